Source: an optimization exercise on an open RTL-to-GDS flow (aim: small area, a short achievable clock period and few clock cycles per item). Production flows keep margins and buffers that such runs may drop. Function was checked by simulation only, so behaviour that the tests miss may differ from the original. The runs stand in the order in which they began. Some may have run side by side, so a run need not build on the results above it, and the first need not be the original design. Not every run is shown, and edits may drop behaviour that the tests do not exercise. No activity file was given, so power comes from the tool's default toggle rates.

File: design/flow/run.sh
#!/bin/bash
# synth_recipe.tcl (not shown) runs the flow's synth.tcl, then flattens the netlist and writes it again
# the make line also repeats each setting of config.mk as NAME=value (left out here)
make -C /OpenROAD-flow-scripts/flow DESIGN_CONFIG=/design/flow/config.mk WORK_HOME=/design/flow/orfs CLKGATE_MAP_FILE= SYNTH_SCRIPT=/design/flow/synth_recipe.tcl finish
File: design/flow/config.mk
export PLATFORM = sky130hd
export DESIGN_NAME = dcache_ctrl_wb
export DESIGN_NICKNAME = dcache_ctrl_wb
export VERILOG_FILES = /design/flow/design.v
export SDC_FILE = /design/flow/constraint.sdc
export NUM_CORES = 4
export LEC_CHECK = 0
export CAP_MARGIN = 20
export CORE_MARGIN = 2
export CORE_UTILIZATION = 40
export SLEW_MARGIN = 20
File: design/flow/constraint.sdc
create_clock -name core_clock -period 10.0 [get_ports {i_clk}]
set_input_delay 2.0000 -clock core_clock [delete_from_list [all_inputs] [get_ports {i_clk}]]
set_output_delay 2.0000 -clock core_clock [all_outputs]
set_load 0.01 [all_outputs]
File: design/flow/design.v
module dcache_ctrl_wb #(
  parameter  int ADDR_W  = 13,
  parameter  int DATA_W  = 16,
  parameter  int OFFS_W  = 2,
  parameter  int INDEX_W = 6,
  localparam int TAG_W   = ADDR_W - INDEX_W - OFFS_W,
  localparam int LINE_W  = DATA_W << OFFS_W,
  localparam int LINES   = 1 << INDEX_W
) (
  input  logic                       i_clk,
  input  logic                       i_rst,
  input  logic [ADDR_W-1:0]          i_addr,
  input  logic [DATA_W-1:0]          i_wr_data,
  input  logic                       i_we,
  input  logic                       i_re,
  output logic [DATA_W-1:0]          o_rd_data,
  output logic                       o_hit,
  output logic                       o_stall,
  output logic [ADDR_W-OFFS_W-1:0]   o_mem_addr,
  output logic [LINE_W-1:0]          o_mem_wr_data,
  output logic                       o_mem_we,
  output logic                       o_mem_re,
  input  logic [LINE_W-1:0]          i_mem_rd_data,
  input  logic                       i_mem_rdy,
  input  logic [ADDR_W-1:0]          i_snoop_addr,
  input  logic                       i_snoop_req,
  input  logic                       i_snoop_inv,
  output logic                       o_snoop_found,
  output logic                       o_snoop_dirty,
  output logic [TAG_W-1:0]           o_tag_out
);
  typedef enum logic [1:0] {
    S_IDLE    = 2'd0,
    S_WB      = 2'd1,
    S_FILL    = 2'd2,
    S_INSTALL = 2'd3
  } state_t;
  state_t              r_state;
  logic [LINES-1:0]    r_valid;
  logic [LINES-1:0]    r_dirty;
  logic [TAG_W-1:0]    r_tag  [LINES];
  logic [LINE_W-1:0]   r_data [LINES];
  logic [LINE_W-1:0]   r_fill_line;
  logic                r_mem_we;
  logic                r_mem_re;
  logic [ADDR_W-OFFS_W-1:0] r_mem_addr;
  logic [LINE_W-1:0]   r_mem_wr_data;
  logic [TAG_W-1:0]    w_tag;
  logic [INDEX_W-1:0]  w_idx;
  logic [OFFS_W-1:0]   w_off;
  logic [TAG_W-1:0]    w_stag;
  logic [INDEX_W-1:0]  w_sidx;
  logic [LINE_W-1:0]   w_line;
  logic                w_req;
  logic                w_hit;
  logic                w_miss;
  logic                w_store_hit;
  logic                w_snoop_kill;
  logic                w_unused_soff;
  assign w_tag  = i_addr[ADDR_W-1 -: TAG_W];
  assign w_idx  = i_addr[OFFS_W +: INDEX_W];
  assign w_off  = i_addr[OFFS_W-1:0];
  assign w_stag = i_snoop_addr[ADDR_W-1 -: TAG_W];
  assign w_sidx = i_snoop_addr[OFFS_W +: INDEX_W];
  assign w_unused_soff = ^i_snoop_addr[OFFS_W-1:0];
  assign w_line      = r_data[w_idx];
  assign w_req       = i_we | i_re;
  assign w_hit       = w_req & r_valid[w_idx] & (r_tag[w_idx] == w_tag) & (r_state == S_IDLE);
  assign w_miss      = w_req & ~w_hit & (r_state == S_IDLE);
  assign w_store_hit = w_hit & i_we;
  assign o_snoop_found = r_valid[w_sidx] & (r_tag[w_sidx] == w_stag);
  assign o_snoop_dirty = o_snoop_found & r_dirty[w_sidx];
  assign w_snoop_kill  = i_snoop_req & i_snoop_inv & o_snoop_found;
  assign o_rd_data     = w_line[int'(w_off)*DATA_W +: DATA_W];
  assign o_hit         = w_hit;
  assign o_stall       = (r_state == S_IDLE) ? (w_req & ~w_hit) : 1'b1;
  assign o_tag_out     = r_tag[w_idx];
  assign o_mem_addr    = r_mem_addr;
  assign o_mem_wr_data = r_mem_wr_data;
  assign o_mem_we      = r_mem_we;
  assign o_mem_re      = r_mem_re;
  always_ff @(posedge i_clk) begin
    if (i_rst) begin
      r_state       <= S_IDLE;
      r_valid       <= '0;
      r_dirty       <= '0;
      r_mem_we      <= 1'b0;
      r_mem_re      <= 1'b0;
      r_mem_addr    <= '0;
      r_mem_wr_data <= '0;
      r_fill_line   <= '0;
    end else begin
      case (r_state)
        S_IDLE: begin
          if (w_miss) begin
            if (r_valid[w_idx] && r_dirty[w_idx]) begin
              r_state       <= S_WB;
              r_mem_we      <= 1'b1;
              r_mem_addr    <= {r_tag[w_idx], w_idx};
              r_mem_wr_data <= w_line;
            end else begin
              r_state    <= S_FILL;
              r_mem_re   <= 1'b1;
              r_mem_addr <= {w_tag, w_idx};
            end
          end
        end
        S_WB: begin
          if (i_mem_rdy) begin
            r_state    <= S_FILL;
            r_mem_we   <= 1'b0;
            r_mem_re   <= 1'b1;
            r_mem_addr <= {w_tag, w_idx};
          end
        end
        S_FILL: begin
          if (i_mem_rdy) begin
            r_state     <= S_INSTALL;
            r_mem_re    <= 1'b0;
            r_fill_line <= i_mem_rd_data;
          end
        end
        S_INSTALL: r_state <= S_IDLE;
        default:   r_state <= S_IDLE;
      endcase
      if (w_store_hit) r_dirty[w_idx] <= 1'b1;
      if (w_snoop_kill) begin
        r_valid[w_sidx] <= 1'b0;
        r_dirty[w_sidx] <= 1'b0;
      end
      if (r_state == S_INSTALL) begin
        r_valid[w_idx] <= 1'b1;
        r_dirty[w_idx] <= 1'b0;
      end
    end
  end
  always_ff @(posedge i_clk) begin
    if (!i_rst) begin
      if (w_store_hit) begin
        r_data[w_idx][int'(w_off)*DATA_W +: DATA_W] <= i_wr_data;
      end else if (r_state == S_INSTALL) begin
        r_data[w_idx] <= r_fill_line;
        r_tag[w_idx]  <= w_tag;
      end
    end
  end
endmodule
==> results of run 1 <==
synthesized netlist by cell type, drive strengths merged (173+ instances only):
master / number
edfxtp: 4416
clkbuf: 489
nor3: 204
mux4: 225
mux2: 182
o21ai: 173
a31oi: 228
a221oi: 442
mux2i: 290
nor2: 623
buf: 322
a22oi: 1031
a22o: 291
a21oi: 369
dfxtp: 271
nand2: 456
state kept, by name (all words and copies together) (netlist names):
register,count
r_data,4096
r_dirty,64
r_fill_line,64
r_mem_addr,11
r_mem_re,1
r_mem_we,1
r_mem_wr_data,64
r_state,2
r_tag,320
r_valid,64
stage by stage:
stage	cell area, um2	power (mW)	setup WS (ns)
3_3_place_gp	194300	24.81	0.8468
3_5_place_dp	194400	24.87	0.8177
6_report	209300	41.79	0.5971
5_1_grt	209300	42.61	0.6843
2_1_floorplan	181000	23.32	2.634
4_1_cts	209100	41.72	0.7884
metal layers:
| layer | track usage | part of all wire | vias up |
|---|---|---|---|
| met1 | 0.3803 | 0.37 | 59580 |
| met2 | 0.4170 | 0.43 | 9017 |
| li1 | - | - | 45881 |
| met5 | 0 | 0.00030 | - |
| met4 | 0.1657 | 0.068 | 28 |
| met3 | 0.08199 | 0.13 | 1488 |
final timing paths:
check	depth (start not counted)	to	startpoint	slack, ns
worst max-delay path	11	o_rd_data[6]	i_addr[4]	0.60
worst min register to register	2	r_fill_line[3]$_SDFFE_PP0P_	r_fill_line[3]$_SDFFE_PP0P_	0.46
worst max register to register	12	r_data[1][22]$_DFFE_PP_	r_tag[35][2]$_DFFE_PP_	4.02
worst min-delay path	2	r_fill_line[3]$_SDFFE_PP0P_	r_fill_line[3]$_SDFFE_PP0P_	0.46
worst max-delay path: stages:
cell	delay [ns]
buf_8	0.68
and3b_4	0.55
buf_4	0.27
buf_4	0.22
a22o_1	0.20
a221oi_1	0.25
a31oi_1	0.37
nor4_1	0.72
nand3_1	0.77
mux4_2	0.71
clkdlybuf4s50_1	0.51
cell families after synthesis:
logic type / synth area share
AOI/OAI and AO/OA: 0.1197
xor gates and xnor gates: 0.0008710
adders and majority gates: 0.0008987
buffers and inverters: 0.01858
DFF: 0.7626
muxes: 0.05536
and+or+nand+nor: 0.04195
cells in the final DEF (no fill, tap or decap), types with 64 or more instances in the layout:
cell and n:
o22ai_1 79, a21oi_1 368, edfxtp_1 4416, clkinv_1 102, o21ai_0 171, nand4_1 107
clkbuf_1 89, clkinv_2 86, mux4_2 225, mux2_2 182, a221oi_1 442, nor2_2 238
dfxtp_1 271, clkbuf_16 463, clkdlybuf4s50_1 195, a22o_2 64, buf_12 73, nor2_1 355
buf_4 604, a22o_1 227, a31oi_1 224, a22oi_1 1031, nor3_1 200, nand3_1 87
mux2i_1 290, nand2_1 439
power by group:
part / switching [mW] / internal (mW)
sequential: 0.0424 / 21.5
combinational: 2.21 / 0.789
clock: 7.55 / 9.66
total: 9.80 / 32.0
layout make-up:
type / instances / area (um2)
inverters: 23 / 97.59
fillers: 38002 / 242200
flip-flops and latches: 4687 / 138000
clock buffers: 555 / 11960
diodes: 27 / 67.56
repair buffers: 888 / 8127
multi-input cells: 5352 / 40780
clock inverters: 277 / 2793
well taps: 5976 / 7477
==> metrics.yaml, run 1 <==
outcome:
  status: "finished clean"
drt:
  vias: 115994
  drc: 0
  wl_um: 677000
  drt_iter0_markers: 20418
  ant_nets: 0
  detail_route.wl_per_cell_um: 38.07
  vias_per_cell: 6.522
  drt_first_pass_iters: 10
cells_and_area:
  instances_no_fill: 17785
  post-route-util: 0.4636
  area_growth_pct: 15.66
  drive_gt1_frac: 0.1818
  layout.nets: 11537
floorplanning:
  die_h_um: 676.7
  die_w_um: 676.7
  rows: 247
  ios: 215
  start_util: 0.4009
  core_area_mm2: 0.4515
  design.die.area_mm2: 0.4579
yosys:
  synth.avg_cell_area_um2: 16.65
  syn_area_mm2: 0.1810
  syn_inst: 10873
  postSynth.asyncResetShare: 0
  synth_edf_count: 4416
  synth-seq-cells: 4687
  ys.flop_type: "edfxtp_1"
  synth_nets: 10999
  yosysWarnings: 1
  yosysTopAreaCell: "edfxtp_1"
  ys_seq_area_frac: 0.7626
  synth_area_leaders: "edfxtp_1, a22oi_1, dfxtp_1, mux4_2, a221oi_1"
  synth_top_cell_area_share: 0.7326
  synth.distinct_cells: 82
sta:
  tightest_slew_ns: 1.330
  slew_headroom: 0.1109
  drv_slew: 0
  fin_skew_ns: 0.08440
  final_hold_viol_count: 0
  whs_ns: 0.4590
  rsz0062_at_grt: "false"
  setup_viol: 0
  post-route-period-util: 0.9403
  period_minus_slack_ns: 9.403
  setup_tns_ns: 0
  achievable-frequency_ghz: 0.1064
global_routing:
  grt_pass1_wl_um: 914700
  grt_overflow: 0
  grt_util_all_layers: 0.2852
  grt_pass1_vias: 109063
  grt_antenna_before_repair: 57
  grt_max_degree: 114
placement:
  routabilityCongestion: 0.9297
  dp_hpwl_um: 419200
  dp.cells: 16923
  portBuffers: 212
worst_setup_path:
  critPathKind: "input pin to output pin"
  endpoint_kind: "output pin"
  cp-start-kind: "input pin"
  cp.arrival_ns: 7.40
  cp.required_ns: 8.00
  critPathMaxFanout: 66
power_and_ir_drop:
  ir_worst_vdd_mv: 0.1571
  p_leak_nw: 65.86
  power_density_mw_per_mm2: 199.6
cts:
  insertion_delay_ns: 1.07
  tritoncts: "done"
  cts_sinks: 4687
  cts-resized-gates: 0
  post-cts-setup-buffer-count: 0
  path_clk_slew_ns: 0.06
  cts_buffer_depth: 4
  numCtsBuffers: 459
  root_buffer: "clkbuf_16"
  ctsHoldBuffers: 0
  htree_levels: 5
flow_run:
  cap_violations: 0
worst_hold_path:
  holdCritPathClass: "register to register"
Testbench counts, summed over its fixed seeds: cycles 53,818, items 24,000.
==> run 2, diff against run 1 <==
==> design/flow/design.v (replaced) <==
module dcache_ctrl_wb #(
  parameter  int ADDR_W  = 13,
  parameter  int DATA_W  = 16,
  parameter  int OFFS_W  = 2,
  parameter  int INDEX_W = 6,
  localparam int TAG_W   = ADDR_W - INDEX_W - OFFS_W,
  localparam int LINE_W  = DATA_W << OFFS_W,
  localparam int LINES   = 1 << INDEX_W,
  localparam int WORDS   = 1 << OFFS_W
) (
  input  logic                       i_clk,
  input  logic                       i_rst,
  input  logic [ADDR_W-1:0]          i_addr,
  input  logic [DATA_W-1:0]          i_wr_data,
  input  logic                       i_we,
  input  logic                       i_re,
  output logic [DATA_W-1:0]          o_rd_data,
  output logic                       o_hit,
  output logic                       o_stall,
  output logic [ADDR_W-OFFS_W-1:0]   o_mem_addr,
  output logic [LINE_W-1:0]          o_mem_wr_data,
  output logic                       o_mem_we,
  output logic                       o_mem_re,
  input  logic [LINE_W-1:0]          i_mem_rd_data,
  input  logic                       i_mem_rdy,
  input  logic [ADDR_W-1:0]          i_snoop_addr,
  input  logic                       i_snoop_req,
  input  logic                       i_snoop_inv,
  output logic                       o_snoop_found,
  output logic                       o_snoop_dirty,
  output logic [TAG_W-1:0]           o_tag_out
);
  logic [LINES-1:0]    r_valid;
  logic [LINES-1:0]    r_dirty;
  logic [TAG_W-1:0]    r_tag  [LINES];
  logic [LINE_W-1:0]   r_data [LINES];
  logic [TAG_W-1:0]    w_tag;
  logic [INDEX_W-1:0]  w_idx;
  logic [OFFS_W-1:0]   w_off;
  logic [TAG_W-1:0]    w_stag;
  logic [INDEX_W-1:0]  w_sidx;
  logic [LINE_W-1:0]   w_line;
  logic [TAG_W-1:0]    w_ctag;
  logic                w_req;
  logic                w_match;
  logic                w_victim;
  logic                w_wb_done;
  logic                w_fill_done;
  logic                w_store_hit;
  logic                w_snoop_kill;
  logic [LINE_W-1:0]   w_wline;
  logic [WORDS-1:0]    w_wen;
  logic                w_unused_soff;
  logic [LINES-1:0]    w_sel;
  logic [LINES-1:0]    w_ssel;
  logic                w_cvalid;
  logic                w_cdirty;
  logic                w_svalid;
  logic                w_sdirty;
  logic [TAG_W-1:0]    w_sctag;
  assign w_tag  = i_addr[ADDR_W-1 -: TAG_W];
  assign w_idx  = i_addr[OFFS_W +: INDEX_W];
  assign w_off  = i_addr[OFFS_W-1:0];
  assign w_stag = i_snoop_addr[ADDR_W-1 -: TAG_W];
  assign w_sidx = i_snoop_addr[OFFS_W +: INDEX_W];
  assign w_unused_soff = ^i_snoop_addr[OFFS_W-1:0];
  assign w_sel  = LINES'(1) << w_idx;
  assign w_ssel = LINES'(1) << w_sidx;
  always_comb begin
    w_line   = '0;
    w_ctag   = '0;
    w_cvalid = 1'b0;
    w_cdirty = 1'b0;
    w_sctag  = '0;
    w_svalid = 1'b0;
    w_sdirty = 1'b0;
    for (int l = 0; l < LINES; l++) begin
      w_line   |= {LINE_W{w_sel[l]}} & r_data[l];
      w_ctag   |= {TAG_W{w_sel[l]}} & r_tag[l];
      w_cvalid |= w_sel[l] & r_valid[l];
      w_cdirty |= w_sel[l] & r_dirty[l];
      w_sctag  |= {TAG_W{w_ssel[l]}} & r_tag[l];
      w_svalid |= w_ssel[l] & r_valid[l];
      w_sdirty |= w_ssel[l] & r_dirty[l];
    end
  end
  assign w_req    = i_we | i_re;
  assign w_match  = w_cvalid & (w_ctag == w_tag);
  assign w_victim = w_cvalid & w_cdirty;
  assign o_mem_we      = w_req & ~w_match & w_victim;
  assign o_mem_re      = w_req & ~w_match & ~w_victim;
  assign o_mem_addr    = {w_victim ? w_ctag : w_tag, w_idx};
  assign o_mem_wr_data = w_line;
  assign w_wb_done   = o_mem_we & i_mem_rdy;
  assign w_fill_done = o_mem_re & i_mem_rdy;
  assign o_hit       = w_req & (w_match | (~w_victim & i_mem_rdy));
  assign o_stall     = w_req & ~o_hit;
  assign w_store_hit = i_we & w_match;
  always_comb begin
    o_rd_data = w_match ? w_line[int'(w_off)*DATA_W +: DATA_W]
                        : i_mem_rd_data[int'(w_off)*DATA_W +: DATA_W];
  end
  assign o_snoop_found = w_svalid & (w_sctag == w_stag);
  assign o_snoop_dirty = o_snoop_found & w_sdirty;
  assign w_snoop_kill  = i_snoop_req & i_snoop_inv & o_snoop_found;
  assign o_tag_out     = w_ctag;
  always_comb begin
    for (int w = 0; w < WORDS; w++) begin
      if (i_we && w_off == OFFS_W'(w)) begin
        w_wline[w*DATA_W +: DATA_W] = i_wr_data;
        w_wen[w] = w_fill_done | w_store_hit;
      end else begin
        w_wline[w*DATA_W +: DATA_W] = i_mem_rd_data[w*DATA_W +: DATA_W];
        w_wen[w] = w_fill_done;
      end
    end
  end
  always_ff @(posedge i_clk) begin
    if (i_rst) begin
      r_valid <= '0;
    end else begin
      if (w_store_hit) r_dirty[w_idx] <= 1'b1;
      if (w_wb_done)   r_dirty[w_idx] <= 1'b0;
      if (w_snoop_kill) begin
        r_valid[w_sidx] <= 1'b0;
        r_dirty[w_sidx] <= 1'b0;
      end
      if (w_fill_done) begin
        r_valid[w_idx] <= 1'b1;
        r_dirty[w_idx] <= i_we;
      end
    end
  end
  always_ff @(posedge i_clk) begin
    if (!i_rst) begin
      for (int w = 0; w < WORDS; w++) begin
        if (w_wen[w]) r_data[w_idx][w*DATA_W +: DATA_W] <= w_wline[w*DATA_W +: DATA_W];
      end
      if (w_fill_done) r_tag[w_idx] <= w_tag;
    end
  end
endmodule
==> run 2 against run 1 <==
Against the previous run: now fails the layout checks on setup timing; non-clock buffer count rose by 487; worst setup slack got worse by 0.66 ns; first-iteration DRC count is 38% higher; via count grew 9.4%; wire length up 30%; final cell count grew 1.2%; largest cell class unchanged.
==> metrics.yaml, run 2 <==
outcome:
  status: "finished with violations"  # was finished clean
  violations: "setup timing"
placement:
  dp_hpwl_um: 556800  # was 419200 um
  routabilityCongestion: 1.032  # was 0.9297
  portBuffers: 212  # unchanged
  dp.cells: 17094  # was 16923
  dpl_cell_area_mm2: 0.1943  # was 0.1944 mm2
worst_hold_path:
  holdCritPathClass: "register to register"  # unchanged
  worstHoldStart: "r_valid[20]$_SDFF_PP0_"  # was r_fill_line[3]$_SDFFE_PP0P_
drt:
  vias_per_cell: 7.048  # was 6.522
  detail_route.wl_per_cell_um: 48.72  # was 38.07 um
  drt_iter0_markers: 28099  # was 20418
  vias: 126846  # was 115994
  drc: 0  # unchanged
  ant_nets: 0  # unchanged
  wl_um: 876800  # was 677000 um
  drt_first_pass_iters: 7  # was 10
yosys:
  synth_edf_count: 4480  # was 4416
  synth_nets: 10842  # was 10999
  synth_comb_area_leader: "compound AO/OA/AOI/OAI gates"  # unchanged
  yosysWarnings: 1  # unchanged
  synth_compound_area_frac: 0.1172  # was 0.1197
  synthAdderAreaFrac: 0.0008599  # was 0.0008987
  syn_area_mm2: 0.1746  # was 0.1810 mm2
  synthTopCellsByCount: "edfxtp_1, a22oi_1, nand2_1, clkbuf_1, nor2_1"  # was edfxtp_1, a22oi_1, nor2_1, clkbuf_1, nand2_1
  synth_area_leaders: "edfxtp_1, a22oi_1, nand2_1, a22o_1, nand3_1"  # was edfxtp_1, a22oi_1, dfxtp_1, mux4_2, a221oi_1
  syn_inst: 10717  # was 10873
  ys_seq_area_frac: 0.7778  # was 0.7626
  synth_top_cell_area_share: 0.7705  # was 0.7326
  synthMuxAreaShare: 0.01460  # was 0.05536
  yosysTopAreaCell: "edfxtp_1"  # unchanged
  synth.avg_cell_area_um2: 16.29  # was 16.65 um2
  synth_xor_area_frac: 0.0006019  # was 0.0008710
  postSynth.asyncResetShare: 0  # unchanged
  synthSimpleGateAreaFrac: 0.07158  # was 0.04195
  ys.flop_type: "edfxtp_1"  # unchanged
  synth-seq-cells: 4544  # was 4687
  synth_most_common_cell: "edfxtp_1"  # unchanged
  synth.distinct_cells: 92  # was 82
cells_and_area:
  area_growth_pct: 20.03  # was 15.66%
  largest_reg_flops: 4096  # unchanged
  post-route-util: 0.4824  # was 0.4636
  instances_no_fill: 17997  # was 17785
  layout.nets: 11943  # was 11537
  regArea_mm2: 0.1358  # was 0.1380 mm2
  multiInputGateArea_mm2: 0.03726  # was 0.04078 mm2
  drive_gt1_frac: 0.1949  # was 0.1818
  n_fill_cell: 36099  # was 38002
  most-common-layout-cells: "edfxtp_1, a22oi_1, buf_4"  # unchanged
  biggestRegsByFlops: "r_data: 4096 flops, r_tag: 320 flops"  # unchanged
  final_common_cell: "edfxtp_1"  # unchanged
  design_area_mm2: 0.2096  # was 0.2093 mm2
  largest_register: "r_data"  # unchanged
global_routing:
  grt_pass1_wl_um: 1128000  # was 914700 um
  grt_pass1_vias: 116007  # was 109063
  grt_max_degree: 66  # was 114
  grt_antenna_before_repair: 70  # was 57
  grt_overflow: 0  # unchanged
  grt_util_all_layers: 0.3847  # was 0.2852
floorplanning:
  core_area_mm2: 0.4345  # was 0.4515 mm2
  rows: 242  # was 247
  die_w_um: 664.7  # was 676.7 um
  die_h_um: 664.7  # was 676.7 um
  design.die.area_mm2: 0.4418  # was 0.4579 mm2
  ios: 215  # unchanged
  start_util: 0.4019  # was 0.4009
power_and_ir_drop:
  ir_worst_vdd_mv: 0.1724  # was 0.1571 mV
  power_density_mw_per_mm2: 196.4  # was 199.6 mW/mm2
  p_leak_nw: 67.63  # was 65.86 nW
sta:
  whs_ns: 0.5242  # was 0.4590 ns
  final_hold_viol_count: 0  # unchanged
  drv_slew: 0  # unchanged
  setup_viol: 1  # was 0
  fin_skew_ns: 0.1193  # was 0.08440 ns
  post-route-period-util: 1.006  # was 0.9403
  tightest_slew_ns: 1.316  # was 1.330 ns
  slew_headroom: 0.1205  # was 0.1109
  rsz0062_at_grt: "false"  # unchanged
  period_minus_slack_ns: 10.06  # was 9.403 ns
  final.setup.worst_slack_ns: -0.06099  # was 0.5971 ns
  achievable-frequency_ghz: 0.09939  # was 0.1064 GHz
worst_setup_path:
  cp-start-kind: "input pin"  # unchanged
  cp.arrival_ns: 8.06  # was 7.40 ns
  critPathMaxFanout: 11  # was 66
  worstReg2RegStart: "r_dirty[23]$_DFFE_PN_"  # was r_tag[35][2]$_DFFE_PP_
  endpoint_kind: "output pin"  # unchanged
  cp.required_ns: 8.00  # about the same
  critPathKind: "input pin to output pin"  # unchanged
  critPathLaunch: "i_addr[3]"  # was i_addr[4]
cts:
  numCtsBuffers: 452  # was 459
  path_clk_slew_ns: 0.06  # about the same
  cts_buffer_depth: 4  # unchanged
  tritoncts: "done"  # unchanged
  ctsHoldBuffers: 0  # unchanged
  htree_levels: 5  # unchanged
  cts_sinks: 4544  # was 4687
  root_buffer: "clkbuf_16"  # unchanged
  insertion_delay_ns: 1.08  # was 1.07 ns
flow_run:
  cap_violations: 0  # unchanged
-- run 2: cells by family after synthesis --
| family | after synthesis |
|---|---|
| AND/OR/NAND/NOR | 2494 |
| AO/OA/AOI/OAI | 2694 |
| adder cells (fa/ha/maj) | 12 |
| buffers and inverters | 763 |
| XOR/XNOR | 12 |
| flip-flops | 4544 |
| multiplexers | 198 |
-- run 2: worst max-delay path: stages --
cell and delay (ns):
clkdlybuf4s50_1 0.50, buf_12 0.16, inv_1 0.09, ha_1 0.24, ha_2 0.30, nand2_1 0.17, buf_12 0.14, buf_4 0.25
nor2_4 0.25, buf_4 0.29, a221oi_1 0.46, nand4_1 0.28, nor4_1 0.77, nand3_1 0.59, mux4_2 0.68, nand2_1 0.15
buf_12 0.15, nand2_1 0.05, clkdlybuf4s50_1 0.47
-- run 2: per-stage QoR --
step	power (mW)	setup TNS [ns]	setup slack, ns
after floorplan	22.33	0	1.957
after global placement	24.04	-0.4872	-0.3608
after detailed placement	24.07	-0.5384	-0.4348
after CTS	40.98	0	0.007939
after global routing	41.80	0	0.02128
final	41.16	-0.06099	-0.06099
-- run 2: final timing paths --
check	endpoint	slack [ns]	cells after the start
worst min-delay path	r_valid[20]$_SDFF_PP0_	0.52	2
worst max register to register	r_data[63][1]$_DFFE_PP_	3.69	13
worst max-delay path	o_rd_data[13]	-0.06	19
worst min register to register	r_valid[20]$_SDFF_PP0_	0.52	2
-- run 2: layer usage --
metal / vias up / share of wire / global-route usage
met5: - / 0.00058 / 0.002062
met4: 56 / 0.093 / 0.2849
met3: 2903 / 0.15 / 0.1214
met2: 13031 / 0.42 / 0.5594
met1: 64282 / 0.34 / 0.4827
li1: 46574 / - / -
-- run 2: final cells by class --
type                       instances  area share
sequential                      4544      0.6480
inverter                          35   0.0006268
clock inverter                   304     0.01535
clock buffer                     536     0.05578
tap                             5734     0.03423
multi-input combinational       5410      0.1778
timing repair buffer            1375     0.06754
antenna                           59   0.0007044
-- run 2: power breakdown --
part | leakage, nW | total [mW] | switching [mW] | internal, mW
Combinational | 19.6 | 2.65 | 1.92 | 0.728
Clock | 7.23 | 17.3 | 7.64 | 9.71
Sequential | 40.8 | 21.2 | 0.0568 | 21.1
Total | 67.6 | 41.2 | 9.62 | 31.5
-- run 2: what timing repair did --
action	CTS	global route
setup buffers	1	0
pin swaps	0	0
endpoints found under the setup margin	3	8
gates resized for setup	8	7
Testbench counts for the RTL of run 2, summed over its fixed seeds: cycles 38,899, items 24,000.
==> run 3, diff against run 2 <==
--- a/design/flow/config.mk
+++ b/design/flow/config.mk
@@ -10,2 +10,3 @@
 export CORE_UTILIZATION = 40
+export SETUP_SLACK_MARGIN = 3
 export SLEW_MARGIN = 20
==> run 3 against run 2 <==
Against the previous run: the run now finishes clean; via count rose by 4.9%; first-iteration DRC count rose by 7.1%; combinational power rose by 13%; global-route usage rose by 1.8 points; critical path depth fell by 1; worst setup slack improved by 1.1 ns; critical path type unchanged.
==> metrics.yaml, run 3 <==
outcome:
  status: "finished clean"  # was finished with violations
sta:
  fin_skew_ns: 0.1281  # was 0.1193 ns
  setup_tns_ns: 0  # was -0.06099 ns
  drv_slew: 0  # unchanged
  slew_headroom: 0.08935  # was 0.1205
  achievable-frequency_ghz: 0.1117  # was 0.09939 GHz
  final.setup.worst_slack_ns: 1.048  # was -0.06099 ns
  final_hold_viol_count: 0  # unchanged
  post-route-period-util: 0.8952  # was 1.006
  tightest_slew_ns: 1.363  # was 1.316 ns
  rsz0062_at_grt: "true"  # was false
  period_minus_slack_ns: 8.952  # was 10.06 ns
  setup_viol: 0  # was 1
placement:
  routabilityCongestion: 0.9995  # was 1.032
  dpl_cell_area_mm2: 0.1928  # was 0.1943 mm2
  dp_hpwl_um: 553800  # was 556800 um
  portBuffers: 212  # unchanged
  dpl_worst_slack_ns: -0.4600  # was -0.4348 ns
yosys:
  synthTopCellsByCount: "edfxtp_1, a22oi_1, nand2_1, clkbuf_1, nor2_1"  # unchanged
  postSynth.asyncResetShare: 0  # unchanged
  synth_top_cell_area_share: 0.7705  # unchanged
  synth_area_leaders: "edfxtp_1, a22oi_1, nand2_1, a22o_1, nand3_1"  # unchanged
  ys.flop_type: "edfxtp_1"  # unchanged
  ys_seq_area_frac: 0.7778  # unchanged
  yosysWarnings: 1  # unchanged
  yosysTopAreaCell: "edfxtp_1"  # unchanged
  synth_edf_count: 4480  # unchanged
  synth_nets: 10842  # unchanged
  synth.avg_cell_area_um2: 16.29  # unchanged
  synth.distinct_cells: 92  # unchanged
  syn_inst: 10717  # unchanged
  syn_area_mm2: 0.1746  # unchanged
  synth-seq-cells: 4544  # unchanged
  synth_most_common_cell: "edfxtp_1"  # unchanged
floorplanning:
  start_util: 0.4019  # unchanged
  design.die.area_mm2: 0.4418  # unchanged
  ios: 215  # unchanged
  die_w_um: 664.7  # unchanged
  rows: 242  # unchanged
  die_h_um: 664.7  # unchanged
  core_area_mm2: 0.4345  # unchanged
global_routing:
  use_met1: 0.4971  # was 0.4827
  grt_overflow: 0  # unchanged
  grt_pass1_vias: 116902  # was 116007
  met3_usage: 0.1549  # was 0.1214
  grt_antenna_before_repair: 83  # was 70
  grt_max_degree: 65  # was 66
  grt_util_all_layers: 0.4023  # was 0.3847
  top_usage_layer: "met2"  # unchanged
  met2_usage: 0.5604  # was 0.5594
  grt_pass1_wl_um: 1168000  # was 1128000 um
power_and_ir_drop:
  ir_worst_vdd_mv: 0.2061  # was 0.1724 mV
  totalPowerFinal_mw: 41.06  # was 41.16 mW
  p_leak_nw: 71.59  # was 67.63 nW
  power_density_mw_per_mm2: 187.9  # was 196.4 mW/mm2
cells_and_area:
  largest_reg_flops: 4096  # unchanged
  final_common_cell: "edfxtp_1"  # unchanged
  area_growth_pct: 25.15  # was 20.03%
  multiInputGateArea_mm2: 0.04044  # was 0.03726 mm2
  largest_register: "r_data"  # unchanged
  biggestRegsByFlops: "r_data: 4096 flops, r_tag: 320 flops"  # unchanged
  design_area_mm2: 0.2185  # was 0.2096 mm2
  n_fill_cell: 35313  # was 36099
  regArea_mm2: 0.1358  # unchanged
  layout.nets: 12315  # was 11943
  post-route-util: 0.5029  # was 0.4824
  most-common-layout-cells: "edfxtp_1, a22oi_1, buf_4"  # unchanged
  drive_gt1_frac: 0.2599  # was 0.1949
cts:
  cts_sinks: 4544  # unchanged
  root_buffer: "clkbuf_16"  # unchanged
  tritoncts: "done"  # unchanged
  htree_levels: 5  # unchanged
  path_clk_slew_ns: 0.06  # about the same
  cts_buffer_depth: 4  # unchanged
  insertion_delay_ns: 1.13  # was 1.08 ns
  numCtsBuffers: 449  # was 452
  ctsHoldBuffers: 0  # unchanged
drt:
  vias: 133072  # was 126846
  drt_first_pass_iters: 9  # was 7
  drt_iter0_markers: 30106  # was 28099
  drc: 0  # unchanged
  vias_per_cell: 7.235  # was 7.048
  wl_um: 942200  # was 876800 um
  ant_nets: 0  # unchanged
  detail_route.wl_per_cell_um: 51.23  # was 48.72 um
worst_setup_path:
  endpoint_kind: "output pin"  # unchanged
  critPathMaxFanout: 23  # was 11
  r2r_slack_ns: 3.99  # was 3.69 ns
  cp.arrival_ns: 6.95  # was 8.06 ns
  cp-start-kind: "input pin"  # unchanged
  cp.required_ns: 8.00  # about the same
  critPathKind: "input pin to output pin"  # unchanged
flow_run:
  cap_violations: 0  # unchanged
worst_hold_path:
  holdCritPathClass: "register to register"  # unchanged
-- run 3: metrics by stage --
step / instances / hold WS, ns
detailed placement: 16928 / 0.4834
finish: 18392 / 0.4925
global placement: 16922 / 0.4863
global route: 18322 / 0.5389
floorplan: 10717 / 0.4514
CTS: 18012 / 0.4909
-- run 3: layout make-up --
type / instances / area share
timing repair buffer: 1744 / 0.09316
sequential: 4544 / 0.6215
tap: 5734 / 0.03283
clock inverter: 269 / 0.01184
antenna: 90 / 0.001031
clock buffer: 560 / 0.05375
multi-input combinational: 5416 / 0.1851
inverter: 35 / 0.0008245
-- run 3: logic make-up after synthesis --
kind of cell    count (synthesis)  synth area share
flops                        4544            0.7778
compound gates               2694            0.1172
simple gates                 2494           0.07158
buf+inv                       763           0.01734
mux                           198           0.01460
xor+xnor                       12         0.0006019
fa+ha+maj                      12         0.0008599
-- run 3: repair_timing --
action / 4_1_cts / 5_1_grt
gates resized for setup: 591 / 873
setup buffers: 224 / 258
pin swaps: 142 / 308
hold endpoints to repair: 0 / 0
endpoints found under the setup margin: 4640 / 3820
gates cloned: 31 / 30
-- run 3: path summary, 6_finish.rpt --
check / startpoint / endpoint / cells past startpoint
setup / recovery: i_addr[5] / o_rd_data[11] / 18
hold / removal: r_valid[20]$_SDFF_PP0_ / r_valid[20]$_SDFF_PP0_ / 2
setup reg to reg: r_tag[1][2]$_DFFE_PP_ / r_data[57][31]$_DFFE_PP_ / 17
hold reg to reg: r_valid[20]$_SDFF_PP0_ / r_valid[20]$_SDFF_PP0_ / 2
-- run 3: critical path, stage by stage --
cell and delay (ns):
buf_16 0.17, buf_16 0.21, buf_4 0.15, buf_6 0.19, and2_2 0.28, buf_6 0.20
o21ai_1 0.16, nand4_1 0.26, nor4_2 0.32, nand4_1 0.40, buf_6 0.28, xor2_4 0.15
or4_4 0.70, buf_6 0.20, o41ai_4 0.20, nor2_1 0.07, or4_4 0.68, buf_6 0.18
-- run 3: power by group --
| part | internal (mW) | switching [mW] | leakage, nW |
|---|---|---|---|
| Clock | 9.23 | 7.68 | 6.97 |
| Sequential | 21.1 | 0.0555 | 40.8 |
| Combinational | 0.884 | 2.11 | 23.8 |
| Total | 31.2 | 9.84 | 71.6 |
-- run 3: layer usage --
layer	vias to the layer above	part of all wire
met3	3551	0.17
met2	15103	0.41
met4	36	0.10
li1	47411	-
met1	66971	0.32
met5	-	0.00069
==> run 4, diff against run 3 <==
--- a/design/flow/design.v
+++ b/design/flow/design.v
@@ -1 +1,78 @@
+module dc_ao22 (
+  input  logic a1, a2, b1, b2,
+  output logic y
+);
+  assign y = (a1 & a2) | (b1 & b2);
+endmodule
+module dc_aoi222 (
+  input  logic a1, a2, b1, b2, c1, c2,
+  output logic y
+);
+  assign y = ~((a1 & a2) | (b1 & b2) | (c1 & c2));
+endmodule
+module dc_nand2 (
+  input  logic a, b,
+  output logic y
+);
+  assign y = ~(a & b);
+endmodule
+module dc_nand3 (
+  input  logic a, b, c,
+  output logic y
+);
+  assign y = ~(a & b & c);
+endmodule
+module dc_nand4 (
+  input  logic a, b, c, d,
+  output logic y
+);
+  assign y = ~(a & b & c & d);
+endmodule
+module dc_nor2 (
+  input  logic a, b,
+  output logic y
+);
+  assign y = ~(a | b);
+endmodule
+module dc_aoi22 (
+  input  logic a1, a2, b1, b2,
+  output logic y
+);
+  assign y = ~((a1 & a2) | (b1 & b2));
+endmodule
+module dc_rdbit (
+  input  logic [3:0] s,
+  input  logic [3:0] d,
+  input  logic       sm,
+  input  logic       dm,
+  output logic       y
+);
+  logic n0, n1;
+  dc_aoi222 u0 (.a1(s[0]), .a2(d[0]), .b1(s[1]), .b2(d[1]), .c1(s[2]), .c2(d[2]), .y(n0));
+  dc_aoi22  u1 (.a1(s[3]), .a2(d[3]), .b1(sm), .b2(dm), .y(n1));
+  dc_nand2  u2 (.a(n0), .b(n1), .y(y));
+endmodule
+module dc_sel64 (
+  input  logic [63:0] s,
+  input  logic [63:0] d,
+  output logic        y
+);
+  logic [21:0] n1;
+  logic [5:0]  n2;
+  logic [2:0]  n3;
+  for (genvar i = 0; i < 21; i++) begin : g_l1
+    dc_aoi222 u (.a1(s[3*i]), .a2(d[3*i]), .b1(s[3*i+1]), .b2(d[3*i+1]),
+                 .c1(s[3*i+2]), .c2(d[3*i+2]), .y(n1[i]));
+  end
+  dc_nand2 u_l1 (.a(s[63]), .b(d[63]), .y(n1[21]));
+  for (genvar i = 0; i < 4; i++) begin : g_l2
+    dc_nand4 u (.a(n1[4*i]), .b(n1[4*i+1]), .c(n1[4*i+2]), .d(n1[4*i+3]), .y(n2[i]));
+  end
+  dc_nand3 u_l2a (.a(n1[16]), .b(n1[17]), .c(n1[18]), .y(n2[4]));
+  dc_nand3 u_l2b (.a(n1[19]), .b(n1[20]), .c(n1[21]), .y(n2[5]));
+  for (genvar i = 0; i < 3; i++) begin : g_l3
+    dc_nor2 u (.a(n2[2*i]), .b(n2[2*i+1]), .y(n3[i]));
+  end
+  dc_nand3 u_l4 (.a(n3[0]), .b(n3[1]), .c(n3[2]), .y(y));
+endmodule
 module dcache_ctrl_wb #(
@@ -32,6 +109,6 @@
 );
-  logic [LINES-1:0]    r_valid;
-  logic [LINES-1:0]    r_dirty;
-  logic [TAG_W-1:0]    r_tag  [LINES];
-  logic [LINE_W-1:0]   r_data [LINES];
+  logic [LINES-1:0]              r_valid;
+  logic [LINES-1:0]              r_dirty;
+  logic [LINES-1:0][TAG_W-1:0]   r_tag;
+  logic [LINES-1:0][LINE_W-1:0]  r_data;
   logic [TAG_W-1:0]    w_tag;
@@ -41,4 +118,11 @@
   logic [INDEX_W-1:0]  w_sidx;
+  logic [LINES-1:0]    w_sel;
+  logic [LINES-1:0]    w_ssel;
+  logic [LINES-1:0]    w_lmatch;
+  logic [LINES-1:0]    w_vd;
   logic [LINE_W-1:0]   w_line;
   logic [TAG_W-1:0]    w_ctag;
+  logic [TAG_W-1:0]    w_sctag;
+  logic                w_svalid;
+  logic                w_svd;
   logic                w_req;
@@ -50,12 +134,15 @@
   logic                w_snoop_kill;
+  logic                w_stag_eq;
   logic [LINE_W-1:0]   w_wline;
   logic [WORDS-1:0]    w_wen;
+  logic [LINES*WORDS-1:0] w_den;
+  logic [LINES*WORDS-1:0] w_dkeep;
+  logic [LINES-1:0]    w_ten;
+  logic [LINES-1:0]    w_tkeep;
+  logic [LINES-1:0][LINE_W-1:0] w_data_d;
+  logic [LINES-1:0][TAG_W-1:0]  w_tag_d;
   logic                w_unused_soff;
-  logic [LINES-1:0]    w_sel;
-  logic [LINES-1:0]    w_ssel;
-  logic                w_cvalid;
-  logic                w_cdirty;
-  logic                w_svalid;
-  logic                w_sdirty;
-  logic [TAG_W-1:0]    w_sctag;
+  logic [WORDS-1:0]    w_rsel;
+  logic                w_msel;
+  logic [DATA_W-1:0]   w_mword;
   assign w_tag  = i_addr[ADDR_W-1 -: TAG_W];
@@ -66,25 +153,34 @@
   assign w_unused_soff = ^i_snoop_addr[OFFS_W-1:0];
-  assign w_sel  = LINES'(1) << w_idx;
-  assign w_ssel = LINES'(1) << w_sidx;
-  always_comb begin
-    w_line   = '0;
-    w_ctag   = '0;
-    w_cvalid = 1'b0;
-    w_cdirty = 1'b0;
-    w_sctag  = '0;
-    w_svalid = 1'b0;
-    w_sdirty = 1'b0;
+  always_comb begin
     for (int l = 0; l < LINES; l++) begin
-      w_line   |= {LINE_W{w_sel[l]}} & r_data[l];
-      w_ctag   |= {TAG_W{w_sel[l]}} & r_tag[l];
-      w_cvalid |= w_sel[l] & r_valid[l];
-      w_cdirty |= w_sel[l] & r_dirty[l];
-      w_sctag  |= {TAG_W{w_ssel[l]}} & r_tag[l];
-      w_svalid |= w_ssel[l] & r_valid[l];
-      w_sdirty |= w_ssel[l] & r_dirty[l];
-    end
-  end
-  assign w_req    = i_we | i_re;
-  assign w_match  = w_cvalid & (w_ctag == w_tag);
-  assign w_victim = w_cvalid & w_cdirty;
+      w_sel[l]  = (w_idx[1:0]  == l[1:0]) & (w_idx[3:2]  == l[3:2]) & (w_idx[5:4]  == l[5:4]);
+      w_ssel[l] = (w_sidx[1:0] == l[1:0]) & (w_sidx[3:2] == l[3:2]) & (w_sidx[5:4] == l[5:4]);
+    end
+  end
+  always_comb begin
+    for (int l = 0; l < LINES; l++) begin
+      w_lmatch[l] = r_valid[l] & (r_tag[l] == w_tag);
+      w_vd[l]     = r_valid[l] & r_dirty[l];
+    end
+  end
+  for (genvar b = 0; b < LINE_W; b++) begin : g_rline
+    logic [LINES-1:0] col;
+    for (genvar l = 0; l < LINES; l++) begin : g_c
+      assign col[l] = r_data[l][b];
+    end
+    dc_sel64 u_sel (.s(w_sel), .d(col), .y(w_line[b]));
+  end
+  for (genvar b = 0; b < TAG_W; b++) begin : g_rtag
+    logic [LINES-1:0] col;
+    for (genvar l = 0; l < LINES; l++) begin : g_c
+      assign col[l] = r_tag[l][b];
+    end
+    dc_sel64 u_sel  (.s(w_sel),  .d(col), .y(w_ctag[b]));
+    dc_sel64 u_ssel (.s(w_ssel), .d(col), .y(w_sctag[b]));
+  end
+  dc_sel64 u_match  (.s(w_sel),  .d(w_lmatch), .y(w_match));
+  dc_sel64 u_victim (.s(w_sel),  .d(w_vd),     .y(w_victim));
+  dc_sel64 u_svalid (.s(w_ssel), .d(r_valid),  .y(w_svalid));
+  dc_sel64 u_svd    (.s(w_ssel), .d(w_vd),     .y(w_svd));
+  assign w_req = i_we | i_re;
   assign o_mem_we      = w_req & ~w_match & w_victim;
@@ -99,7 +195,14 @@
   always_comb begin
-    o_rd_data = w_match ? w_line[int'(w_off)*DATA_W +: DATA_W]
-                        : i_mem_rd_data[int'(w_off)*DATA_W +: DATA_W];
-  end
-  assign o_snoop_found = w_svalid & (w_sctag == w_stag);
-  assign o_snoop_dirty = o_snoop_found & w_sdirty;
+    for (int w = 0; w < WORDS; w++) w_rsel[w] = w_match & (w_off == OFFS_W'(w));
+  end
+  assign w_msel  = ~w_match;
+  assign w_mword = i_mem_rd_data[int'(w_off)*DATA_W +: DATA_W];
+  for (genvar b = 0; b < DATA_W; b++) begin : g_rd
+    dc_rdbit u_rd (.s(w_rsel),
+                   .d({w_line[3*DATA_W+b], w_line[2*DATA_W+b], w_line[DATA_W+b], w_line[b]}),
+                   .sm(w_msel), .dm(w_mword[b]), .y(o_rd_data[b]));
+  end
+  assign w_stag_eq     = (w_sctag == w_stag);
+  assign o_snoop_found = w_svalid & w_stag_eq;
+  assign o_snoop_dirty = w_svd & w_stag_eq;
   assign w_snoop_kill  = i_snoop_req & i_snoop_inv & o_snoop_found;
@@ -116,2 +219,25 @@
     end
+  end
+  always_comb begin
+    for (int l = 0; l < LINES; l++) begin
+      for (int w = 0; w < WORDS; w++) begin
+        w_den[l*WORDS+w]   = w_sel[l] & w_wen[w];
+        w_dkeep[l*WORDS+w] = ~(w_sel[l] & w_wen[w]);
+      end
+      w_ten[l]   = w_sel[l] & w_fill_done;
+      w_tkeep[l] = ~(w_sel[l] & w_fill_done);
+    end
+  end
+  for (genvar l = 0; l < LINES; l++) begin : g_wl
+    for (genvar b = 0; b < LINE_W; b++) begin : g_wd
+      dc_ao22 u (.a1(w_den[l*WORDS+b/DATA_W]), .a2(w_wline[b]),
+                 .b1(w_dkeep[l*WORDS+b/DATA_W]), .b2(r_data[l][b]), .y(w_data_d[l][b]));
+    end
+    for (genvar b = 0; b < TAG_W; b++) begin : g_wt
+      dc_ao22 u (.a1(w_ten[l]), .a2(w_tag[b]), .b1(w_tkeep[l]), .b2(r_tag[l][b]), .y(w_tag_d[l][b]));
+    end
+  end
+  always_ff @(posedge i_clk) begin
+    r_data <= w_data_d;
+    r_tag  <= w_tag_d;
   end
@@ -133,10 +259,2 @@
   end
-  always_ff @(posedge i_clk) begin
-    if (!i_rst) begin
-      for (int w = 0; w < WORDS; w++) begin
-        if (w_wen[w]) r_data[w_idx][w*DATA_W +: DATA_W] <= w_wline[w*DATA_W +: DATA_W];
-      end
-      if (w_fill_done) r_tag[w_idx] <= w_tag;
-    end
-  end
-endmodule
+endmodule
--- a/design/flow/config.mk
+++ b/design/flow/config.mk
@@ -9,4 +9,7 @@
 export CORE_MARGIN = 2
-export CORE_UTILIZATION = 40
+export CORE_UTILIZATION = 35
+export CTS_BUF_LIST = sky130_fd_sc_hd__clkbuf_4 sky130_fd_sc_hd__clkbuf_8
+export PLACE_DENSITY = 0.45
 export SETUP_SLACK_MARGIN = 3
 export SLEW_MARGIN = 20
+export SYNTH_HIERARCHICAL = 1
==> run 4 against run 3 <==
Against the previous run: still clean on timing, DRC and antenna; via count is 11% higher; utilization is 7.2 points lower; synthesized cell count up 28%; critical endpoint is now o_rd_data[3]; largest power group unchanged.
==> metrics.yaml, run 4 <==
placement:
  portBuffers: 212  # unchanged
  dp_hpwl_um: 491600  # was 553800 um
  dp.cells: 20397  # was 16928
  dpl_worst_slack_ns: -0.2940  # was -0.4600 ns
  dpl_cell_area_mm2: 0.1779  # was 0.1928 mm2
  routabilityCongestion: 0.9469  # was 0.9995
floorplanning:
  design.die.area_mm2: 0.4745  # was 0.4418 mm2
  die_h_um: 688.8  # was 664.7 um
  ios: 215  # unchanged
  core_area_mm2: 0.4673  # was 0.4345 mm2
  start_util: 0.3513  # was 0.4019
  die_w_um: 688.8  # was 664.7 um
  rows: 251  # was 242
cells_and_area:
  design_area_mm2: 0.2014  # was 0.2185 mm2
  drive_gt1_frac: 0.1793  # was 0.2599
  most-common-layout-cells: "dfxtp_1, a22o_1, a222oi_1"  # was edfxtp_1, a22oi_1, buf_4
  instances_no_fill: 22091  # was 18392
  largest_reg_flops: 4096  # unchanged
  post-route-util: 0.4310  # was 0.5029
  largest_register: "r_data"  # unchanged
  layout.nets: 15399  # was 12315
  final_common_cell: "dfxtp_1"  # was edfxtp_1
  area_growth_pct: 22.70  # was 25.15%
  n_fill_cell: 43318  # was 35313
  biggestRegsByFlops: "r_data: 4096 flops, r_tag: 320 flops"  # unchanged
power_and_ir_drop:
  power_frac_clock: 0.405  # was 0.412
  p_int_mw: 32.24  # was 31.22 mW
  pwr-share-comb: 0.098  # was 0.073
  power_frac_seq: 0.496  # was 0.515
  totalPowerFinal_mw: 43.88  # was 41.06 mW
  p_sw_mw: 11.64  # was 9.841 mW
  ir_worst_vdd_mv: 0.1421  # was 0.2061 mV
  p_leak_nw: 80.51  # was 71.59 nW
  power_density_mw_per_mm2: 217.9  # was 187.9 mW/mm2
  switching_share: 0.2653  # was 0.2397
sta:
  whs_ns: 0.4676  # was 0.4925 ns
  achievable-frequency_ghz: 0.1277  # was 0.1117 GHz
  final.setup.worst_slack_ns: 2.171  # was 1.048 ns
  final_hold_viol_count: 0  # unchanged
  setup_viol: 0  # unchanged
  tightest_slew_ns: 1.174  # was 1.363 ns
  drv_slew: 0  # unchanged
  rsz0062_at_grt: "true"  # unchanged
  setup_tns_ns: 0  # unchanged
  period_minus_slack_ns: 7.829  # was 8.952 ns
  fin_skew_ns: 0.1341  # was 0.1281 ns
  slew_headroom: 0.2174  # was 0.08935
  post-route-period-util: 0.7829  # was 0.8952
cts:
  cts_buffer_depth: 4  # unchanged
  tritoncts: "done"  # unchanged
  htree_levels: 6  # was 5
  numCtsBuffers: 774  # was 449
  cts_sinks: 4544  # unchanged
  insertion_delay_ns: 1.35  # was 1.13 ns
  path_clk_slew_ns: 0.05  # was 0.06 ns
  root_buffer: "clkbuf_8"  # was clkbuf_16
worst_setup_path:
  cp.required_ns: 8.00  # about the same
  cp-start-kind: "input pin"  # unchanged
  critPathKind: "input pin to output pin"  # unchanged
  cpPeakStageDelay_ns: 0.51  # was 0.70 ns
  worstPathCellList: "buf_12 -> inv_4 -> ha_4 -> and3_4 -> nand2_2 -> clkinvlp_4 -> buf_12 -> a222oi_1 -> nand4_1 -> nor2_4 -> nand3_4 -> clkinvlp_4 -> buf_4 -> nor2_4 -> buf_4 -> a22oi_2 -> nand2_1 -> buf_2"  # was buf_16 -> buf_16 -> buf_4 -> buf_6 -> and2_2 -> buf_6 -> o21ai_1 -> nand4_1 -> nor4_2 -> nand4_1 -> buf_6 -> xor2_4 -> or4_4 -> buf_6 -> o41ai_4 -> nor2_1 -> or4_4 -> buf_6
  cp.arrival_ns: 5.83  # was 6.95 ns
  cpMaxStageDelayCell: "a222oi_1"  # was or4_4
  critPathMaxFanout: 7  # was 23
  endpoint_kind: "output pin"  # unchanged
drt:
  ant_nets: 0  # unchanged
  drc: 0  # unchanged
  detail_route.wl_per_cell_um: 35.45  # was 51.23 um
  drt_iter0_markers: 25163  # was 30106
  wl_um: 783000  # was 942200 um
  drt_first_pass_iters: 11  # was 9
  vias_per_cell: 6.703  # was 7.235
  vias: 148072  # was 133072
yosys:
  synth.distinct_cells: 65  # was 92
  postSynth.asyncResetShare: 0  # unchanged
  synth.avg_cell_area_um2: 11.92  # was 16.29 um2
  syn_inst: 13766  # was 10717
  ys_seq_area_frac: 0.5581  # was 0.7778
  synth_edf_count: 64  # was 4480
  synth-seq-cells: 4544  # unchanged
  synth_top_cell_area_share: 0.5464  # was 0.7705
  yosysWarnings: 7  # was 1
  synth_area_leaders: "dfxtp_1, a22o_1, a222oi_1, nand4_1, nand2_1"  # was edfxtp_1, a22oi_1, nand2_1, a22o_1, nand3_1
  yosysTopAreaCell: "dfxtp_1"  # was edfxtp_1
  synth_nets: 13888  # was 10842
  synthTopCellsByCount: "dfxtp_1, a22o_1, a222oi_1, nand2_1, inv_1"  # was edfxtp_1, a22oi_1, nand2_1, clkbuf_1, nor2_1
  syn_area_mm2: 0.1642  # was 0.1746 mm2
  ys.flop_type: "dfxtp_1"  # was edfxtp_1
  synth_most_common_cell: "dfxtp_1"  # was edfxtp_1
global_routing:
  grt_max_degree: 77  # was 65
  grt_overflow: 0  # unchanged
  grt_pass1_wl_um: 1071000  # was 1168000 um
  grt_antenna_before_repair: 51  # was 83
  grt_util_all_layers: 0.3049  # was 0.4023
  grt_pass1_vias: 142784  # was 116902
flow_run:
  cap_violations: 0  # unchanged
outcome:
  status: "finished clean"  # unchanged
worst_hold_path:
  holdCritPathClass: "register to register"  # unchanged
## run 4: critical path, delay by kind of cell
kind	cells	cell delay, ns
AOI/OAI and AO/OA	2	0.99
buffers and inverters	8	1.19
and+or+nand+nor	7	1.37
adders and majority gates	1	0.20
## run 4: layer usage
layer  GRT usage  share of wire
met5           0       0.000034
met4      0.1561          0.057
met3     0.07193           0.10
met2      0.4574           0.43
met1      0.4080           0.41
## run 4: cell families (layout without fill, tap and decap cells)
| family | count (synthesis) | in the layout | synth area share |
|---|---|---|---|
| DFF | 4544 | 4544 | 0.5581 |
| other | 0 | 39 | 0 |
| adders and majority gates | 9 | 9 | 0.0006860 |
| muxes | 85 | 85 | 0.006929 |
| buffers and inverters | 578 | 2664 | 0.01364 |
| AOI/OAI and AO/OA | 6338 | 6338 | 0.3481 |
| and+or+nand+nor | 1872 | 1874 | 0.05436 |
| xor gates and xnor gates | 340 | 340 | 0.01819 |
## run 4: power by group through the flow
| stage | combinational [mW] | clock (mW) | sequential [mW] |
|---|---|---|---|
| after floorplan | 2.51 | 0 | 21.7 |
| after global placement | 3.90 | 0 | 22.0 |
| after detailed placement | 4.02 | 0 | 22.1 |
| after CTS | 4.12 | 18.1 | 21.7 |
| after global routing | 4.52 | 18.9 | 22.0 |
| final | 4.31 | 17.8 | 21.8 |
## run 4: Yosys stat by module, one instance, submodules excluded, a selection
module	area [um2]	flops+latches	cells	times used
dc_nand3	5.005	0	1	234
dc_nor2	3.754	0	1	234
dc_nand2	3.754	0	1	94
dc_aoi22	12.51	0	1	16
dcache_ctrl_wb	104400	4544	6806	1
dc_nand4	6.256	0	1	312
dc_aoi222	10.01	0	1	1654
dc_ao22	8.758	0	1	4416
## run 4: final cells by class
cell class,count,area (um2),share of cell area
multi-input combinational,8646,73040,0.3626
inverter,430,2288,0.01136
timing repair buffer,881,10300,0.05113
antenna,39,97.59,0.0004846
tap,6198,7755,0.03850
clock inverter,124,1065,0.005287
clock buffer,1229,15260,0.07575
sequential,4544,91610,0.4548
## run 4: repair_timing
action                                  in CTS  in global routing
pin swaps                                  194                396
setup buffers                              174                 95
endpoints found under the setup margin    4477               2735
cloned                                      14                 19
resized for setup                          506                791
hold buffers                                 0                  0
## run 4: final timing paths
check	from	endpoint	slack [ns]	cells past startpoint
min reg2reg	r_data[389]$_DFF_P_	r_data[389]$_DFF_P_	0.47	1
max reg2reg	r_tag[147]$_DFF_P_	r_data[1625]$_DFF_P_	3.69	23
max	i_addr[2]	o_rd_data[3]	2.17	18
min	r_data[389]$_DFF_P_	r_data[389]$_DFF_P_	0.47	1
Testbench counts for the RTL of run 4, summed over its fixed seeds: cycles 38,899, items 24,000.
==> run 5, diff against run 4 <==
--- a/design/flow/config.mk
+++ b/design/flow/config.mk
@@ -10,3 +10,5 @@
 export CORE_UTILIZATION = 35
-export CTS_BUF_LIST = sky130_fd_sc_hd__clkbuf_4 sky130_fd_sc_hd__clkbuf_8
+export CTS_BUF_LIST = sky130_fd_sc_hd__clkbuf_8
+export CTS_CLUSTER_DIAMETER = 50
+export CTS_CLUSTER_SIZE = 16
 export PLACE_DENSITY = 0.45
==> run 5 against run 4 <==
Against the previous run: still clean; wire length fell by 0.96%; sequential power barely moved; largest cell class unchanged; critical path type unchanged; via count fell by 0.92%.
==> metrics.yaml, run 5 <==
yosys:
  synthMuxAreaShare: 0.006929  # unchanged
  synth_comb_area_leader: "compound AO/OA/AOI/OAI gates"  # unchanged
  ys_seq_area_frac: 0.5581  # unchanged
  synthTopCellsByCount: "dfxtp_1, a22o_1, a222oi_1, nand2_1, inv_1"  # unchanged
  yosysWarnings: 7  # unchanged
  postSynth.asyncResetShare: 0  # unchanged
  synth-seq-cells: 4544  # unchanged
  yosysTopAreaCell: "dfxtp_1"  # unchanged
  synthSimpleGateAreaFrac: 0.05436  # unchanged
  synth_compound_area_frac: 0.3481  # unchanged
  ys.flop_type: "dfxtp_1"  # unchanged
  synth_xor_area_frac: 0.01819  # unchanged
  syn_area_mm2: 0.1642  # unchanged
  synth_area_leaders: "dfxtp_1, a22o_1, a222oi_1, nand4_1, nand2_1"  # unchanged
  syn_inst: 13766  # unchanged
  synth_nets: 13888  # unchanged
  synth.avg_cell_area_um2: 11.92  # unchanged
  synth.distinct_cells: 65  # unchanged
  synth_top_cell_area_share: 0.5464  # unchanged
  synth_edf_count: 64  # unchanged
  synth_most_common_cell: "dfxtp_1"  # unchanged
  synthAdderAreaFrac: 0.0006860  # unchanged
placement:
  dp_hpwl_um: 491600  # unchanged
  dpl_worst_slack_ns: -0.2940  # unchanged
  routabilityCongestion: 0.9469  # unchanged
  portBuffers: 212  # unchanged
floorplanning:
  die_h_um: 688.8  # unchanged
  ios: 215  # unchanged
  die_w_um: 688.8  # unchanged
  design.die.area_mm2: 0.4745  # unchanged
  rows: 251  # unchanged
  core_area_mm2: 0.4673  # unchanged
  start_util: 0.3513  # unchanged
worst_setup_path:
  critPathKind: "input pin to output pin"  # unchanged
  cp-start-kind: "input pin"  # unchanged
  r2r_slack_ns: 3.73  # was 3.69 ns
  critPathMaxFanout: 4  # was 7
  rr_worst_depth: 23  # unchanged
  cp.required_ns: 8.00  # about the same
  cp.arrival_ns: 5.83  # about the same
  endpoint_kind: "output pin"  # unchanged
drt:
  vias: 146712  # was 148072
  drt_iter0_markers: 25652  # was 25163
  vias_per_cell: 6.761  # was 6.703
  detail_route.wl_per_cell_um: 35.74  # was 35.45 um
  drc: 0  # unchanged
  wl_um: 775500  # was 783000 um
  ant_nets: 0  # unchanged
  drt_first_pass_iters: 12  # was 11
outcome:
  status: "finished clean"  # unchanged
cells_and_area:
  area_growth_pct: 20.25  # was 22.70%
  most-common-layout-cells: "dfxtp_1, a22o_1, a222oi_1"  # unchanged
  final_common_cell: "dfxtp_1"  # unchanged
  largest_reg_flops: 4096  # unchanged
  n_fill_cell: 43484  # was 43318
  drive_gt1_frac: 0.1587  # was 0.1793
  biggestRegsByFlops: "r_data: 4096 flops, r_tag: 320 flops"  # unchanged
  largest_register: "r_data"  # unchanged
  layout.nets: 15167  # was 15399
cts:
  numCtsBuffers: 532  # was 774
  insertion_delay_ns: 1.30  # was 1.35 ns
  root_buffer: "clkbuf_8"  # unchanged
  htree_levels: 6  # unchanged
  cts_sinks: 4544  # unchanged
  cts_buffer_depth: 4  # unchanged
  path_clk_slew_ns: 0.07  # was 0.05 ns
  tritoncts: "done"  # unchanged
worst_hold_path:
  holdCritPathClass: "register to register"  # unchanged
  whs_path_depth: 1  # unchanged
power_and_ir_drop:
  p_leak_nw: 78.09  # was 80.51 nW
  ir_worst_vdd_mv: 0.1462  # was 0.1421 mV
  totalPowerFinal_mw: 40.91  # was 43.88 mW
  power_density_mw_per_mm2: 207.3  # was 217.9 mW/mm2
sta:
  rsz0062_at_grt: "true"  # unchanged
  final_hold_viol_count: 0  # unchanged
  final.setup.worst_slack_ns: 2.172  # was 2.171 ns
  drv_slew: 0  # unchanged
  fin_skew_ns: 0.09759  # was 0.1341 ns
  achievable-frequency_ghz: 0.1278  # was 0.1277 GHz
  slew_headroom: 0.2236  # was 0.2174
  tightest_slew_ns: 1.155  # was 1.174 ns
  setup_viol: 0  # unchanged
  post-route-period-util: 0.7828  # was 0.7829
  period_minus_slack_ns: 7.828  # was 7.829 ns
global_routing:
  grt_pass1_wl_um: 1063000  # was 1071000 um
  grt_antenna_before_repair: 43  # was 51
  grt_max_degree: 66  # was 77
  grt_overflow: 0  # unchanged
  grt_pass1_vias: 140356  # was 142784
  grt_util_all_layers: 0.3030  # was 0.3049
flow_run:
  cap_violations: 0  # unchanged
-- run 5: cell counts after synthesis --
Identical to the previous run, type by type.
-- run 5: critical path: stages --
cell	delay, ns
buf_8	0.10
buf_8	0.13
ha_4	0.20
and2_4	0.17
nand2_4	0.06
clkinvlp_4	0.10
buf_6	0.13
buf_12	0.14
a222oi_1	0.53
nand4_1	0.39
nor2_4	0.25
nand3_4	0.18
clkinvlp_4	0.21
buf_4	0.14
nor2_4	0.03
buf_4	0.17
a22oi_2	0.48
nand2_1	0.18
buf_2	0.19
-- run 5: power breakdown --
part           internal (mW)  total [mW]  switching [mW]
combinational           2.04        4.32            2.28
sequential              20.4        21.7            1.37
clock                   7.03        14.9            7.82
-- run 5: path summary, 6_finish.rpt --
check / start / end
setup reg to reg: r_tag[184]$_DFF_P_ / r_data[901]$_DFF_P_
setup / recovery: i_addr[3] / o_rd_data[3]
hold / removal: r_data[3954]$_DFF_P_ / r_data[3954]$_DFF_P_
hold reg to reg: r_data[3954]$_DFF_P_ / r_data[3954]$_DFF_P_
-- run 5: metrics by stage --
stage,utilization,instances,hold WS (ns),instance area (um2),setup TNS (ns)
2_1_floorplan,-,13766,0.4383,164700,0
3_3_place_gp,0.3806,20397,0.4504,177900,-16.15
3_5_place_dp,0.3806,20397,0.4514,177900,-31.83
4_1_cts,0.4136,21541,0.4738,193300,0
5_1_grt,0.4223,21690,0.4840,197400,0
6_report,0.4224,21699,0.4727,197400,0
-- run 5: timing repair --
item,CTS,global route
hold buffers,0,0
setup endpoints to repair,4477,3155
resized for setup,508,829
gates cloned,13,20
pin swaps,186,403
setup buffers,164,115
-- run 5: area by class of cell --
type	count	area, um2	area share
inverter	430	2287	0.01159
multi-input combinational	8645	73150	0.3706
sequential	4544	91610	0.4641
clock buffer	593	8162	0.04135
antenna	23	57.56	0.0002916
tap	6198	7755	0.03929
clock inverter	374	3897	0.01975
timing repair buffer	892	10480	0.05308
-- run 5: metal layers --
metal,wire [um],vias to the layer above,track usage
met5,117,-,0
met4,43070,16,0.1519
met3,77890,1382,0.06394
met2,335300,8700,0.4565
met1,319100,75024,0.4098
li1,-,61590,-
-- run 5: modules after synthesis, one instance, submodules excluded, a selection --
module / cell area, um2 / cells / times used
dcache_ctrl_wb: 104400 / 6806 / 1
dc_aoi22: 12.51 / 1 / 16
dc_aoi222: 10.01 / 1 / 1654
dc_ao22: 8.758 / 1 / 4416
dc_nand2: 3.754 / 1 / 94
dc_nor2: 3.754 / 1 / 234
-- run 5: kinds of logic (layout without fill, tap and decap cells) --
kind of cell / after synthesis / after routing
mux: 85 / 85
buf+inv: 578 / 2289
fa+ha+maj: 9 / 9
compound gates: 6338 / 6338
flops: 4544 / 4544
xor+xnor: 340 / 340
simple gates: 1872 / 1873
other cells: 0 / 23
==> run 6, diff against run 5 <==
--- a/design/flow/design.v
+++ b/design/flow/design.v
@@ -194,4 +194,6 @@
   assign w_store_hit = i_we & w_match;
-  always_comb begin
-    for (int w = 0; w < WORDS; w++) w_rsel[w] = w_match & (w_off == OFFS_W'(w));
+  for (genvar w = 0; w < WORDS; w++) begin : g_rsel
+    logic [LINES-1:0] m;
+    assign m = w_lmatch & {LINES{w_off == OFFS_W'(w)}};
+    dc_sel64 u_sel (.s(w_sel), .d(m), .y(w_rsel[w]));
   end
--- a/design/flow/config.mk
+++ b/design/flow/config.mk
@@ -10,5 +10,3 @@
 export CORE_UTILIZATION = 35
-export CTS_BUF_LIST = sky130_fd_sc_hd__clkbuf_8
-export CTS_CLUSTER_DIAMETER = 50
-export CTS_CLUSTER_SIZE = 16
+export CTS_BUF_LIST = sky130_fd_sc_hd__clkbuf_4 sky130_fd_sc_hd__clkbuf_8
 export PLACE_DENSITY = 0.45
==> run 6 against run 5 <==
Against the previous run: wire length is 4.0% higher; synthesized cell count rose by 3.6%; clock power rose by 23%; count of clock-buffer cells in the layout grew 688; global-route usage up 1.0 points; synthesized area increased by 1.4%; via count rose by 4.1%; utilization rose by 0.88 points; die area increased by 1.4%; worst setup slack lost 0.18 ns; first-iteration DRC count is 3.0% higher; combinational power shrank 1%; critical endpoint is now o_rd_data[0]; largest cell class unchanged.
==> metrics.yaml, run 6 <==
outcome:
  status: "finished clean"  # unchanged
global_routing:
  grt_util_all_layers: 0.3131  # was 0.3030
  grt_max_degree: 84  # was 66
  grt_antenna_before_repair: 40  # was 43
  grt_pass1_wl_um: 1113000  # was 1063000 um
  grt_pass1_vias: 146365  # was 140356
  grt_overflow: 0  # unchanged
worst_setup_path:
  cpPeakStageDelay_ns: 0.56  # was 0.53 ns
  worstPathCellList: "buf_12 -> clkinvlp_4 -> ha_4 -> and2_4 -> buf_6 -> nand2_4 -> clkinvlp_4 -> buf_12 -> buf_12 -> clkbuf_16 -> a222oi_1 -> nand3_1 -> nor2_1 -> nand3_4 -> a222oi_1 -> buf_4 -> nand2_2 -> buf_6"  # was buf_8 -> buf_8 -> ha_4 -> and2_4 -> nand2_4 -> clkinvlp_4 -> buf_6 -> buf_12 -> a222oi_1 -> nand4_1 -> nor2_4 -> nand3_4 -> clkinvlp_4 -> buf_4 -> nor2_4 -> buf_4 -> a22oi_2 -> nand2_1 -> buf_2
  endpoint_kind: "output pin"  # unchanged
  critPathKind: "input pin to output pin"  # unchanged
  crit_family: "buffers and inverters"  # unchanged
  cpMaxStageDelayCell: "a222oi_1"  # unchanged
  cp-start-kind: "input pin"  # unchanged
  worst-path-buf-inv: 9  # unchanged
  cp.required_ns: 8.00  # about the same
  crit_top_cell: "buf_12"
  cp.arrival_ns: 6.01  # was 5.83 ns
  critPathMaxFanout: 6  # was 4
yosys:
  ys_seq_area_frac: 0.5502  # was 0.5581
  synth_area_leaders: "dfxtp_1, a22o_1, a222oi_1, nor2_1, xor2_1"  # was dfxtp_1, a22o_1, a222oi_1, nand4_1, nand2_1
  synth.distinct_cells: 63  # was 65
  yosysTopAreaCell: "dfxtp_1"  # unchanged
  synth_nets: 14390  # was 13888
  ys.flop_type: "dfxtp_1"  # unchanged
  synthTopCellsByCount: "dfxtp_1, a22o_1, a222oi_1, nor2_1, nand2_1"  # was dfxtp_1, a22o_1, a222oi_1, nand2_1, inv_1
  postSynth.asyncResetShare: 0  # unchanged
  synth_edf_count: 64  # unchanged
  synth_top_cell_area_share: 0.5387  # was 0.5464
  synth.avg_cell_area_um2: 11.67  # was 11.92 um2
  syn_area_mm2: 0.1665  # was 0.1642 mm2
  syn_inst: 14268  # was 13766
  synth-seq-cells: 4544  # unchanged
  yosysWarnings: 7  # unchanged
  synth_most_common_cell: "dfxtp_1"  # unchanged
sta:
  tightest_slew_ns: 1.226  # was 1.155 ns
  drv_slew: 0  # unchanged
  post-route-period-util: 0.8007  # was 0.7828
  setup_viol: 0  # unchanged
  achievable-frequency_ghz: 0.1249  # was 0.1278 GHz
  setup_tns_ns: 0  # unchanged
  period_minus_slack_ns: 8.007  # was 7.828 ns
  final_hold_viol_count: 0  # unchanged
  fin_skew_ns: 0.1239  # was 0.09759 ns
  slew_headroom: 0.1824  # was 0.2236
  rsz0062_at_grt: "true"  # unchanged
drt:
  detail_route.wl_per_cell_um: 35.49  # was 35.74 um
  vias: 152734  # was 146712
  wl_um: 806800  # was 775500 um
  drt_iter0_markers: 26424  # was 25652
  vias_per_cell: 6.719  # was 6.761
  drt_first_pass_iters: 13  # was 12
  drc: 0  # unchanged
  ant_nets: 0  # unchanged
floorplanning:
  die_w_um: 693.7  # was 688.8 um
  start_util: 0.3511  # was 0.3513
  ios: 215  # unchanged
  rows: 253  # was 251
  die_h_um: 693.7  # was 688.8 um
  core_area_mm2: 0.4742  # was 0.4673 mm2
  design.die.area_mm2: 0.4812  # was 0.4745 mm2
cells_and_area:
  most-common-layout-cells: "dfxtp_1, a22o_1, a222oi_1"  # unchanged
  instances_no_fill: 22731  # was 21699
  drive_gt1_frac: 0.1731  # was 0.1587
  layout.nets: 15959  # was 15167
  largest_register: "r_data"  # unchanged
  final_common_cell: "dfxtp_1"  # unchanged
  area_growth_pct: 22.83  # was 20.25%
  largest_reg_flops: 4096  # unchanged
  biggestRegsByFlops: "r_data: 4096 flops, r_tag: 320 flops"  # unchanged
  n_fill_cell: 44062  # was 43484
placement:
  routabilityCongestion: 0.9536  # was 0.9469
  portBuffers: 212  # unchanged
  dp_hpwl_um: 500800  # was 491600 um
  dp.cells: 21052  # was 20397
cts:
  numCtsBuffers: 782  # was 532
  tritoncts: "done"  # unchanged
  root_buffer: "clkbuf_8"  # unchanged
  cts_buffer_depth: 4  # unchanged
  ctsHoldBuffers: 0  # unchanged
  path_clk_slew_ns: 0.05  # was 0.07 ns
  cts_sinks: 4544  # unchanged
  htree_levels: 6  # unchanged
  insertion_delay_ns: 1.35  # was 1.30 ns
power_and_ir_drop:
  ir_worst_vdd_mv: 0.1551  # was 0.1462 mV
  p_leak_nw: 83.63  # was 78.09 nW
  power_density_mw_per_mm2: 216.9  # was 207.3 mW/mm2
flow_run:
  cap_violations: 0  # unchanged
worst_hold_path:
  holdCritPathClass: "register to register"  # unchanged
run 6: changes by cell type after synthesis, moves of 33 or more:
cell,delta
a21oi_1,+63
o22ai_1,-39
nand3_1,+68
o21ai_0,+36
xnor2_1,-109
a222oi_1,+84
nor3_1,-60
nor2_1,+253
nor4_1,+36
inv_1,+38
xor2_1,+106
clkbuf_1,+33
run 6: logic make-up after synthesis:
kind of cell,share of synthesized area
adders and majority gates,0.0006764
AOI/OAI and AO/OA,0.3496
and+or+nand+nor,0.05985
buffers and inverters,0.01511
DFF,0.5502
xor gates and xnor gates,0.01768
muxes,0.006832
run 6: worst paths after layout:
check	slack [ns]	cells past startpoint	to	start
worst max-delay path	1.99	18	o_rd_data[0]	i_addr[2]
worst max register to register	4.29	18	r_data[3784]$_DFF_P_	r_tag[227]$_DFF_P_
worst min register to register	0.47	1	r_data[3525]$_DFF_P_	r_data[3525]$_DFF_P_
worst min-delay path	0.47	1	r_data[3525]$_DFF_P_	r_data[3525]$_DFF_P_
run 6: repair_timing:
item / 4_1_cts / 5_1_grt
gates cloned: 26 / 9
setup endpoints to repair: 4256 / 96
endpoints found under the hold margin: 0 / 0
gates resized for setup: 1131 / 246
pin swaps: 440 / 280
setup buffers: 154 / 57
run 6: stage by stage:
step | instance area [um2] | hold slack [ns] | worst slack [ns] | power [mW] | util
2_1_floorplan | 166800 | 0.4383 | 3.013 | 24.06 | -
3_3_place_gp | 181200 | 0.4504 | 0.01877 | 25.70 | 0.3820
3_5_place_dp | 181200 | 0.4514 | 0.02613 | 25.93 | 0.3820
4_1_cts | 203000 | 0.4707 | 2.118 | 44.46 | 0.4281
5_1_grt | 204400 | 0.4735 | 2.034 | 45.85 | 0.4311
6_report | 204500 | 0.4666 | 1.993 | 44.36 | 0.4312
run 6: layout make-up:
type / count / area [um2] / share of cell area
Clock buffer: 1281 / 15970 / 0.07808
Tap cell: 6247 / 7816 / 0.03822
Inverter: 468 / 2047 / 0.01001
Multi-Input combinational cell: 9074 / 75080 / 0.3672
Clock inverter: 118 / 1120 / 0.005476
Sequential cell: 4544 / 91610 / 0.4480
Timing Repair inverter: 1 / 8.758 / 0.00004283
Antenna cell: 32 / 80.08 / 0.0003916
Timing Repair Buffer: 966 / 10760 / 0.05262
run 6: modules after synthesis, one instance, submodules excluded, a selection:
module | times used | area [um2]
dc_ao22 | 4416 | 8.758
dc_aoi22 | 16 | 12.51
dc_aoi222 | 1738 | 10.01
dc_nand2 | 98 | 3.754
dc_nand3 | 246 | 5.005
dc_nand4 | 328 | 6.256
dc_nor2 | 246 | 3.754
dcache_ctrl_wb | 1 | 105600
run 6: metal layers:
layer / up-vias / GRT usage / routed length, um / part of all wire
li1: 64055 / - / - / -
met1: 77694 / 0.4314 / 339300 / 0.42
met2: 9515 / 0.4670 / 346100 / 0.43
met3: 1456 / 0.06692 / 79810 / 0.099
met4: 14 / 0.1442 / 41480 / 0.051
met5: - / 0 / 92 / 0.00011
run 6: power by group:
| group | internal [mW] | switching [mW] | total [mW] | leakage, nW |
|---|---|---|---|---|
| Combinational | 2.01 | 2.26 | 4.27 | 37.1 |
| Sequential | 20.4 | 1.35 | 21.7 | 37.4 |
| Clock | 10.3 | 8.06 | 18.4 | 9.10 |
| Total | 32.7 | 11.7 | 44.4 | 83.6 |
Testbench counts for the RTL of run 6, summed over its fixed seeds: cycles 38,899, items 24,000.

-- port drivers added, routing unchanged --
Ports are ideal in the flow. The routed layouts listed here were re-timed in OpenROAD.
Step 1 sets driving cells, clkbuf_16 on the clock port and buf_2 on the other inputs (assumed; they add their load-dependent delay and slew).
Step 2, shift: input delay + t, output delay - t, t = (earliest + latest rising clock arrival at the registers) / 2. This alone moves slack from input paths to output paths.
Slacks: no drivers / after step 1 / after step 2; pairs: no drivers / after step 1.
run | t, ns | setup slack, ns | clock arrival spread, ns
run 1 | 1.133 | 0.597 / 0.549 / 0.549 | 0.093 / 0.093
run 2 | 1.136 | -0.061 / -0.088 / -0.088 | 0.120 / 0.119
run 3 | 1.170 | 1.048 / 0.984 / 0.984 | 0.128 / 0.128
run 4 | 1.388 | 2.171 / 1.974 / 1.378 | 0.134 / 0.134
run 5 | 1.365 | 2.172 / 1.959 / 1.371 | 0.104 / 0.103
run 6 | 1.403 | 1.993 / 1.932 / 1.796 | 0.124 / 0.124
For run 5, which loses most, drivers alone change the setup slack by -0.213 ns; drivers and shift together by -0.801 ns.
